This is an optimization exercise on Yosys and OpenROAD, whose aim is small area, a short achievable clock period and few clock cycles, not a production implementation.
At most, simulation tests tie the RTL to the original design; equivalence was not proved.
Runs are listed by start time; runs that overlapped did not see each other's results, and the first one shown may already differ from the original design.
Some runs may be left out. An edit can pass the tests and still lose a function that they never use.
No functional check of the RTL was part of runs 2 to 6 and 13.
Power is estimated from default activity; no workload was simulated.

--- flow/config.mk ---
export PLATFORM = sky130hd
export DESIGN_NAME = sixteen_lane_string_hash
export DESIGN_NICKNAME = sixteen_lane_string_hash
export VERILOG_FILES = /design/flow/design.v
export SDC_FILE = /design/flow/constraint.sdc
export NUM_CORES = 4
export LEC_CHECK = 0
export CAP_MARGIN = 20
export CORE_MARGIN = 2
export CORE_UTILIZATION = 40
export SLEW_MARGIN = 20
--- flow/constraint.sdc ---
create_clock -name core_clock -period 17.0 [get_ports {clk}]
set_input_delay 3.4000 -clock core_clock [delete_from_list [all_inputs] [get_ports {clk}]]
set_output_delay 3.4000 -clock core_clock [all_outputs]
set_load 0.01 [all_outputs]
--- flow/design.v ---
`default_nettype none
package slsh_pkg;
  localparam int LANES      = 16;
  localparam int LANE_W     = 32;
  localparam int LANE_IDX_W = $clog2(LANES);
  localparam int CODE_W     = 6;
  localparam int SYM_W      = 8;
  localparam int HEX_W      = 64;
  localparam int S_DATA_W   = 8;
  localparam int M_FIELDS_W = LANE_IDX_W + LANE_W + HEX_W;
  localparam int M_DATA_W   = ((M_FIELDS_W + 7) / 8) * 8;
  typedef logic [LANE_W-1:0]     lane_word_t;
  typedef logic [CODE_W-1:0]     sym_code_t;
  typedef logic [LANE_IDX_W-1:0] lane_idx_t;
  typedef logic [HEX_W-1:0]      hex_text_t;
  localparam logic [1:0] SHIFT_NONE  = 2'd0;
  localparam logic [1:0] SHIFT_RIGHT = 2'd1;
  localparam logic [1:0] SHIFT_LEFT  = 2'd2;
  localparam sym_code_t CODE_SPACE = 6'd62;
  localparam sym_code_t CODE_OTHER = 6'd63;
  localparam logic [2*LANES-1:0] LANE_SHIFT_KIND = {
    SHIFT_RIGHT, SHIFT_NONE, SHIFT_NONE, SHIFT_LEFT,
    SHIFT_NONE, SHIFT_LEFT, SHIFT_NONE, SHIFT_LEFT,
    SHIFT_LEFT, SHIFT_LEFT, SHIFT_RIGHT, SHIFT_NONE,
    SHIFT_LEFT, SHIFT_NONE, SHIFT_RIGHT, SHIFT_RIGHT
  };
  localparam logic [2*LANES-1:0] LANE_SHIFT_AMT = {
    2'd1, 2'd0, 2'd0, 2'd1,
    2'd0, 2'd1, 2'd0, 2'd1,
    2'd2, 2'd1, 2'd3, 2'd0,
    2'd1, 2'd0, 2'd2, 2'd2
  };
  localparam logic [LANE_W*LANES-1:0] LANE_MUL = {
    32'd3359, 32'd3449, 32'd2111, 32'd317,
    32'd859, 32'd1549, 32'd673, 32'd709,
    32'd3917, 32'd1447, 32'd383, 32'd397,
    32'd491, 32'd1709, 32'd3727, 32'd41
  };
  localparam logic [LANE_W*LANES-1:0] LANE_CMUL = {
    32'd3011, 32'd3821, 32'd1049, 32'd3037,
    32'd727, 32'd3659, 32'd3163, 32'd3821,
    32'd1667, 32'd1733, 32'd1423, 32'd2609,
    32'd2999, 32'd149, 32'd3481, 32'd2467
  };
  localparam logic [LANE_W*LANES-1:0] LANE_ADD = {
    32'd31121, 32'd15901, 32'd8951, 32'd22193,
    32'd9743, 32'd32687, 32'd7717, 32'd31327,
    32'd26309, 32'd14771, 32'd18719, 32'd3907,
    32'd11953, 32'd23291, 32'd29363, 32'd6337
  };
  function automatic sym_code_t code_of(input logic [SYM_W-1:0] b);
    logic [SYM_W-1:0] d;
    sym_code_t        c;
    d = '0;
    c = CODE_OTHER;
    if (b >= 8'h41 && b <= 8'h5A) begin
      d = b - 8'h41;
      c = d[CODE_W-1:0];
    end else if (b >= 8'h61 && b <= 8'h7A) begin
      d = b - 8'h61 + 8'd26;
      c = d[CODE_W-1:0];
    end else if (b >= 8'h30 && b <= 8'h39) begin
      d = b - 8'h30 + 8'd52;
      c = d[CODE_W-1:0];
    end else if (b == 8'h20) begin
      c = CODE_SPACE;
    end
    code_of = c;
  endfunction
  function automatic lane_word_t lane_next(input lane_idx_t k, input lane_word_t v,
                                           input sym_code_t code);
    lane_word_t s;
    lane_word_t cw;
    s  = '0;
    cw = {{(LANE_W-CODE_W){1'b0}}, code};
    case (LANE_SHIFT_KIND[2*k +: 2])
      SHIFT_RIGHT: s = v >> LANE_SHIFT_AMT[2*k +: 2];
      SHIFT_LEFT:  s = v << LANE_SHIFT_AMT[2*k +: 2];
      default:     s = '0;
    endcase
    lane_next = s + v * LANE_MUL[LANE_W*k +: LANE_W] + cw * LANE_CMUL[LANE_W*k +: LANE_W]
           + LANE_ADD[LANE_W*k +: LANE_W];
  endfunction
  function automatic hex_text_t hex_of(input lane_word_t w);
    hex_text_t  t;
    logic [3:0] nib;
    t = '0;
    for (int n = 0; n < LANE_W / 4; n++) begin
      nib = w[4*n +: 4];
      t[8*n +: 8] = (nib < 4'd10) ? ({4'h0, nib} + 8'h30) : ({4'h0, nib} + 8'h37);
    end
    hex_of = t;
  endfunction
endpackage
`default_nettype wire
`default_nettype none
module sixteen_lane_string_hash (
  input  wire logic                         clk,
  input  wire logic                         rst,
  input  wire logic                         s_tvalid,
  output      logic                         s_tready,
  input  wire logic [slsh_pkg::S_DATA_W-1:0] s_tdata,    
  input  wire logic                         s_tuser,    
  input  wire logic                         s_tlast,    
  output      logic                         m_tvalid,
  input  wire logic                         m_tready,
  output      logic [slsh_pkg::M_DATA_W-1:0] m_tdata,    
  output      logic                         m_tlast     
);
  logic [slsh_pkg::LANES-1:0][slsh_pkg::LANE_W-1:0] lanes;
  logic [slsh_pkg::LANES-1:0][slsh_pkg::LANE_W-1:0] lanes_upd;
  logic [slsh_pkg::LANES-1:0][slsh_pkg::LANE_W-1:0] lanes_next;
  logic [slsh_pkg::LANES-1:0][slsh_pkg::LANE_W-1:0] digest;
  logic                         busy;
  slsh_pkg::lane_idx_t                    cnt;
  slsh_pkg::sym_code_t                    code;
  logic                         in_fire;
  logic                         out_fire;
  logic                         final_beat;
  assign code       = slsh_pkg::code_of(s_tdata[slsh_pkg::SYM_W-1:0]);
  assign final_beat = (cnt == slsh_pkg::lane_idx_t'(slsh_pkg::LANES - 1));
  assign s_tready   = !busy || (m_tready && final_beat);
  assign in_fire    = s_tvalid && s_tready;
  assign out_fire   = m_tvalid && m_tready;
  for (genvar k = 0; k < slsh_pkg::LANES; k++) begin : g_lane
    assign lanes_upd[k] = slsh_pkg::lane_next(slsh_pkg::lane_idx_t'(k), lanes[k], code);
  end
  assign lanes_next = s_tuser ? lanes_upd : lanes;
  always_ff @(posedge clk) begin
    if (rst) begin
      lanes <= '0;
      busy  <= 1'b0;
      cnt   <= '0;
    end else begin
      if (out_fire) begin
        cnt <= cnt + slsh_pkg::lane_idx_t'(1);
        if (final_beat) begin
          busy <= 1'b0;
        end
      end
      if (in_fire) begin
        if (s_tlast) begin
          lanes <= '0;
          busy  <= 1'b1;
          cnt   <= '0;
        end else begin
          lanes <= lanes_next;
        end
      end
    end
  end
  always_ff @(posedge clk) begin
    if (in_fire && s_tlast) begin
      digest <= lanes_next;
    end else if (out_fire) begin
      digest <= digest >> slsh_pkg::LANE_W;
    end
  end
  assign m_tvalid = busy;
  assign m_tlast  = final_beat;
  assign m_tdata  = {{(slsh_pkg::M_DATA_W-slsh_pkg::M_FIELDS_W){1'b0}}, slsh_pkg::hex_of(digest[0]), digest[0], cnt};
endmodule
`default_nettype wire
--- flow/run.sh ---
#!/bin/bash
# synth_recipe.tcl (not shown) runs the flow's synth.tcl, then flattens the netlist and writes it again
# the make line also repeats each setting of config.mk as NAME=value (left out here)
make -C /OpenROAD-flow-scripts/flow DESIGN_CONFIG=/design/flow/config.mk WORK_HOME=/design/flow/orfs CLKGATE_MAP_FILE= SYNTH_SCRIPT=/design/flow/synth_recipe.tcl finish
==> impl_metrics.ini, run 1 <==
[drt]
dr_total_vias = 109052
drtAntennaViolNets = 0
viasPerCell = 5.18
firstDrtPassIters = 7
routedWlPerCell_um = 22.4
wirelength_mm = 472
drcViolationCount = 0
drt_iter0_drc = 8371

[timing]
finalCritPeriodShare_pct = 92.9
fin_skew_ns = 0.0629
period_needed_ns = 15.78
hold_viol = 0
fmax_ghz = 0.0634
setup_viol = 0
tns_ns = 0
maxSlewViolCount = 0
slew_headroom_pct = 17.6
worst_slew_pin_slew_ns = 1.22
rsz0062_at_grt = false

[synth]
syn-cell-area_sq_um = 156000
yosysWarnings = 1
synth_common_cells = 3,849 x inv_1, 2,491 x fa_1, 2,478 x ha_1
synth_edf_count = 512
synth_cell_types = 93
synthFlopType = dfxtp_1
synth_top_area_share_pct = 31.9
synth_area_leaders = fa_1 32%, ha_1 20%, edfxtp_1 9.8%
synth_most_common_cell = inv_1
post_synth.cell_area_avg_sq_um = 9.93
yosysTopAreaCell = fa_1
postSynth.asyncResetShare_pct = 0
synth_seq_cells = 1029
yosysSeqAreaShare_pct = 16.5
netlist_instances = 15725

[hold_path]
min_path_type = register to register

[clock_tree]
path_clk_slew_ns = 0.06
cts_hold_buf = 0
cts_buffers = 143
cts_root_buffer = clkbuf_16
cts.sinks = 1029
cts_resized = 0
cts_setup_buffers = 0
clockBufferDepth = 4
htreeDepth = 4
tritoncts = built
clock_latency_ns = 0.88

[setup_path]
cp_max_fo = 10
critPathKind = primary input to register
slowest_delay_ns = 0.78
reg2reg_to = digest[251]
r2r_start = lanes[238]
endpoint = digest[286]
start_kind = primary input
arrival_ns = 16.46
rrSetupSlack_ns = 9.18
worstSetupEndpointType = register
r2r_cells = 22
cpMostUsedCell = inv_1
cp-startpoint = s_tdata[1]
worst_ep_required_time_ns = 17.68
cp_slowest_cell = clkdlybuf4s50_1

[die]
die_h_um = 629
die_w_um = 629
placementRows = 229
boundaryPins = 121
dieArea_sq_um = 395000
core_area_sq_um = 389000
initial_core_util_pct = 40.2

[global_route]
first_global_vias = 113571
grt_overflow = 0
antenna_found_initial = 29
grt_use_total_pct = 24.2
grt_max_degree = 129
grt_pass1_wl_mm = 724

[placement]
io_buffers = 108
dpl.hpwl_mm = 377
dpl_cell_area_sq_um = 163000
gp_congestion = 0.961

[layout]
drive_above_1_share_pct = 2.88
finish.instance_area_sq_um = 168000
syn2layout_area_growth_pct = 7.67
fin_nets = 20709

[run_status]
status = no timing/DRC/antenna violations

[flow_run]
maxCapViolations = 0
## metrics by stage
step | setup slack (ns) | hold WS [ns] | std cells | utilization (%)
final | 1.22 | 0.479 | 21037 | 43.2
after global routing | 0.556 | 0.497 | 21034 | 43.2
after detailed placement | 0.478 | 0.476 | 20778 | 42.0
after CTS | 1.34 | 0.473 | 21034 | 43.2
after floorplan | 0.847 | 0.443 | 15736 | -
after global placement | 0.460 | 0.467 | 20778 | 42.0
## cells by family (layout without fill, tap and decap cells)
logic type	Yosys count	after routing	share of synthesized area, %
AND/OR/NAND/NOR	2007	2007	5.60
multiplexers	356	356	2.29
flip-flops	1029	1029	16.5
other	1	15	0.00240
adder cells (fa/ha/maj)	4969	4969	51.8
XOR/XNOR	679	679	3.81
AO/OA/AOI/OAI	2435	2435	9.73
buffers and inverters	4249	4350	10.3
## critical path: cells and delay by family
family | cells | cell delay [ns]
AOI/OAI and AO/OA | 20 | 5.16
xor gates and xnor gates | 2 | 0.68
adders and majority gates | 10 | 4.50
buffers and inverters | 11 | 2.21
and+or+nand+nor | 2 | 0.46
## routing by layer
| metal | share of wire, % | up-vias | GRT usage [%] |
|---|---|---|---|
| met4 | 3.9 | 18 | 8.00 |
| li1 | - | 50183 | - |
| met3 | 6.8 | 694 | 3.82 |
| met1 | 44 | 55043 | 33.2 |
| met2 | 46 | 3114 | 39.0 |
| met5 | 0.024 | - | 0 |
## layout make-up
cell class | count | area [sq um]
multi-input cells | 10458 | 115000
diodes | 3 | 7.51
flip-flops and latches | 1029 | 25700
inverters | 3850 | 14500
fillers | 37631 | 221000
repair buffers | 244 | 2170
clock buffers | 186 | 3990
well taps | 5197 | 6500
clock inverters | 70 | 741
## placed cells by master (no fill, tap or decap), types with 37 or more instances in the layout
master           netlist  routed
inv_1               3849    3843
fa_1                2491    2491
ha_1                2478    2476
nand2_1              836     829
o21ai_0              767     763
nor2_1               639     633
a21oi_1              589     589
xnor2_1              526     526
dfxtp_1              517     517
edfxtp_1             512     512
mux2i_1              352     352
a21o_1               230     230
a22oi_1              192     192
xor2_1               153     153
clkbuf_16              0     150
nor2b_1              134     134
buf_4                 44     131
clkdlybuf4s50_1        0     106
a22o_1               101     101
o21a_1                84      84
nor3_1                75      75
o21bai_1              72      72
nand3_1               72      72
and3_1                67      67
nand2b_1              53      53
a211oi_1              51      51
a31oi_1               48      48
o22ai_1               41      41
o21ai_1               36      37
## flip-flops by register name, summed over array words and instances (netlist names)
| name | cells |
|---|---|
| digest | 512 |
| lanes | 512 |
| cnt | 4 |
| busy | 1 |
## worst min-delay path by stage
stage / from / end / slack, ns / cells past startpoint
floorplan: lanes[254] / lanes[254] / 0.44 / 2
global placement: lanes[159] / lanes[159] / 0.47 / 2
CTS: digest[129] / digest[97] / 0.47 / 2
finish: lanes[159] / lanes[159] / 0.48 / 2
detailed placement: lanes[159] / lanes[159] / 0.48 / 2
global route: lanes[159] / lanes[159] / 0.50 / 2
Testbench counts, summed over its fixed seeds: cycles 31,451.
Power of run 1 is left out: the tool's default activity adds up to more than one toggle a clock period on the data nets, which glitch-free logic cannot reach.
==> inputs of run 2 (changes only) <==
--- a/flow/design.v
+++ b/flow/design.v
@@ -108,56 +108,146 @@
   output      logic                         m_tlast     
 );
-  logic [slsh_pkg::LANES-1:0][slsh_pkg::LANE_W-1:0] lanes;
-  logic [slsh_pkg::LANES-1:0][slsh_pkg::LANE_W-1:0] lanes_upd;
-  logic [slsh_pkg::LANES-1:0][slsh_pkg::LANE_W-1:0] lanes_next;
-  logic [slsh_pkg::LANES-1:0][slsh_pkg::LANE_W-1:0] digest;
-  logic                         busy;
-  slsh_pkg::lane_idx_t                    cnt;
-  slsh_pkg::sym_code_t                    code;
-  logic                         in_fire;
-  logic                         out_fire;
-  logic                         final_beat;
-  assign code       = slsh_pkg::code_of(s_tdata[slsh_pkg::SYM_W-1:0]);
-  assign final_beat = (cnt == slsh_pkg::lane_idx_t'(slsh_pkg::LANES - 1));
-  assign s_tready   = !busy || (m_tready && final_beat);
-  assign in_fire    = s_tvalid && s_tready;
-  assign out_fire   = m_tvalid && m_tready;
-  for (genvar k = 0; k < slsh_pkg::LANES; k++) begin : g_lane
-    assign lanes_upd[k] = slsh_pkg::lane_next(slsh_pkg::lane_idx_t'(k), lanes[k], code);
-  end
-  assign lanes_next = s_tuser ? lanes_upd : lanes;
+  localparam int L = slsh_pkg::LANES;
+  localparam int W = slsh_pkg::LANE_W;
+  logic                r_v, r_user, r_last;
+  slsh_pkg::sym_code_t r_code;
+  logic                k_v, k_user, k_last;
+  slsh_pkg::sym_code_t k_code;
+  slsh_pkg::sym_code_t in_code;
+  logic                in_fire;
+  logic                go;        
+  logic                take;      
+  logic                space_ok;  
+  slsh_pkg::sym_code_t [L-1:0] sl_code;
+  logic [L-1:0]                sl_user;
+  logic [L:0]                  sl_last;
+  logic [L-1:0][W-1:0] lanes;
+  logic [L-1:0][W-1:0] lanes_upd;
+  logic [L-1:0]        z;
+  logic                a_v, b_v;
+  logic [W-1:0]        a_w, b_w;
+  slsh_pkg::lane_idx_t a_i, b_i;
+  logic                push, pop;
+  logic [W-1:0]        o_w;
+  slsh_pkg::lane_idx_t o_i;
+  assign in_code  = slsh_pkg::code_of(s_tdata);
+  assign s_tready = !k_v;
+  assign in_fire  = s_tvalid && !k_v;
+  assign go       = !b_v;
+  assign space_ok = !(|sl_last[L-2:0]);
+  assign take     = go && r_v && (!r_last || space_ok);
   always_ff @(posedge clk) begin
     if (rst) begin
-      lanes <= '0;
-      busy  <= 1'b0;
-      cnt   <= '0;
+      r_v <= 1'b0;
+      k_v <= 1'b0;
     end else begin
-      if (out_fire) begin
-        cnt <= cnt + slsh_pkg::lane_idx_t'(1);
-        if (final_beat) begin
-          busy <= 1'b0;
+      if (!r_v || take) begin
+        if (k_v) begin
+          r_v <= 1'b1;
+          k_v <= 1'b0;
+        end else begin
+          r_v <= in_fire;
         end
-      end
-      if (in_fire) begin
-        if (s_tlast) begin
-          lanes <= '0;
-          busy  <= 1'b1;
-          cnt   <= '0;
-        end else begin
-          lanes <= lanes_next;
+      end else if (in_fire) begin
+        k_v <= 1'b1;
+      end
+    end
+  end
+  always_ff @(posedge clk) begin
+    if (!r_v || take) begin
+      if (k_v) begin
+        r_code <= k_code;
+        r_user <= k_user;
+        r_last <= k_last;
+      end else begin
+        r_code <= in_code;
+        r_user <= s_tuser;
+        r_last <= s_tlast;
+      end
+    end
+    if (in_fire) begin
+      k_code <= in_code;
+      k_user <= s_tuser;
+      k_last <= s_tlast;
+    end
+  end
+  always_ff @(posedge clk) begin
+    if (rst) begin
+      sl_user <= '0;
+      sl_last <= '0;
+    end else if (go) begin
+      sl_user <= {sl_user[L-2:0], take && r_user};
+      sl_last <= {sl_last[L-1:0], take && r_last};
+    end
+  end
+  always_ff @(posedge clk) begin
+    if (go) begin
+      sl_code <= {sl_code[L-2:0], r_code};
+    end
+  end
+  for (genvar k = 0; k < L; k++) begin : g_lane
+    assign lanes_upd[k] = slsh_pkg::lane_next(slsh_pkg::lane_idx_t'(k),
+                                              z[k] ? '0 : lanes[k], sl_code[k]);
+    always_ff @(posedge clk) begin
+      if (rst) begin
+        z[k] <= 1'b1;
+      end else if (go) begin
+        if (sl_last[k]) begin
+          z[k] <= 1'b1;
+        end else if (sl_user[k]) begin
+          z[k] <= 1'b0;
         end
       end
     end
-  end
-  always_ff @(posedge clk) begin
-    if (in_fire && s_tlast) begin
-      digest <= lanes_next;
-    end else if (out_fire) begin
-      digest <= digest >> slsh_pkg::LANE_W;
-    end
-  end
-  assign m_tvalid = busy;
-  assign m_tlast  = final_beat;
-  assign m_tdata  = {{(slsh_pkg::M_DATA_W-slsh_pkg::M_FIELDS_W){1'b0}}, slsh_pkg::hex_of(digest[0]), digest[0], cnt};
+    always_ff @(posedge clk) begin
+      if (go && (sl_user[k] || z[k])) begin
+        lanes[k] <= sl_user[k] ? lanes_upd[k] : '0;
+      end
+    end
+  end
+  always_comb begin
+    o_w = '0;
+    o_i = '0;
+    for (int k = 0; k < L; k++) begin
+      if (sl_last[k+1]) begin
+        o_w = o_w | lanes[k];
+        o_i = o_i | slsh_pkg::lane_idx_t'(k);
+      end
+    end
+  end
+  assign push = go && (|sl_last[L:1]);
+  assign pop  = a_v && m_tready;
+  always_ff @(posedge clk) begin
+    if (rst) begin
+      a_v <= 1'b0;
+      b_v <= 1'b0;
+    end else begin
+      if (pop) begin
+        a_v <= b_v || push;
+        b_v <= 1'b0;
+      end else if (push) begin
+        if (a_v) b_v <= 1'b1;
+        else     a_v <= 1'b1;
+      end
+    end
+  end
+  always_ff @(posedge clk) begin
+    if (pop || !a_v) begin
+      if (b_v) begin
+        a_w <= b_w;
+        a_i <= b_i;
+      end else begin
+        a_w <= o_w;
+        a_i <= o_i;
+      end
+    end
+    if (push && a_v && !pop) begin
+      b_w <= o_w;
+      b_i <= o_i;
+    end
+  end
+  assign m_tvalid = a_v;
+  assign m_tlast  = (a_i == slsh_pkg::lane_idx_t'(L - 1));
+  assign m_tdata  = {{(slsh_pkg::M_DATA_W-slsh_pkg::M_FIELDS_W){1'b0}}, slsh_pkg::hex_of(a_w), a_w, a_i};
 endmodule
 `default_nettype wire
==> impl_metrics.ini, run 2 <==
[global_route]
grt_max_degree = 94
top_usage_layer = met2
grt_pass1_wl_mm = 682
use_met1_pct = 32.7
first_global_vias = 104919
use_met3_pct = 4.53
use_met2_pct = 37.9
grt_overflow = 0
antenna_found_initial = 30
grt_use_total_pct = 24.2

[pwr]
irDropWorstVdd_uv = 123
power.density_nw_per_um2 = 89.1
power.leakage_nw = 85.8
internal_power_mw = 7.53
power_frac_seq_pct = 15.9
power_frac_comb_pct = 68.9
p_switching_mw = 6.78
clockPowerShare_pct = 15.1
switching_share_pct = 47.4

[timing]
maxSlewViolCount = 0
slew_headroom_pct = 18.4
fmax_ghz = 0.126
finalCritPeriodShare_pct = 46.7
worst_slew_pin_slew_ns = 1.22
hold_viol = 0
rsz0062_at_grt = false
tns_ns = 0
setup_viol = 0
hold_ws_ns = 0.423
period_needed_ns = 7.94
fin_skew_ns = 0.0570

[setup_path]
worst_ep_required_time_ns = 17.48
worstSetupEndpointType = register
slowest_delay_ns = 0.57
arrival_ns = 8.41
cp_slowest_cell = a221oi_1
critPathBufInv = 8
cp_max_fo = 35
critical-path-top-delay-family = adder cells
start_kind = register
critPathKind = register to register

[synth]
netlist_instances = 14474
yosysTopAreaCell = fa_1
synth_seq_cells = 749
postSynth.asyncResetShare_pct = 0
synth_edf_count = 696
syn-cell-area_sq_um = 150000
synth_most_common_cell = inv_1
synth_cell_types = 89
yosysSeqAreaShare_pct = 14.7
synth_area_leaders = fa_1 34%, ha_1 22%, edfxtp_1 14%
synth_common_cells = 4,021 x inv_1, 2,579 x ha_1, 2,570 x fa_1
post_synth.cell_area_avg_sq_um = 10.4
synth_top_area_share_pct = 34.3
yosysWarnings = 1
synthFlopType = edfxtp_1

[clock_tree]
cts_buffers = 94
cts_hold_buf = 0
cts_setup_buffers = 0
cts.sinks = 749
clockBufferDepth = 3
cts_root_buffer = clkbuf_16
cts_resized = 0
htreeDepth = 3
path_clk_slew_ns = 0.07
clock_latency_ns = 0.77
tritoncts = built

[layout]
fin_nets = 19731
final_common_cell = inv_1
syn2layout_area_growth_pct = 7.11
largest_reg_flops = 512
post-route-util_pct = 43.1
final_cell_mix = 4,021 x inv_1, 2,579 x ha_1, 2,570 x fa_1
reg_top3 = lanes (512), sl_code (96)
drive_above_1_share_pct = 2.74
regMostFlops = lanes

[drt]
firstDrtPassIters = 6
drcViolationCount = 0
drt_iter0_drc = 7023
viasPerCell = 5.06
routedWlPerCell_um = 22.8
dr_total_vias = 99414
wirelength_mm = 448
drtAntennaViolNets = 0

[die]
boundaryPins = 121
die_h_um = 616
core_area_sq_um = 373000
dieArea_sq_um = 380000
placementRows = 224
die_w_um = 616
initial_core_util_pct = 40.2

[placement]
gp_congestion = 1.03
dpl.hpwl_mm = 391
io_buffers = 108

[hold_path]
min_path_type = register to register

[run_status]
status = no timing/DRC/antenna violations

[flow_run]
maxCapViolations = 0
==> run 2: metal layers <==
| layer | up-vias | share of wire [%] | wire (um) |
|---|---|---|---|
| li1 | 45986 | - | - |
| met2 | 2487 | 44 | 199000 |
| met1 | 50397 | 43 | 193000 |
| met4 | 8 | 5.5 | 24500 |
| met3 | 536 | 7.1 | 31700 |
| met5 | - | 0.013 | 60 |
==> run 2: worst register-to-register path, delay by kind of cell, from the launching register on <==
family                   cells  cell delay, ns
adder cells (fa/ha/maj)      8            3.83
multiplexers                 1            0.14
flip-flops                   1            0.30
AO/OA/AOI/OAI                8            2.25
AND/OR/NAND/NOR              1            0.30
buffers and inverters        8            0.84
==> run 2: metrics by stage <==
stage	area (sq um)	power (mW)	setup slack (ns)	cells
after floorplan	150000	9.74	9.91	14485
after global placement	157000	12.1	9.17	19440
after detailed placement	157000	12.0	9.15	19442
after CTS	160000	14.3	9.11	19616
after global routing	161000	15.8	8.62	19628
final	161000	14.3	9.06	19635
==> run 2: kinds of logic after synthesis <==
logic type | count (synthesis) | synth area share (%)
fa+ha+maj | 5149 | 55.9
buf+inv | 4252 | 10.7
simple gates | 2061 | 7.49
compound gates | 1602 | 7.33
flops | 749 | 14.7
xor+xnor | 576 | 3.38
mux | 84 | 0.600
other cells | 1 | 0.00250
==> run 2: final cells by class <==
type                       instances  area (sq um)
multi-input combinational       9484        112000
inverter                        4026         15100
fill                           36012        212000
clock inverter                    53           662
timing repair buffer             213          1890
clock buffer                     121          2560
sequential                       749         22000
antenna                           17          42.5
tap                             4972          6220
==> run 2: path summary, 6_finish.rpt <==
kind	startpoint	to	slack [ns]	cells after the start
max	z[1]	lanes[63]	9.06	26
min	r_code[5]	sl_code[5]	0.42	0
max reg2reg	z[1]	lanes[63]	9.06	26
min reg2reg	r_code[5]	sl_code[5]	0.42	0
==> run 2: power groups by stage <==
| stage | Combinational (mW) | Clock [mW] | Sequential, mW |
|---|---|---|---|
| 2_1_floorplan | 7.57 | 0 | 2.17 |
| 3_3_place_gp | 9.76 | 0 | 2.32 |
| 3_5_place_dp | 9.72 | 0 | 2.32 |
| 4_1_cts | 9.85 | 2.18 | 2.28 |
| 5_1_grt | 11.3 | 2.24 | 2.28 |
| 6_report | 9.86 | 2.16 | 2.28 |
==> run 3: too many edits to list; what changed since run 2 <==
flow/design.v: 253 -> 8085 lines; modules unchanged: 0
  sixteen_lane_string_hash: edited, 156 -> 7988 lines, shown in part
==> module sixteen_lane_string_hash, changes in run 3, first 69 of 7883 lines <==
@@ -28,5 +28,5 @@
   logic [L-1:0][W-1:0] lanes;
   logic [L-1:0][W-1:0] lanes_upd;
-  logic [L-1:0]        z;
+  logic                rst_q;   
   logic                a_v, b_v;
   logic [W-1:0]        a_w, b_w;
@@ -40,5 +40,8 @@
   assign go       = !b_v;
   assign space_ok = !(|sl_last[L-2:0]);
-  assign take     = go && r_v && (!r_last || space_ok);
+  assign take     = go && r_v && !sl_last[0] && (!r_last || space_ok);
+  always_ff @(posedge clk) begin
+    rst_q <= rst;
+  end
   always_ff @(posedge clk) begin
     if (rst) begin
@@ -90,21 +93,7850 @@
     end
   end
+  logic [31:0] v0, vn0;
+  assign v0  = lanes[0];
+  assign vn0 = ~v0;
+  logic hs0_0, hc0_0;
+  logic fs0_1, fc0_1;
+  logic fs0_2, fc0_2;
+  logic fs0_3, fc0_3;
+  logic fs0_4, fc0_4;
+  logic fs0_5, fc0_5;
+  logic fs0_6, fc0_6;
+  logic hs0_7, hc0_7;
+  logic fs0_8, fc0_8;
+  logic fs0_9, fc0_9;
+  logic fs0_10, fc0_10;
+  logic hs0_11, hc0_11;
+  logic fs0_12, fc0_12;
+  logic fs0_13, fc0_13;
+  logic hs0_14, hc0_14;
+  logic fs0_15, fc0_15;
+  logic fs0_16, fc0_16;
+  logic fs0_17, fc0_17;
+  logic fs0_18, fc0_18;
+  logic fs0_19, fc0_19;
+  logic fs0_20, fc0_20;
+  logic fs0_21, fc0_21;
+  logic fs0_22, fc0_22;
+  logic fs0_23, fc0_23;
+  logic fs0_24, fc0_24;
+  logic fs0_25, fc0_25;
+  logic fs0_26, fc0_26;
+  logic fs0_27, fc0_27;
+  logic fs0_28, fc0_28;
+  logic fs0_29, fc0_29;
+  logic fs0_30, fc0_30;
+  logic fs0_31, fc0_31;
+  logic fs0_32, fc0_32;
+  logic fs0_33, fc0_33;
+  logic hs0_34, hc0_34;
+  logic fs0_35, fc0_35;
+  logic hs0_36, hc0_36;
+  logic fs0_37, fc0_37;
+  logic hs0_38, hc0_38;
+  logic hs0_39, hc0_39;
+  logic hs0_40, hc0_40;
+  logic hs0_41, hc0_41;
+  logic hs0_42, hc0_42;
+  logic hs0_43, hc0_43;
+  logic hs0_44, hc0_44;
+  logic hs0_45, hc0_45;
removed: flow/run.sh
==> flow/flow/run.sh (new file) <==
#!/bin/bash
# Standard layout, with one extra step between synthesis and floorplan:
# flow/polarity.py pushes inverters through full-adder cells (a full adder is
# self-dual), which removes most of the inverters that synthesis leaves between
# the adders of the carry-save trees. Registers are not touched.
set -euo pipefail
work=$(pwd)
res=$work/orfs/results/${FLOW_PLATFORM:-sky130hd}/sixteen_lane_string_hash/base
bash standard.sh synth > "$work/synth.log" 2>&1
cp "$res/1_2_yosys.v" "$work/1_2_yosys.orig.v"
python3 flow/polarity.py "$work/1_2_yosys.orig.v" "$res/1_2_yosys.v" > "$work/polarity.log" 2>&1
bash standard.sh > "$work/layout.log" 2>&1
test -f out/final.def
==> flow/flow/polarity.py (new file) <==
#!/usr/bin/env python3
"""Pushes inverters through full-adder cells.

A full adder is self-dual: FA(~a, ~b, ~c) = (~sum, ~cout). Synthesis leaves many
inverters between full adders; this chooses, for each full adder, whether it
works on its signals' complements, so that as few nets as possible need an
inverted copy, then rewrites the netlist with one inverter per such net.
usage: polarity.py in.v out.v
"""
import re, sys, random

INV = 'sky130_fd_sc_hd__inv_1'
FA_TYPES = ('sky130_fd_sc_hd__fa_1', 'sky130_fd_sc_hd__fa_2', 'sky130_fd_sc_hd__fa_4')
OUT_PINS = {'X', 'Y', 'Q', 'Q_N', 'SUM', 'COUT', 'HI', 'LO'}
INV_TYPES = ('sky130_fd_sc_hd__inv_1', 'sky130_fd_sc_hd__inv_2', 'sky130_fd_sc_hd__inv_4',
             'sky130_fd_sc_hd__clkinv_1', 'sky130_fd_sc_hd__clkinv_2')

src = open(sys.argv[1]).read()
mstart = src.index('module ')
mend = src.rindex('endmodule')
body = src[mstart:mend]

cell_re = re.compile(r'^\s*(sky130_fd_sc_hd__\w+)\s+(\S+)\s*\((.*?)\);\s*$', re.S | re.M)
pin_re = re.compile(r'\.(\w+)\(\s*(.*?)\s*\)\s*(?:,|$)', re.S)

cells = []   # [type, name, [(pin, net)]]
spans = []
for m in cell_re.finditer(body):
    pins = pin_re.findall(m.group(3))
    cells.append([m.group(1), m.group(2), pins])
    spans.append((m.start(), m.end()))
if 'assign ' in body:
    sys.exit('netlist has assign statements')

ports = set()
for m in re.finditer(r'^\s*(input|output|inout)\s+(?:\[[^\]]*\]\s*)?(\S+)\s*;', body, re.M):
    ports.add(m.group(2))

def is_port_net(n):
    base = n.split('[')[0].strip()
    return base in ports or n in ports

driver = {}     # net -> (cell index, pin)
loads = {}      # net -> [(cell index, pin)]
for i, (t, name, pins) in enumerate(cells):
    for p, n in pins:
        if not n:
            continue
        if p in OUT_PINS:
            driver[n] = (i, p)
        else:
            loads.setdefault(n, []).append((i, p))

def is_inv(i):
    return cells[i][0] in INV_TYPES

def inv_in(i):
    return dict(cells[i][2])['A']

def root(n):
    par = 0
    seen = 0
    while n in driver and is_inv(driver[n][0]) and not is_port_net(n):
        n = inv_in(driver[n][0])
        par ^= 1
        seen += 1
        if seen > 1000:
            raise SystemExit('inverter loop')
    return n, par

fa = [i for i, c in enumerate(cells) if c[0] in FA_TYPES]
fa_set = set(fa)
# FAs that may not flip: an output is a port
fixed = set()
for i in fa:
    for p, n in cells[i][2]:
        if p in OUT_PINS and is_port_net(n):
            fixed.add(i)

# logical loads: every non-inverter load pin (and inverter loads driving ports), by root
# each load: (cell index or -1, pin, base net, parity)
ll = []
for i, (t, name, pins) in enumerate(cells):
    if is_inv(i):
        out = dict(pins)['Y']
        if is_port_net(out):
            b, par = root(dict(pins)['A'])
            ll.append((i, 'A', b, par))
        continue
    for p, n in pins:
        if p in OUT_PINS or not n:
            continue
        b, par = root(n)
        ll.append((i, p, b, par))
# output ports driven through inverters are loads of their own; port nets driven directly are fine.

p = {i: 0 for i in fa}
def drv_flip(b):
    d = driver.get(b)
    if d and d[0] in fa_set:
        return p[d[0]]
    return 0

by_base = {}
for k, (i, pin, b, par) in enumerate(ll):
    by_base.setdefault(b, []).append(k)
fa_loads = {i: [] for i in fa}   # load entries on FA inputs
for k, (i, pin, b, par) in enumerate(ll):
    if i in fa_set:
        fa_loads[i].append(k)
fa_outs = {i: [n for pp, n in cells[i][2] if pp in OUT_PINS and n] for i in fa}

def need(k):
    i, pin, b, par = ll[k]
    v = par ^ drv_flip(b)
    if i in fa_set:
        v ^= p[i]
    return v

def net_cost(b):
    return 1 if any(need(k) for k in by_base.get(b, [])) else 0

def cost_around(i):
    nets = set(ll[k][2] for k in fa_loads[i]) | set(fa_outs[i])
    return sum(net_cost(b) for b in nets), nets

total = sum(net_cost(b) for b in by_base)
before = sum(1 for c in cells if c[0] in INV_TYPES)
random.seed(1)
improved = True
rounds = 0
while improved and rounds < 50:
    improved = False
    rounds += 1
    order = fa[:]
    random.shuffle(order)
    for i in order:
        if i in fixed:
            continue
        c0, nets = cost_around(i)
        p[i] ^= 1
        c1 = sum(net_cost(b) for b in nets)
        if c1 < c0:
            improved = True
        elif c1 == c0 and random.random() < 0.3:
            pass
        else:
            p[i] ^= 1
after = sum(net_cost(b) for b in by_base)
sys.stderr.write('inverters before %d, inverted nets after %d (%d rounds)\n' % (before, after, rounds))

# rewrite: new pin connections for non-inverter cells; inverters rebuilt
newnet = {}   # base net -> inverted net name
newinv = []
cnt = 0
def inverted(b):
    global cnt
    if b not in newnet:
        cnt += 1
        nn = '_pol_n%d_' % cnt
        newnet[b] = nn
        newinv.append(('_pol_i%d_' % cnt, b, nn))
    return newnet[b]

conn = {}   # (cell index, pin) -> net
for k, (i, pin, b, par) in enumerate(ll):
    conn[(i, pin)] = inverted(b) if need(k) else b

out_cells = []
keep = [True] * len(cells)
for i, (t, name, pins) in enumerate(cells):
    if is_inv(i):
        outn = dict(pins)['Y']
        if not is_port_net(outn):
            keep[i] = False
            continue
    newpins = []
    for pp, n in pins:
        if pp in OUT_PINS or not n:
            newpins.append((pp, n))
        else:
            newpins.append((pp, conn.get((i, pp), n)))
    cells[i][2] = newpins

def esc(n):
    return n + ' ' if n.startswith('\\') else n

def fmt(t, name, pins):
    return '  %s %s (\n%s\n  );' % (t, esc(name), ',\n'.join('    .%s(%s)' % (pp, esc(n)) for pp, n in pins))

pieces = []
last = 0
for i, (a, e) in enumerate(spans):
    pieces.append(body[last:a])
    if keep[i]:
        pieces.append('\n' + fmt(*cells[i]))
    last = e
pieces.append(body[last:])
nb = ''.join(pieces)
decl = ''.join('  wire %s;\n' % nn for _, _, nn in newinv)
invs = ''.join('\n' + fmt(INV, name, [('A', b), ('Y', nn)]) for name, b, nn in newinv)
# put declarations after the port list
hdr_end = nb.index(');') + 2
nb = nb[:hdr_end] + '\n' + decl + nb[hdr_end:] + invs + '\n'
open(sys.argv[2], 'w').write(src[:mstart] + nb + src[mend:])
sys.stderr.write('wrote %d inverters\n' % len(newinv))
==> flow/standard.sh (new file) <==
#!/bin/bash
# synth_recipe.tcl (not shown) runs the flow's synth.tcl, then flattens the netlist and writes it again
# the make line also repeats each setting of config.mk as NAME=value (left out here)
make -C /OpenROAD-flow-scripts/flow DESIGN_CONFIG=/design/flow/config.mk WORK_HOME=/design/flow/orfs CLKGATE_MAP_FILE= SYNTH_SCRIPT=/design/flow/synth_recipe.tcl "${@:-finish}"
==> impl_metrics.ini, run 3 <==
[setup_path]
critical-path-top-delay-family = adder cells
cp_max_fo = 7
rrSetupSlack_ns = 10.89
crit_chain = inv_1 -> fa_1 -> fa_1 -> fa_1 -> inv_1 -> fa_1 -> ha_1 -> a21o_1 -> a21oi_1 -> o21ai_0 -> a31oi_1 -> a21boi_1 -> o21ai_1 -> o41ai_2 -> o21ai_1 -> xor2_1 -> a22o_1
start_kind = register
worstSetupEndpointType = register
slowest_delay_ns = 0.87
worst_ep_required_time_ns = 17.68
cp_slowest_cell = dfxtp_1
cpMostUsedCell = fa_1
critPathKind = register to register
critPathBufInv = 2
arrival_ns = 6.79

[layout]
reg_top3 = lanes (512), sl_code (96)
fin_nets = 12003
largest_reg_flops = 512
final_cell_mix = 1,552 x fa_1, 1,108 x inv_1, 979 x ha_1
regMostFlops = lanes
syn2layout_area_growth_pct = 8.66
final_common_cell = fa_1
drive_above_1_share_pct = 4.44

[die]
boundaryPins = 121
initial_core_util_pct = 40.3
die_h_um = 488
die_w_um = 488
placementRows = 177
dieArea_sq_um = 239000
core_area_sq_um = 233000

[placement]
dpl.hpwl_mm = 272
io_buffers = 108
place_ws_ns = 10.90
gp_congestion = 1.04

[drt]
routed.top_layer = met5
dr_wl_met3_mm = 28.9
viasPerCell = 5.77
met1_length_mm = 138
drcViolationCount = 0
wirelength_mm = 338
drt_iter0_drc = 6850
firstDrtPassIters = 6
dr_total_vias = 73209
wl_met2_mm = 152
routedWlPerCell_um = 26.6
drtAntennaViolNets = 0

[clock_tree]
tritoncts = built
clockBufferDepth = 3
clock_latency_ns = 0.82
cts_resized = 0
cts_buffers = 102
cts_root_buffer = clkbuf_16
path_clk_slew_ns = 0.06
cts_hold_buf = 0
htreeDepth = 3
cts_setup_buffers = 0
cts.sinks = 734

[global_route]
grt_max_degree = 54
grt_use_total_pct = 28.4
grt_overflow = 0
grt_pass1_wl_mm = 502
antenna_found_initial = 34
first_global_vias = 74921

[timing]
fmax_ghz = 0.164
fin_skew_ns = 0.0734
rsz0062_at_grt = false
maxSlewViolCount = 0
hold_ws_ns = 0.421
setup_viol = 0
period_needed_ns = 6.11
worst_slew_pin_slew_ns = 1.30
finalCritPeriodShare_pct = 36.0
slew_headroom_pct = 13.4
setup_slack_ns = 10.89
hold_viol = 0
tns_ns = 0

[flow_run]
maxCapViolations = 0

[run_status]
status = no timing/DRC/antenna violations

[synth]
post_synth.cell_area_avg_sq_um = 9.94
yosysWarnings = 1
syn-cell-area_sq_um = 93900
netlist_instances = 9444

[pwr]
power.leakage_nw = 42.4
irDropWorstVdd_uv = 1100
power.density_nw_per_um2 = 168

[hold_path]
min_path_type = register to register
## run 3: worst register-to-register path, delay by kind of cell, from the launching register on
family,cells,cell delay [ns]
compound gates,9,2.14
xor+xnor,1,0.19
fa+ha+maj,5,2.43
buf+inv,2,0.38
flops,1,0.87
## run 3: path summary, 6_finish.rpt
| path | from | endpoint | cells after the start |
|---|---|---|---|
| max reg2reg | lanes[198] | lanes[216] | 17 |
| max | lanes[198] | lanes[216] | 17 |
| min | r_code[3] | sl_code[3] | 0 |
| min reg2reg | r_code[3] | sl_code[3] | 0 |
## run 3: power by group
group	switching (mW)	total, mW	internal, mW
clock	1.01	2.30	1.29
sequential	0.292	2.16	1.86
combinational	7.20	12.7	5.50
total	8.49	17.2	8.66
## run 3: metal layers
metal,GRT usage [%],vias to the layer above
met4,13.2,28
met2,44.5,2845
met1,37.4,37291
met3,6.38,705
met5,0,-
li1,-,32340
## run 3: cell type report
type                       instances  area (sq um)
fill                           22405        131000
multi-input combinational       7316         72100
sequential                       734         16600
inverter                        1110          4170
tap                             3132          3920
clock buffer                     129          2760
timing repair buffer             194          1730
clock inverter                    64           747
antenna                           10          25.0
## run 3: stage by stage
step           utilization [%]  cell area, sq um  total power [mW]  instances
6_report                  43.8            102000              17.2      12689
5_1_grt                   43.8            102000              18.7      12681
4_1_cts                   43.8            102000              17.1      12677
3_5_place_dp              42.3             98500              14.6      12484
3_3_place_gp              42.3             98500              14.4      12484
2_1_floorplan                -             93900              11.9       9455
==> inputs of run 4 (changes only) <==
==> flow/run.sh (new file) <==
#!/bin/bash
# synth_recipe.tcl (not shown) runs the flow's synth.tcl, then flattens the netlist and writes it again
# the make line also repeats each setting of config.mk as NAME=value (left out here)
make -C /OpenROAD-flow-scripts/flow DESIGN_CONFIG=/design/flow/config.mk WORK_HOME=/design/flow/orfs CLKGATE_MAP_FILE= SYNTH_SCRIPT=/design/flow/synth_recipe.tcl finish
removed: flow/flow/run.sh
removed: flow/flow/polarity.py
removed: flow/standard.sh
==> impl_metrics.ini, run 4 <==
[setup_path]
worstSetupEndpointType = output pin
critical-path-top-delay-family = buffers and inverters
worst_ep_required_time_ns = 13.60
cp_max_fo = 5
rrSetupSlack_ns = 10.96
start_kind = register
crit_chain = o21ai_1 -> a21oi_1 -> inv_1 -> clkdlybuf4s50_1
cp_slowest_cell = clkdlybuf4s50_1
arrival_ns = 2.81
slowest_delay_ns = 0.63
critPathKind = register to output pin
critPathBufInv = 2

[layout]
num-fill-cells = 24208
drive_above_1_share_pct = 3.77
largest_reg_flops = 512
reg_top3 = lanes (512), sl_code (96)
syn2layout_area_growth_pct = 8.47
fin_nets = 13554
final_cell_mix = 2,667 x inv_1, 1,552 x fa_1, 979 x ha_1
regMostFlops = lanes
final_common_cell = inv_1
finish.instance_area_sq_um = 108000

[timing]
fin_skew_ns = 0.0535
fmax_ghz = 0.161
slew_headroom_pct = 14.5
worst_slew_pin_slew_ns = 1.27
finalCritPeriodShare_pct = 36.6
maxSlewViolCount = 0
setup_viol = 0
tns_ns = 0
hold_viol = 0
rsz0062_at_grt = false
setup_slack_ns = 10.79
period_needed_ns = 6.21

[pwr]
power_frac_comb_pct = 74.1
p_switching_mw = 8.77
power_frac_seq_pct = 12.3
internal_power_mw = 8.76
finalPower_mw = 17.5
switching_share_pct = 50.0
power.leakage_nw = 50.1
clockPowerShare_pct = 13.6
power.density_nw_per_um2 = 162
irDropWorstVdd_uv = 363

[drt]
dr_total_vias = 78919
drtAntennaViolNets = 0
drcViolationCount = 0
viasPerCell = 5.47
wirelength_mm = 345
dr_wl_met3_mm = 30.3
drt_iter0_drc = 7256
routedWlPerCell_um = 23.9
firstDrtPassIters = 6
wl_met2_mm = 151
routed.top_layer = met5
met1_length_mm = 144

[clock_tree]
cts.sinks = 734
cts_resized = 0
cts_setup_buffers = 0
cts_hold_buf = 0
clock_latency_ns = 0.80
htreeDepth = 3
tritoncts = built
clockBufferDepth = 3
path_clk_slew_ns = 0.06
cts_buffers = 101
cts_root_buffer = clkbuf_16

[die]
placementRows = 183
dieArea_sq_um = 253000
die_h_um = 503
initial_core_util_pct = 40.2
die_w_um = 503
core_area_sq_um = 248000
boundaryPins = 121

[synth]
synth_common_cells = 2,668 x inv_1, 1,552 x fa_1, 979 x ha_1
synth_top_area_share_pct = 31.2
synth_area_leaders = fa_1 31%, ha_1 12%, dfxtp_1 11%
synth_cell_types = 107
postSynth.asyncResetShare_pct = 0
synth_most_common_cell = inv_1
netlist_instances = 11003
syn-cell-area_sq_um = 99700
synth_edf_count = 184
post_synth.cell_area_avg_sq_um = 9.06
yosysTopAreaCell = fa_1
synth_seq_cells = 734
synthFlopType = dfxtp_1
yosysWarnings = 1
yosysSeqAreaShare_pct = 16.6

[global_route]
grt_use_total_pct = 27.4
grt_overflow = 0
first_global_vias = 80853
antenna_found_initial = 23
grt_max_degree = 112
grt_pass1_wl_mm = 519

[placement]
place_ws_ns = 10.96
io_buffers = 108
gp_congestion = 1.03
dpl.hpwl_mm = 281
dpl_cell_area_sq_um = 105000

[hold_path]
min_path_type = register to register

[flow_run]
maxCapViolations = 0

[run_status]
status = no timing/DRC/antenna violations
[run 4: layout make-up]
type / instances / area [sq um] / share of cell area (%)
timing repair buffer: 187 / 1680 / 1.55
tap: 3330 / 4170 / 3.85
multi-input combinational: 7316 / 72100 / 66.7
sequential: 734 / 16600 / 15.3
clock buffer: 129 / 2810 / 2.60
inverter: 2669 / 10000 / 9.27
antenna: 5 / 12.5 / 0.0116
clock inverter: 62 / 811 / 0.750
[run 4: per-stage QoR]
stage	utilization (%)	instances	hold WS, ns
finish	43.6	14432	0.422
global route	43.6	14429	0.437
CTS	43.6	14427	0.424
detailed placement	42.1	14236	0.410
global placement	42.1	14234	0.407
floorplan	-	11014	0.400
[run 4: worst paths after layout]
check                                 from  cells after the start          end
worst max register to register  lanes[198]                     19   lanes[223]
worst min-delay path             r_code[5]                      0   sl_code[5]
worst min register to register   r_code[5]                      0   sl_code[5]
worst max-delay path               a_w[13]                      4  m_tdata[64]
[run 4: power by group through the flow]
stage	clock [mW]	combinational [mW]	sequential, mW
CTS	2.42	12.9	2.15
global route	2.48	14.6	2.16
detailed placement	0	12.8	2.18
floorplan	0	10.1	2.02
finish	2.38	13.0	2.15
global placement	0	12.6	2.18
[run 4: cell families (layout without fill, tap and decap cells)]
| group | after synthesis | in the layout | share of synthesized area [%] |
|---|---|---|---|
| buffers and inverters | 2964 | 3047 | 11.2 |
| adders and majority gates | 2532 | 2532 | 43.4 |
| AOI/OAI and AO/OA | 2223 | 2223 | 14.6 |
| and+or+nand+nor | 2005 | 2005 | 9.23 |
| DFF | 734 | 734 | 16.6 |
| xor gates and xnor gates | 476 | 476 | 4.18 |
| muxes | 68 | 68 | 0.741 |
| other | 1 | 17 | 0.00376 |
[run 4: metal layers]
| layer | up-vias | GRT usage (%) |
|---|---|---|
| met5 | - | 0 |
| met4 | 22 | 13.7 |
| met3 | 676 | 6.10 |
| met2 | 2976 | 42.1 |
| met1 | 39814 | 36.5 |
| li1 | 35431 | - |
==> inputs of run 5 (changes only) <==
--- a/flow/design.v
+++ b/flow/design.v
@@ -111,8 +111,8 @@
   localparam int W = slsh_pkg::LANE_W;
   logic                r_v, r_user, r_last;
-  slsh_pkg::sym_code_t r_code;
+  logic [slsh_pkg::SYM_W-1:0] r_byte;
   logic                k_v, k_user, k_last;
-  slsh_pkg::sym_code_t k_code;
-  slsh_pkg::sym_code_t in_code;
+  logic [slsh_pkg::SYM_W-1:0] k_byte;
+  slsh_pkg::sym_code_t r_code;    
   logic                in_fire;
   logic                go;        
@@ -131,5 +131,5 @@
   logic [W-1:0]        o_w;
   slsh_pkg::lane_idx_t o_i;
-  assign in_code  = slsh_pkg::code_of(s_tdata);
+  assign r_code   = slsh_pkg::code_of(r_byte);
   assign s_tready = !k_v;
   assign in_fire  = s_tvalid && !k_v;
@@ -160,9 +160,9 @@
     if (!r_v || take) begin
       if (k_v) begin
-        r_code <= k_code;
+        r_byte <= k_byte;
         r_user <= k_user;
         r_last <= k_last;
       end else begin
-        r_code <= in_code;
+        r_byte <= s_tdata;
         r_user <= s_tuser;
         r_last <= s_tlast;
@@ -170,5 +170,5 @@
     end
     if (in_fire) begin
-      k_code <= in_code;
+      k_byte <= s_tdata;
       k_user <= s_tuser;
       k_last <= s_tlast;
==> flow/flow/run.sh (new file) <==
#!/bin/bash
# Standard layout with two changes:
#  - between synthesis and floorplan, flow/polarity.py pushes inverters through
#    full-adder cells (a full adder is self-dual), removing most of the inverters
#    synthesis leaves between the adders of the carry-save trees; registers are
#    not touched;
#  - timing repair aims for the setup margin in flow/margin (ns) instead of the
#    default, so that the achieved period is pushed below the clock period.
# The constraints (constraint.sdc) are the standard flow's, unchanged.
set -euo pipefail
work=$(pwd)
res=$work/orfs/results/${FLOW_PLATFORM:-sky130hd}/sixteen_lane_string_hash/base
margin=$(cat flow/margin 2>/dev/null || echo 0)
bash standard.sh synth > "$work/synth.log" 2>&1
cp "$res/1_2_yosys.v" "$work/1_2_yosys.orig.v"
python3 flow/polarity.py "$work/1_2_yosys.orig.v" "$res/1_2_yosys.v" > "$work/polarity.log" 2>&1
bash standard.sh "SETUP_SLACK_MARGIN=$margin" finish > "$work/layout.log" 2>&1
test -f out/final.def
==> flow/flow/margin (new file) <==
12
==> flow/flow/polarity.py (new file) <==
#!/usr/bin/env python3
"""Pushes inverters through full-adder cells.

A full adder is self-dual: FA(~a, ~b, ~c) = (~sum, ~cout). Synthesis leaves many
inverters between full adders; this chooses, for each full adder, whether it
works on its signals' complements, so that as few nets as possible need an
inverted copy, then rewrites the netlist with one inverter per such net.
usage: polarity.py in.v out.v
"""
import re, sys, random

INV = 'sky130_fd_sc_hd__inv_1'
FA_TYPES = ('sky130_fd_sc_hd__fa_1', 'sky130_fd_sc_hd__fa_2', 'sky130_fd_sc_hd__fa_4')
OUT_PINS = {'X', 'Y', 'Q', 'Q_N', 'SUM', 'COUT', 'HI', 'LO'}
INV_TYPES = ('sky130_fd_sc_hd__inv_1', 'sky130_fd_sc_hd__inv_2', 'sky130_fd_sc_hd__inv_4',
             'sky130_fd_sc_hd__clkinv_1', 'sky130_fd_sc_hd__clkinv_2')

src = open(sys.argv[1]).read()
mstart = src.index('module ')
mend = src.rindex('endmodule')
body = src[mstart:mend]

cell_re = re.compile(r'^\s*(sky130_fd_sc_hd__\w+)\s+(\S+)\s*\((.*?)\);\s*$', re.S | re.M)
pin_re = re.compile(r'\.(\w+)\(\s*(.*?)\s*\)\s*(?:,|$)', re.S)

cells = []   # [type, name, [(pin, net)]]
spans = []
for m in cell_re.finditer(body):
    pins = pin_re.findall(m.group(3))
    cells.append([m.group(1), m.group(2), pins])
    spans.append((m.start(), m.end()))
if 'assign ' in body:
    sys.exit('netlist has assign statements')

ports = set()
for m in re.finditer(r'^\s*(input|output|inout)\s+(?:\[[^\]]*\]\s*)?(\S+)\s*;', body, re.M):
    ports.add(m.group(2))

def is_port_net(n):
    base = n.split('[')[0].strip()
    return base in ports or n in ports

driver = {}     # net -> (cell index, pin)
loads = {}      # net -> [(cell index, pin)]
for i, (t, name, pins) in enumerate(cells):
    for p, n in pins:
        if not n:
            continue
        if p in OUT_PINS:
            driver[n] = (i, p)
        else:
            loads.setdefault(n, []).append((i, p))

def is_inv(i):
    return cells[i][0] in INV_TYPES

def inv_in(i):
    return dict(cells[i][2])['A']

def root(n):
    par = 0
    seen = 0
    while n in driver and is_inv(driver[n][0]) and not is_port_net(n):
        n = inv_in(driver[n][0])
        par ^= 1
        seen += 1
        if seen > 1000:
            raise SystemExit('inverter loop')
    return n, par

fa = [i for i, c in enumerate(cells) if c[0] in FA_TYPES]
fa_set = set(fa)
# FAs that may not flip: an output is a port
fixed = set()
for i in fa:
    for p, n in cells[i][2]:
        if p in OUT_PINS and is_port_net(n):
            fixed.add(i)

# logical loads: every non-inverter load pin (and inverter loads driving ports), by root
# each load: (cell index or -1, pin, base net, parity)
ll = []
for i, (t, name, pins) in enumerate(cells):
    if is_inv(i):
        out = dict(pins)['Y']
        if is_port_net(out):
            b, par = root(dict(pins)['A'])
            ll.append((i, 'A', b, par))
        continue
    for p, n in pins:
        if p in OUT_PINS or not n:
            continue
        b, par = root(n)
        ll.append((i, p, b, par))
# output ports driven through inverters are loads of their own; port nets driven directly are fine.

p = {i: 0 for i in fa}
def drv_flip(b):
    d = driver.get(b)
    if d and d[0] in fa_set:
        return p[d[0]]
    return 0

by_base = {}
for k, (i, pin, b, par) in enumerate(ll):
    by_base.setdefault(b, []).append(k)
fa_loads = {i: [] for i in fa}   # load entries on FA inputs
for k, (i, pin, b, par) in enumerate(ll):
    if i in fa_set:
        fa_loads[i].append(k)
fa_outs = {i: [n for pp, n in cells[i][2] if pp in OUT_PINS and n] for i in fa}

def need(k):
    i, pin, b, par = ll[k]
    v = par ^ drv_flip(b)
    if i in fa_set:
        v ^= p[i]
    return v

def net_cost(b):
    return 1 if any(need(k) for k in by_base.get(b, [])) else 0

def cost_around(i):
    nets = set(ll[k][2] for k in fa_loads[i]) | set(fa_outs[i])
    return sum(net_cost(b) for b in nets), nets

total = sum(net_cost(b) for b in by_base)
before = sum(1 for c in cells if c[0] in INV_TYPES)
random.seed(1)
improved = True
rounds = 0
while improved and rounds < 50:
    improved = False
    rounds += 1
    order = fa[:]
    random.shuffle(order)
    for i in order:
        if i in fixed:
            continue
        c0, nets = cost_around(i)
        p[i] ^= 1
        c1 = sum(net_cost(b) for b in nets)
        if c1 < c0:
            improved = True
        elif c1 == c0 and random.random() < 0.3:
            pass
        else:
            p[i] ^= 1
# annealing from the greedy result, keeping the best assignment seen
import math
free = [i for i in fa if i not in fixed]
cur = sum(net_cost(b) for b in by_base)
best = cur
bestp = dict(p)
steps = 100 * len(free)
for step in range(steps):
    T = 0.6 * (1 - step / steps) + 0.01
    i = random.choice(free)
    c0, nets = cost_around(i)
    p[i] ^= 1
    c1 = sum(net_cost(b) for b in nets)
    dlt = c1 - c0
    if dlt <= 0 or random.random() < math.exp(-dlt / T):
        cur += dlt
        if cur < best:
            best = cur
            bestp = dict(p)
    else:
        p[i] ^= 1
p = bestp
after = sum(net_cost(b) for b in by_base)
sys.stderr.write('inverters before %d, inverted nets after %d (%d rounds)\n' % (before, after, rounds))

# rewrite: new pin connections for non-inverter cells; inverters rebuilt
newnet = {}   # base net -> inverted net name
newinv = []
cnt = 0
def inverted(b):
    global cnt
    if b not in newnet:
        cnt += 1
        nn = '_pol_n%d_' % cnt
        newnet[b] = nn
        newinv.append(('_pol_i%d_' % cnt, b, nn))
    return newnet[b]

conn = {}   # (cell index, pin) -> net
for k, (i, pin, b, par) in enumerate(ll):
    conn[(i, pin)] = inverted(b) if need(k) else b

out_cells = []
keep = [True] * len(cells)
for i, (t, name, pins) in enumerate(cells):
    if is_inv(i):
        outn = dict(pins)['Y']
        if not is_port_net(outn):
            keep[i] = False
            continue
    newpins = []
    for pp, n in pins:
        if pp in OUT_PINS or not n:
            newpins.append((pp, n))
        else:
            newpins.append((pp, conn.get((i, pp), n)))
    cells[i][2] = newpins

def esc(n):
    return n + ' ' if n.startswith('\\') else n

def fmt(t, name, pins):
    return '  %s %s (\n%s\n  );' % (t, esc(name), ',\n'.join('    .%s(%s)' % (pp, esc(n)) for pp, n in pins))

pieces = []
last = 0
for i, (a, e) in enumerate(spans):
    pieces.append(body[last:a])
    if keep[i]:
        pieces.append('\n' + fmt(*cells[i]))
    last = e
pieces.append(body[last:])
nb = ''.join(pieces)
decl = ''.join('  wire %s;\n' % nn for _, _, nn in newinv)
invs = ''.join('\n' + fmt(INV, name, [('A', b), ('Y', nn)]) for name, b, nn in newinv)
# put declarations after the port list
hdr_end = nb.index(');') + 2
nb = nb[:hdr_end] + '\n' + decl + nb[hdr_end:] + invs + '\n'
open(sys.argv[2], 'w').write(src[:mstart] + nb + src[mend:])
sys.stderr.write('wrote %d inverters\n' % len(newinv))
==> flow/standard.sh (new file) <==
#!/bin/bash
# synth_recipe.tcl (not shown) runs the flow's synth.tcl, then flattens the netlist and writes it again
# the make line also repeats each setting of config.mk as NAME=value (left out here)
make -C /OpenROAD-flow-scripts/flow DESIGN_CONFIG=/design/flow/config.mk WORK_HOME=/design/flow/orfs CLKGATE_MAP_FILE= SYNTH_SCRIPT=/design/flow/synth_recipe.tcl "${@:-finish}"
--- a/flow/config.mk
+++ b/flow/config.mk
@@ -6,4 +6,5 @@
 export NUM_CORES = 4
 export LEC_CHECK = 0
+export ABC_CLOCK_PERIOD_IN_PS = 4000
 export CAP_MARGIN = 20
 export CORE_MARGIN = 2
removed: flow/run.sh
==> impl_metrics.ini, run 5 <==
[layout]
seq_area_sq_um = 17000
final_common_cell = fa_1
syn2layout_area_growth_pct = 18.9
fin_nets = 12484
post-route-util_pct = 47.8
instances_no_fill = 13075
regMostFlops = lanes
final_cell_mix = 1,431 x fa_1, 940 x inv_1, 907 x nand2_1
largest_reg_flops = 512
drive_above_1_share_pct = 19.1
num-fill-cells = 21188
multi_input_area_sq_um = 76100
reg_top3 = lanes (512), sl_code (96)

[synth]
post_synth.cell_area_avg_sq_um = 9.98
yosysWarnings = 1
syn-cell-area_sq_um = 93300
netlist_instances = 9346

[die]
placementRows = 177
die_h_um = 487
dieArea_sq_um = 237000
boundaryPins = 121
initial_core_util_pct = 40.2
core_area_sq_um = 232000
die_w_um = 487

[timing]
period_needed_ns = 5.40
maxSlewViolCount = 0
finalCritPeriodShare_pct = 31.8
slew_headroom_pct = 13.7
worst_slew_pin_slew_ns = 1.29
fin_skew_ns = 0.0383
tns_ns = 0
setup_viol = 0
fmax_ghz = 0.185
hold_viol = 0
rsz0062_at_grt = true

[global_route]
grt_max_degree = 75
grt_overflow = 0
antenna_found_initial = 24
first_global_vias = 77545
grt_use_total_pct = 29.0
grt_pass1_wl_mm = 512

[drt]
drt_iter0_drc = 6577
routedWlPerCell_um = 26.5
drcViolationCount = 0
viasPerCell = 5.78
firstDrtPassIters = 6
dr_total_vias = 75527
wirelength_mm = 347
drtAntennaViolNets = 0

[setup_path]
worst_ep_required_time_ns = 13.60
critPathKind = register to output pin
worstSetupEndpointType = output pin
start_kind = register
arrival_ns = 2.00
cp_max_fo = 3

[clock_tree]
path_clk_slew_ns = 0.06
tritoncts = built
htreeDepth = 3
cts.sinks = 738
cts_root_buffer = clkbuf_16
cts_hold_buf = 0
clockBufferDepth = 3
clock_latency_ns = 0.79
cts_buffers = 102

[placement]
dpl.hpwl_mm = 268
io_buffers = 108
dp_cells = 12281
gp_congestion = 1.00

[run_status]
status = no timing/DRC/antenna violations

[pwr]
irDropWorstVdd_uv = 403
power.density_nw_per_um2 = 215
power.leakage_nw = 45.0

[flow_run]
maxCapViolations = 0

[hold_path]
min_path_type = register to register
==> run 5: changes by cell type in the layout (fill, tap and decap cells not counted), sizes merged, moves of 20 or more <==
cell	change
a21oi	+31
a31oi	-21
buf	+680
clkdlybuf4s50	-95
inv	-1680
nand3	-20
nor2	+29
nor3	-45
o22ai	+27
xnor2	+36
==> run 5: final timing paths <==
check	depth (start not counted)	slack, ns	startpoint	to
max	6	11.60	a_w[1]	m_tdata[37]
min	2	0.48	lanes[444]	lanes[444]
max reg2reg	20	11.83	sl_code[52]	lanes[287]
min reg2reg	2	0.48	lanes[444]	lanes[444]
==> run 5: report_power, final <==
part	switching, mW	leakage, nW	internal [mW]
logic	10.1	36.9	9.33
clock network	0.982	1.67	1.30
registers	0.217	6.37	1.89
==> run 5: worst max-delay path, cell delays in order (launching register included) <==
cell and delay (ns):
edfxtp_1 0.51, buf_6 0.18, o21ai_4 0.17, buf_6 0.13, nand2_2 0.04, o21ai_1 0.06
buf_2 0.14
==> run 5: per-layer routing <==
| metal | part of all wire (%) | wire, um | GRT usage (%) |
|---|---|---|---|
| met5 | 0.019 | 65 | 0 |
| met4 | 6.9 | 23800 | 16.2 |
| met3 | 8.8 | 30600 | 6.66 |
| met2 | 45 | 157000 | 45.4 |
| met1 | 39 | 135000 | 37.0 |
==> run 5: area by class of cell <==
| class | count | area share, % |
|---|---|---|
| inverters | 1001 | 3.49 |
| flip-flops and latches | 738 | 15.3 |
| repair buffers | 788 | 6.08 |
| multi-input cells | 7308 | 68.6 |
| clock buffers | 132 | 2.53 |
| clock inverters | 61 | 0.577 |
| well taps | 3043 | 3.43 |
| diodes | 4 | 0.00902 |
==> run 5: per-stage QoR <==
stage          hold slack, ns  total power [mW]  instance area, sq um  setup WS, ns
2_1_floorplan           0.445              13.8                 93500         12.00
3_3_place_gp            0.462              16.8                 97900         11.18
3_5_place_dp            0.466              16.9                 97900         11.10
4_1_cts                 0.475              21.2                107000         11.54
5_1_grt                 0.497              25.8                111000         11.52
6_report                0.477              23.8                111000         11.60
==> run 5: what timing repair did <==
item | 4_1_cts | 5_1_grt
pin swaps | 253 | 526
setup buffers | 388 | 205
resized for setup | 1014 | 655
endpoints found under the setup margin | 293 | 217
==> inputs of run 6 (changes only) <==
==> flow/flow/margin (replaced) <==
11
--- a/flow/config.mk
+++ b/flow/config.mk
@@ -6,5 +6,4 @@
 export NUM_CORES = 4
 export LEC_CHECK = 0
-export ABC_CLOCK_PERIOD_IN_PS = 4000
 export CAP_MARGIN = 20
 export CORE_MARGIN = 2
==> impl_metrics.ini, run 6 <==
[run_status]
status = no timing/DRC/antenna violations

[clock_tree]
cts_root_buffer = clkbuf_16
cts_buffers = 103
htreeDepth = 3
path_clk_slew_ns = 0.06
cts.sinks = 738
tritoncts = built
clockBufferDepth = 3
clock_latency_ns = 0.83

[die]
placementRows = 177
dieArea_sq_um = 237000
die_w_um = 487
boundaryPins = 121
initial_core_util_pct = 40.2
core_area_sq_um = 232000
die_h_um = 487

[synth]
post_synth.cell_area_avg_sq_um = 9.98
syn-cell-area_sq_um = 93300
yosysWarnings = 1
netlist_instances = 9346

[setup_path]
r2r_start = lanes[354]
rrSetupSlack_ns = 11.16
crit_chain = inv_1 -> ha_1 -> o21ai_1 -> clkdlybuf4s50_1
cp_slowest_cell = clkdlybuf4s50_1
reg2reg_to = lanes[381]
arrival_ns = 2.57
cp-startpoint = a_w[17]
slowest_delay_ns = 0.62
worst_ep_required_time_ns = 13.60
start_kind = register
r2r_cells = 17
cp_max_fo = 5
worstSetupEndpointType = output pin
critPathKind = register to output pin

[layout]
post-route-util_pct = 43.9
final_common_cell = fa_1
syn2layout_area_growth_pct = 9.36
regMostFlops = lanes
largest_reg_flops = 512
reg_top3 = lanes (512), sl_code (96)
fin_nets = 11955
num-fill-cells = 22031
seq_area_sq_um = 16700
final_cell_mix = 1,552 x fa_1, 998 x inv_1, 979 x ha_1
multi_input_area_sq_um = 71900
drive_above_1_share_pct = 4.94

[global_route]
use_met3_pct = 6.55
grt_pass1_wl_mm = 504
grt_overflow = 0
grt_max_degree = 65
use_met2_pct = 44.9
top_usage_layer = met2
grt_use_total_pct = 28.8
use_met1_pct = 37.0
antenna_found_initial = 25
first_global_vias = 75219

[timing]
slew_headroom_pct = 15.8
hold_viol = 0
finalCritPeriodShare_pct = 35.1
tns_ns = 0
fmax_ghz = 0.167
setup_viol = 0
rsz0062_at_grt = true
maxSlewViolCount = 0
fin_skew_ns = 0.0756
period_needed_ns = 5.97
worst_slew_pin_slew_ns = 1.26

[pwr]
power.density_nw_per_um2 = 191
irDropWorstVdd_uv = 259
power.leakage_nw = 41.7

[placement]
dpl.hpwl_mm = 274
gp_congestion = 1.03
io_buffers = 108

[drt]
drt_iter0_drc = 6517
viasPerCell = 5.82
firstDrtPassIters = 6
dr_total_vias = 73128
routedWlPerCell_um = 27.0
drcViolationCount = 0
drtAntennaViolNets = 0
wirelength_mm = 339

[hold_path]
holdPathStages = 2
min_to = sl_last[4]
hp-start = sl_last[4]
min_path_type = register to register

[flow_run]
maxCapViolations = 0
run 6: cell count changes in the layout (fill, tap and decap cells not counted), sizes merged, moves of 4 or more:
cell,before,now
clkdlybuf4s50,12,104
dlygate4sd2,7,2
clkinvlp,26,19
buf,760,146
clkdlybuf4s15,5,0
bufinv,8,12
inv,997,1008
clkbuf,136,132
diode,4,11
run 6: how the worst max path moves through the flow:
| stage | end | slack, ns | depth (start not counted) |
|---|---|---|---|
| finish | m_tdata[69] | 11.03 | 4 |
| global route | lanes[381] | 10.83 | 17 |
| CTS | m_tdata[70] | 10.85 | 5 |
| detailed placement | lanes[381] | 11.09 | 17 |
| global placement | lanes[381] | 11.05 | 17 |
| floorplan | b_i[0] | 11.26 | 3 |
run 6: repair_timing:
action                     4_1_cts  5_1_grt
setup endpoints to repair        4       21
setup buffers                    0       56
hold buffers                     0        0
resized for setup                7       12
run 6: per-stage QoR:
| step | setup WS [ns] | power [mW] | cells | area, sq um | hold WS (ns) |
|---|---|---|---|---|---|
| after floorplan | 11.26 | 13.6 | 9357 | 93400 | 0.445 |
| after global placement | 11.05 | 16.7 | 12284 | 97800 | 0.451 |
| after detailed placement | 11.09 | 16.8 | 12287 | 97800 | 0.464 |
| after CTS | 10.85 | 19.4 | 12483 | 101000 | 0.470 |
| after global routing | 10.83 | 21.4 | 12547 | 102000 | 0.493 |
| final | 11.03 | 19.5 | 12555 | 102000 | 0.471 |
run 6: power breakdown:
| part | total, mW | internal, mW | switching, mW |
|---|---|---|---|
| sequential | 2.19 | 1.89 | 0.300 |
| clock | 2.42 | 1.40 | 1.02 |
| combinational | 14.9 | 6.51 | 8.36 |
| total | 19.5 | 9.80 | 9.68 |
run 6: layout make-up:
| cell class | instances | share of cell area [%] |
|---|---|---|
| Multi-Input combinational cell | 7308 | 70.4 |
| Inverter | 1001 | 3.70 |
| Timing Repair Buffer | 258 | 2.18 |
| Clock inverter | 69 | 0.786 |
| Sequential cell | 738 | 16.3 |
| Antenna cell | 11 | 0.0270 |
| Tap cell | 3043 | 3.73 |
| Clock buffer | 127 | 2.83 |
run 6: routing by layer:
| layer | part of all wire, % | vias to the layer above |
|---|---|---|
| met2 | 45 | 2952 |
| li1 | - | 32129 |
| met5 | 0.038 | - |
| met3 | 8.4 | 678 |
| met1 | 40 | 37355 |
| met4 | 6.7 | 14 |
run 6: worst max-delay path: cells and delay by family (launching register included):
family                     cells  cell delay, ns
adders and majority gates      1            0.23
buffers and inverters          2            0.72
AOI/OAI and AO/OA              1            0.36
DFF                            1            0.45
==> run 7: too many edits to list; what changed since run 6 <==
flow/design.v: 8085 -> 14257 lines; modules unchanged: 0
  sixteen_lane_string_hash: edited, 7988 -> 14160 lines, shown in part
==> module sixteen_lane_string_hash, changes in run 7, first 41 of 6317 lines <==
@@ -34,4 +34,9 @@
   logic                push, pop;
   logic [W-1:0]        o_w;
+  logic [W-1:0]        a_nw;    
+  logic [W-1:0]        a_hl;
+  slsh_pkg::hex_text_t hex;    
+  logic [W/4-1:0]      a_ge;    
+  logic                a_last;
   slsh_pkg::lane_idx_t o_i;
   assign r_code   = slsh_pkg::code_of(r_byte);
@@ -534,5 +539,390 @@
   assign r0_31 = fs0_113;
   assign q0_31 = fc0_112;
-  assign lanes_upd[0] = {r0_31, r0_30, r0_29, r0_28, r0_27, r0_26, r0_25, r0_24, r0_23, r0_22, r0_21, r0_20, r0_19, r0_18, r0_17, r0_16, r0_15, r0_14, r0_13, r0_12, r0_11, r0_10, r0_9, r0_8, r0_7, r0_6, r0_5, r0_4, r0_3, r0_2, r0_1, r0_0} + {q0_31, q0_30, q0_29, q0_28, q0_27, q0_26, q0_25, q0_24, q0_23, q0_22, q0_21, q0_20, q0_19, q0_18, q0_17, q0_16, q0_15, q0_14, q0_13, q0_12, q0_11, q0_10, q0_9, q0_8, q0_7, q0_6, q0_5, q0_4, q0_3, q0_2, q0_1, q0_0};
+  logic [31:0] pg0_p, pg0_g;
+  assign pg0_p[0] = r0_0 ^ q0_0;
+  assign pg0_g[0] = r0_0 & q0_0;
+  assign pg0_p[1] = r0_1 ^ q0_1;
+  assign pg0_g[1] = r0_1 & q0_1;
+  assign pg0_p[2] = r0_2 ^ q0_2;
+  assign pg0_g[2] = r0_2 & q0_2;
+  assign pg0_p[3] = r0_3 ^ q0_3;
+  assign pg0_g[3] = r0_3 & q0_3;
+  assign pg0_p[4] = r0_4 ^ q0_4;
+  assign pg0_g[4] = r0_4 & q0_4;
+  assign pg0_p[5] = r0_5 ^ q0_5;
+  assign pg0_g[5] = r0_5 & q0_5;
+  assign pg0_p[6] = r0_6 ^ q0_6;
+  assign pg0_g[6] = r0_6 & q0_6;
+  assign pg0_p[7] = r0_7 ^ q0_7;
+  assign pg0_g[7] = r0_7 & q0_7;
+  assign pg0_p[8] = r0_8 ^ q0_8;
+  assign pg0_g[8] = r0_8 & q0_8;
+  assign pg0_p[9] = r0_9 ^ q0_9;
+  assign pg0_g[9] = r0_9 & q0_9;
+  assign pg0_p[10] = r0_10 ^ q0_10;
+  assign pg0_g[10] = r0_10 & q0_10;
+  assign pg0_p[11] = r0_11 ^ q0_11;
+  assign pg0_g[11] = r0_11 & q0_11;
+  assign pg0_p[12] = r0_12 ^ q0_12;
+  assign pg0_g[12] = r0_12 & q0_12;
==> flow/flow/margin (replaced) <==
12
--- a/flow/config.mk
+++ b/flow/config.mk
@@ -6,4 +6,5 @@
 export NUM_CORES = 4
 export LEC_CHECK = 0
+export ABC_CLOCK_PERIOD_IN_PS = 4000
 export CAP_MARGIN = 20
 export CORE_MARGIN = 2
==> impl_metrics.ini, run 7 <==
[timing]
finalCritPeriodShare_pct = 31.1
rsz0062_at_grt = true
worst_slew_pin_slew_ns = 1.18
fin_skew_ns = 0.0439
setup_viol = 0
tns_ns = 0
fmax_ghz = 0.189
period_needed_ns = 5.29
maxSlewViolCount = 0
slew_headroom_pct = 21.2
hold_viol = 0

[clock_tree]
cts.sinks = 779
cts_hold_buf = 0
path_clk_slew_ns = 0.06
cts_root_buffer = clkbuf_16
cts_buffers = 102
htreeDepth = 3
clock_latency_ns = 0.79
tritoncts = built
clockBufferDepth = 3

[layout]
final_cell_mix = 1,515 x fa_1, 966 x inv_1, 905 x ha_1
multi_input_area_sq_um = 69300
largest_reg_flops = 512
drive_above_1_share_pct = 14.8
post-route-util_pct = 46.4
seq_area_sq_um = 18200
final_common_cell = fa_1
regMostFlops = lanes
fin_nets = 11278
reg_top3 = lanes (512), sl_code (96)
num-fill-cells = 20396
syn2layout_area_growth_pct = 15.4

[global_route]
grt_overflow = 0
antenna_found_initial = 24
grt_max_degree = 61
first_global_vias = 69203
grt_pass1_wl_mm = 465
grt_use_total_pct = 27.6

[synth]
post_synth.cell_area_avg_sq_um = 10.8
syn-cell-area_sq_um = 89300
netlist_instances = 8275
yosysWarnings = 1

[drt]
drtAntennaViolNets = 0
drt_iter0_drc = 5598
dr_total_vias = 65779
viasPerCell = 5.60
drcViolationCount = 0
firstDrtPassIters = 5
routedWlPerCell_um = 26.6
wirelength_mm = 312

[setup_path]
worstSetupEndpointType = register
r2r_cells = 18
start_kind = register
worst_ep_required_time_ns = 17.69
r2r_start = lanes[201]
cp_max_fo = 6
cp-startpoint = lanes[201]
critPathKind = register to register
rrSetupSlack_ns = 11.71
arrival_ns = 5.98
reg2reg_to = lanes[214]
endpoint = lanes[214]

[placement]
io_buffers = 108
gp_congestion = 1.03
dpl.hpwl_mm = 248

[die]
die_w_um = 477
dieArea_sq_um = 227000
core_area_sq_um = 222000
die_h_um = 477
placementRows = 173
initial_core_util_pct = 40.2
boundaryPins = 121

[hold_path]
min_path_type = register to register

[flow_run]
maxCapViolations = 0

[run_status]
status = no timing/DRC/antenna violations
run 7: final cells by class:
cell class / count / area share, %
multi-input cells: 6254 / 67.2
clock buffers: 126 / 2.71
flip-flops and latches: 779 / 17.6
repair buffers: 545 / 4.51
well taps: 2975 / 3.61
clock inverters: 68 / 0.735
diodes: 8 / 0.0194
inverters: 992 / 3.65
run 7: worst min path at each step:
stage / start / endpoint / slack (ns) / depth (start not counted)
finish: sl_user[4] / sl_user[4] / 0.48 / 2
global placement: sl_user[4] / sl_user[4] / 0.46 / 2
floorplan: lanes[380] / lanes[380] / 0.44 / 2
CTS: sl_user[4] / sl_user[4] / 0.48 / 2
detailed placement: sl_user[4] / sl_user[4] / 0.47 / 2
global route: sl_user[7] / sl_user[7] / 0.50 / 2
run 7: per-stage QoR:
| step | area (sq um) | hold slack (ns) | cells | setup slack [ns] |
|---|---|---|---|---|
| after floorplan | 89600 | 0.441 | 8286 | 11.63 |
| after global placement | 93900 | 0.462 | 11183 | 11.29 |
| after detailed placement | 94000 | 0.468 | 11185 | 11.21 |
| after CTS | 101000 | 0.477 | 11645 | 11.76 |
| after global routing | 103000 | 0.496 | 11740 | 11.60 |
| final | 103000 | 0.478 | 11747 | 11.71 |
run 7: per-layer routing:
layer | global-route usage (%) | share of wire (%) | vias to the layer above
met5 | 0.609 | 0.090 | -
met4 | 15.0 | 6.5 | 14
met3 | 5.88 | 8.3 | 592
met2 | 42.5 | 45 | 2484
met1 | 36.4 | 41 | 34063
li1 | - | - | 28626
run 7: worst max-delay path, cell delays in order (launching register included):
cell	delay, ns
dfxtp_1	0.71
fa_1	0.54
fa_1	0.47
fa_1	0.51
fa_1	0.56
ha_4	0.22
a21o_1	0.19
a2111o_1	0.37
a31oi_1	0.22
o21ai_2	0.13
buf_4	0.16
a21o_1	0.17
a21o_1	0.20
a21oi_2	0.17
buf_4	0.14
buf_6	0.09
xnor2_2	0.09
nand2_1	0.09
a21oi_2	0.15
run 7: repair_timing:
item | in CTS | in global routing
resized for setup | 505 | 324
setup buffers | 266 | 94
endpoints found under the setup margin | 295 | 156
gates cloned | 0 | 0
pin swaps | 219 | 268
Testbench counts for the RTL of run 7, summed over its fixed seeds: cycles 20,958.
Power of run 7 is not shown: the default activity estimate is doubtful for this run.
==> inputs of run 8 (changes only) <==
--- a/flow/config.mk
+++ b/flow/config.mk
@@ -6,5 +6,4 @@
 export NUM_CORES = 4
 export LEC_CHECK = 0
-export ABC_CLOCK_PERIOD_IN_PS = 4000
 export CAP_MARGIN = 20
 export CORE_MARGIN = 2
==> impl_metrics.ini, run 8 <==
[timing]
slew_headroom_pct = 21.2
worst_slew_pin_slew_ns = 1.18
finalCritPeriodShare_pct = 31.1
fmax_ghz = 0.189
tns_ns = 0
maxSlewViolCount = 0
hold_viol = 0
rsz0062_at_grt = true
fin_skew_ns = 0.0439
setup_viol = 0
period_needed_ns = 5.29

[die]
placementRows = 173
die_w_um = 477
dieArea_sq_um = 227000
boundaryPins = 121
die_h_um = 477
core_area_sq_um = 222000
initial_core_util_pct = 40.2

[layout]
regMostFlops = lanes
fin_nets = 11278
finish.instance_area_sq_um = 103000
largest_reg_flops = 512
final_common_cell = fa_1
drive_above_1_share_pct = 14.8
syn2layout_area_growth_pct = 15.4
reg_top3 = lanes (512), sl_code (96)
final_cell_mix = 1,515 x fa_1, 966 x inv_1, 905 x ha_1

[drt]
routedWlPerCell_um = 26.6
firstDrtPassIters = 5
drtAntennaViolNets = 0
drcViolationCount = 0
wl_met2_mm = 139
wirelength_mm = 312
dr_total_vias = 65779
viasPerCell = 5.60
dr_wl_met3_mm = 26.0
routed.top_layer = met5
met1_length_mm = 127
drt_iter0_drc = 5598

[clock_tree]
clock_latency_ns = 0.79
cts.sinks = 779
htreeDepth = 3
path_clk_slew_ns = 0.06
cts_hold_buf = 0
tritoncts = built
cts_root_buffer = clkbuf_16
clockBufferDepth = 3
cts_buffers = 102

[synth]
yosysWarnings = 1
netlist_instances = 8275
syn-cell-area_sq_um = 89300
post_synth.cell_area_avg_sq_um = 10.8

[run_status]
status = no timing/DRC/antenna violations

[placement]
dpl.hpwl_mm = 248
dpl_cell_area_sq_um = 94000
io_buffers = 108
gp_congestion = 1.03

[global_route]
grt_max_degree = 61
grt_pass1_wl_mm = 465
antenna_found_initial = 24
grt_use_total_pct = 27.6
first_global_vias = 69203
grt_overflow = 0

[setup_path]
cpMostUsedCell = fa_1
critPathKind = register to register
slowest_delay_ns = 0.71
cp_slowest_cell = dfxtp_1
arrival_ns = 5.98
crit_chain = fa_1 -> fa_1 -> fa_1 -> fa_1 -> ha_4 -> a21o_1 -> a2111o_1 -> a31oi_1 -> o21ai_2 -> buf_4 -> a21o_1 -> a21o_1 -> a21oi_2 -> buf_4 -> buf_6 -> xnor2_2 -> nand2_1 -> a21oi_2
cp_max_fo = 6
critPathBufInv = 3
worst_ep_required_time_ns = 17.69
start_kind = register
worstSetupEndpointType = register
critical-path-top-delay-family = adder cells

[hold_path]
min_path_type = register to register

[flow_run]
maxCapViolations = 0
==> run 8: layout make-up <==
| class | instances | area, sq um |
|---|---|---|
| fill | 20396 | 119000 |
| timing repair buffer | 545 | 4660 |
| multi-input combinational | 6254 | 69300 |
| antenna | 8 | 20.0 |
| tap | 2975 | 3720 |
| clock inverter | 68 | 758 |
| clock buffer | 126 | 2790 |
| inverter | 992 | 3770 |
| sequential | 779 | 18200 |
==> run 8: worst register-to-register path, stage by stage, from the launching register on <==
cell      delay, ns
dfxtp_1        0.71
fa_1           0.54
fa_1           0.47
fa_1           0.51
fa_1           0.56
ha_4           0.22
a21o_1         0.19
a2111o_1       0.37
a31oi_1        0.22
o21ai_2        0.13
buf_4          0.16
a21o_1         0.17
a21o_1         0.20
a21oi_2        0.17
buf_4          0.14
buf_6          0.09
xnor2_2        0.09
nand2_1        0.09
a21oi_2        0.15
==> run 8: metal layers <==
| metal | vias up | GRT usage [%] |
|---|---|---|
| met5 | - | 0.609 |
| met4 | 14 | 15.0 |
| met3 | 592 | 5.88 |
| met2 | 2484 | 42.5 |
| met1 | 34063 | 36.4 |
| li1 | 28626 | - |
==> run 8: what timing repair did <==
action / CTS / global route
gates resized for setup: 505 / 324
endpoints found under the setup margin: 295 / 156
setup buffers: 266 / 94
pin swaps: 219 / 268
==> run 8: metrics by stage <==
| step | std cells | setup slack [ns] | hold slack (ns) | util (%) |
|---|---|---|---|---|
| after global routing | 11740 | 11.60 | 0.496 | 46.4 |
| after detailed placement | 11185 | 11.21 | 0.468 | 42.3 |
| after global placement | 11183 | 11.29 | 0.462 | 42.3 |
| after CTS | 11645 | 11.76 | 0.477 | 45.5 |
| after floorplan | 8286 | 11.63 | 0.441 | - |
| final | 11747 | 11.71 | 0.478 | 46.4 |
==> run 8: final timing paths <==
| kind | end | slack [ns] | depth (start not counted) | from |
|---|---|---|---|---|
| hold reg to reg | sl_user[4] | 0.48 | 2 | sl_user[4] |
| setup / recovery | lanes[214] | 11.71 | 18 | lanes[201] |
| hold / removal | sl_user[4] | 0.48 | 2 | sl_user[4] |
| setup reg to reg | lanes[214] | 11.71 | 18 | lanes[201] |
Power of run 8 is not shown: the default activity estimate is doubtful for this run.
==> inputs of run 9 (changes only) <==
--- a/flow/config.mk
+++ b/flow/config.mk
@@ -6,4 +6,5 @@
 export NUM_CORES = 4
 export LEC_CHECK = 0
+export ABC_CLOCK_PERIOD_IN_PS = 8000
 export CAP_MARGIN = 20
 export CORE_MARGIN = 2
==> impl_metrics.ini, run 9 <==
[run_status]
status = no timing/DRC/antenna violations

[synth]
netlist_instances = 8275
post_synth.cell_area_avg_sq_um = 10.8
yosysWarnings = 1
syn-cell-area_sq_um = 89300

[drt]
routedWlPerCell_um = 26.6
viasPerCell = 5.60
wirelength_mm = 312
drtAntennaViolNets = 0
drt_iter0_drc = 5598
dr_total_vias = 65779
drcViolationCount = 0
firstDrtPassIters = 5

[clock_tree]
cts_buffers = 102
clockBufferDepth = 3
tritoncts = built
cts_hold_buf = 0
path_clk_slew_ns = 0.06
cts_root_buffer = clkbuf_16
htreeDepth = 3
clock_latency_ns = 0.79
cts.sinks = 779

[setup_path]
crit_cells = 18
worst_ep_required_time_ns = 17.69
cp_max_fo = 6
crit_chain = fa_1 -> fa_1 -> fa_1 -> fa_1 -> ha_4 -> a21o_1 -> a2111o_1 -> a31oi_1 -> o21ai_2 -> buf_4 -> a21o_1 -> a21o_1 -> a21oi_2 -> buf_4 -> buf_6 -> xnor2_2 -> nand2_1 -> a21oi_2
critPathKind = register to register
r2r_cells = 18
arrival_ns = 5.98
critPathBufInv = 3
start_kind = register
cp_slowest_cell = dfxtp_1
worstSetupEndpointType = register
critical-path-top-delay-family = adder cells
slowest_delay_ns = 0.71
cpMostUsedCell = fa_1

[timing]
setup_slack_ns = 11.71
hold_viol = 0
worst_slew_pin_slew_ns = 1.18
finalCritPeriodShare_pct = 31.1
setup_viol = 0
fmax_ghz = 0.189
maxSlewViolCount = 0
rsz0062_at_grt = true
fin_skew_ns = 0.0439
period_needed_ns = 5.29
tns_ns = 0
slew_headroom_pct = 21.2

[die]
boundaryPins = 121
dieArea_sq_um = 227000
die_h_um = 477
die_w_um = 477
initial_core_util_pct = 40.2
core_area_sq_um = 222000
placementRows = 173

[global_route]
antenna_found_initial = 24
grt_use_total_pct = 27.6
grt_max_degree = 61
grt_pass1_wl_mm = 465
grt_overflow = 0
first_global_vias = 69203

[placement]
gp_congestion = 1.03
dpl.hpwl_mm = 248
io_buffers = 108
place_ws_ns = 11.21

[layout]
fin_nets = 11278
regMostFlops = lanes
syn2layout_area_growth_pct = 15.4
largest_reg_flops = 512
final_cell_mix = 1,515 x fa_1, 966 x inv_1, 905 x ha_1
reg_top3 = lanes (512), sl_code (96)
final_common_cell = fa_1
drive_above_1_share_pct = 14.8

[flow_run]
maxCapViolations = 0

[hold_path]
holdPathStages = 2
min_path_type = register to register
run 9: cell counts in the layout (fill, tap and decap cells not counted):
Identical to the previous run, type by type.
run 9: worst paths after layout:
path,start,end,slack [ns]
worst max-delay path,lanes[201],lanes[214],11.71
worst min-delay path,sl_user[4],sl_user[4],0.48
worst min register to register,sl_user[4],sl_user[4],0.48
worst max register to register,lanes[201],lanes[214],11.71
run 9: worst reg2reg max path, cell delays in order, from the launching register on:
cell and delay, ns:
dfxtp_1 0.71, fa_1 0.54, fa_1 0.47, fa_1 0.51
fa_1 0.56, ha_4 0.22, a21o_1 0.19, a2111o_1 0.37
a31oi_1 0.22, o21ai_2 0.13, buf_4 0.16, a21o_1 0.17
a21o_1 0.20, a21oi_2 0.17, buf_4 0.14, buf_6 0.09
xnor2_2 0.09, nand2_1 0.09, a21oi_2 0.15
run 9: layer usage:
layer / GRT usage, % / wire length [um] / up-vias
met1: 36.4 / 127000 / 34063
met4: 15.0 / 20400 / 14
met5: 0.609 / 282 / -
met3: 5.88 / 26000 / 592
li1: - / - / 28626
met2: 42.5 / 139000 / 2484
run 9: through the flow:
| stage | util, % | std cells | hold slack, ns | instance area, sq um |
|---|---|---|---|---|
| global route | 46.4 | 11740 | 0.496 | 103000 |
| detailed placement | 42.3 | 11185 | 0.468 | 94000 |
| CTS | 45.5 | 11645 | 0.477 | 101000 |
| global placement | 42.3 | 11183 | 0.462 | 93900 |
| finish | 46.4 | 11747 | 0.478 | 103000 |
| floorplan | - | 8286 | 0.441 | 89600 |
run 9: cell type report:
| type | instances | area [sq um] |
|---|---|---|
| clock inverter | 68 | 758 |
| timing repair buffer | 545 | 4660 |
| fill | 20396 | 119000 |
| tap | 2975 | 3720 |
| sequential | 779 | 18200 |
| inverter | 992 | 3770 |
| clock buffer | 126 | 2790 |
| antenna | 8 | 20.0 |
| multi-input combinational | 6254 | 69300 |
run 9: repair_timing:
| action | 4_1_cts | 5_1_grt |
|---|---|---|
| endpoints found under the setup margin | 295 | 156 |
| pin swaps | 219 | 268 |
| gates resized for setup | 505 | 324 |
| setup buffers | 266 | 94 |
| hold endpoints to repair | 0 | 0 |
Power of run 9 is not shown: the default activity estimate is doubtful for this run.
==> inputs of run 10 (changes only) <==
--- a/flow/config.mk
+++ b/flow/config.mk
@@ -6,7 +6,6 @@
 export NUM_CORES = 4
 export LEC_CHECK = 0
-export ABC_CLOCK_PERIOD_IN_PS = 8000
 export CAP_MARGIN = 20
 export CORE_MARGIN = 2
-export CORE_UTILIZATION = 40
+export CORE_UTILIZATION = 60
 export SLEW_MARGIN = 20
==> impl_metrics.ini, run 10 <==
[layout]
final_common_cell = fa_1
reg_top3 = lanes (512), sl_code (96)
seq_area_sq_um = 18200
drive_above_1_share_pct = 15.8
syn2layout_area_growth_pct = 14.9
final_cell_mix = 1,517 x fa_1, 963 x inv_1, 906 x ha_1
largest_reg_flops = 512
fin_nets = 11368
multi_input_area_sq_um = 69300
num-fill-cells = 11146
regMostFlops = lanes

[timing]
slew_headroom_pct = 13.2
period_needed_ns = 5.25
tns_ns = 0
rsz0062_at_grt = true
fin_skew_ns = 0.0306
finalCritPeriodShare_pct = 30.9
setup_viol = 0
fmax_ghz = 0.190
worst_slew_pin_slew_ns = 1.30
maxSlewViolCount = 0
hold_viol = 0

[setup_path]
start_kind = register
critPathKind = register to register
r2r_start = sl_code[67]
worstSetupEndpointType = register
reg2reg_to = lanes[383]
rrSetupSlack_ns = 11.75
r2r_cells = 18
arrival_ns = 5.87
cp_max_fo = 3
worst_ep_required_time_ns = 17.61

[synth]
netlist_instances = 8275
syn-cell-area_sq_um = 89300
yosysWarnings = 1
post_synth.cell_area_avg_sq_um = 10.8

[hold_path]
min_to = sl_user[2]
holdPathStages = 2
hp-start = sl_user[2]
min_path_type = register to register

[placement]
io_buffers = 108
dpl.hpwl_mm = 240
gp_congestion = 1.07

[drt]
viasPerCell = 6.27
drcViolationCount = 0
drt_iter0_drc = 6371
firstDrtPassIters = 6
wirelength_mm = 308
dr_total_vias = 67655
routedWlPerCell_um = 28.6
drtAntennaViolNets = 0

[die]
boundaryPins = 121
dieArea_sq_um = 152000
initial_core_util_pct = 60.4
core_area_sq_um = 148000
die_w_um = 390
die_h_um = 390
placementRows = 141

[global_route]
grt_max_degree = 73
antenna_found_initial = 30
grt_use_total_pct = 41.3
grt_pass1_wl_mm = 458
first_global_vias = 70654
grt_overflow = 0

[clock_tree]
tritoncts = built
cts_root_buffer = clkbuf_16
clockBufferDepth = 3
cts.sinks = 779
cts_hold_buf = 0
htreeDepth = 3
path_clk_slew_ns = 0.06
clock_latency_ns = 0.76
cts_buffers = 99

[run_status]
status = no timing/DRC/antenna violations

[flow_run]
maxCapViolations = 0
## run 10: cell types whose count changed in the layout (fill, tap and decap cells not counted), moves of 10 or more
cell,change
dfxtp_4,+12
buf_6,+10
o21ai_1,-10
a21oi_1,-11
buf_4,+89
dfxtp_2,-21
## run 10: critical path, stage by stage (launching register included)
cell and delay [ns]:
edfxtp_1 0.47, buf_4 0.18, buf_6 0.12, fa_1 0.56
fa_2 0.45, fa_2 0.55, fa_1 0.45, ha_2 0.20
a21o_1 0.16, a21o_1 0.18, a21o_1 0.20, a221oi_2 0.30
o221ai_2 0.14, o21a_1 0.25, a41oi_4 0.27, o21ai_4 0.11
o31ai_2 0.27, xnor2_1 0.15, o21ai_1 0.07
## run 10: what timing repair did
item | CTS | global route
endpoints found under the hold margin | 0 | 0
pin swaps | 228 | 303
gates resized for setup | 459 | 382
endpoints found under the setup margin | 289 | 151
setup buffers | 323 | 126
## run 10: final cells by class
| class | instances | share of cell area (%) |
|---|---|---|
| Antenna cell | 14 | 0.0341 |
| Clock buffer | 123 | 2.64 |
| Clock inverter | 65 | 0.814 |
| Inverter | 992 | 3.68 |
| Multi-Input combinational cell | 6254 | 67.6 |
| Sequential cell | 779 | 17.7 |
| Tap cell | 1930 | 2.35 |
| Timing Repair Buffer | 638 | 5.19 |
## run 10: through the flow
| stage | util (%) | area (sq um) | std cells | hold slack, ns | setup slack, ns |
|---|---|---|---|---|---|
| after CTS | 67.5 | 99800 | 10650 | 0.477 | 11.77 |
| after global routing | 69.4 | 103000 | 10782 | 0.507 | 11.57 |
| after floorplan | - | 89600 | 8286 | 0.441 | 11.63 |
| final | 69.4 | 103000 | 10795 | 0.479 | 11.75 |
| after global placement | 62.7 | 92700 | 10139 | 0.463 | 11.19 |
| after detailed placement | 62.7 | 92700 | 10139 | 0.468 | 11.10 |
## run 10: per-layer routing
| layer | vias to the layer above | wire length, um | track usage (%) |
|---|---|---|---|
| li1 | 28775 | - | - |
| met1 | 34596 | 117000 | 53.6 |
| met2 | 3369 | 136000 | 62.3 |
| met3 | 889 | 32400 | 11.4 |
| met4 | 26 | 23200 | 24.4 |
| met5 | - | 180 | 0 |
## run 10: worst max path at each step
| stage | startpoint | endpoint | slack, ns | cells past startpoint |
|---|---|---|---|---|
| floorplan | m_tready | b_i[0] | 11.63 | 2 |
| global placement | lanes[357] | lanes[368] | 11.19 | 17 |
| detailed placement | lanes[357] | lanes[383] | 11.10 | 17 |
| CTS | sl_code[20] | lanes[127] | 11.77 | 17 |
| global route | sl_code[67] | lanes[383] | 11.57 | 18 |
| finish | sl_code[67] | lanes[383] | 11.75 | 18 |
Power of run 10 is not shown: the default activity estimate is doubtful for this run.
==> inputs of run 11 (changes only) <==
--- a/flow/config.mk
+++ b/flow/config.mk
@@ -6,6 +6,8 @@
 export NUM_CORES = 4
 export LEC_CHECK = 0
+export ABC_AREA = 1
 export CAP_MARGIN = 20
 export CORE_MARGIN = 2
-export CORE_UTILIZATION = 60
+export CORE_UTILIZATION = 40
 export SLEW_MARGIN = 20
+export TNS_END_PERCENT = 5
==> impl_metrics.ini, run 11 <==
[global_route]
top_usage_layer = met2
use_met1_pct = 34.3
grt_overflow = 0
grt_max_degree = 86
use_met3_pct = 5.44
grt_pass1_wl_mm = 487
grt_use_total_pct = 25.7
first_global_vias = 77942
use_met2_pct = 39.3
antenna_found_initial = 15

[layout]
drive_above_1_share_pct = 3.80
largest_reg_flops = 512
final_common_cell = nand2_1
instances_no_fill = 15288
reg_top3 = lanes (512), sl_code (96)
post-route-util_pct = 43.8
regMostFlops = lanes
num-fill-cells = 24281
final_cell_mix = 2,682 x nand2_1, 2,263 x inv_1, 1,616 x fa_1
fin_nets = 14483
syn2layout_area_growth_pct = 8.69

[drt]
drtAntennaViolNets = 0
viasPerCell = 5.11
drt_iter0_drc = 7184
drcViolationCount = 0
dr_total_vias = 78145
wirelength_mm = 318
routedWlPerCell_um = 20.8
firstDrtPassIters = 8

[setup_path]
crit_chain = inv_1 -> clkdlybuf4s50_1
critPathBufInv = 2
endpoint = m_tdata[73]
critPathKind = register to output pin
worst_ep_required_time_ns = 13.60
slowest_delay_ns = 0.53
rrSetupSlack_ns = 12.08
arrival_ns = 1.78
worstSetupEndpointType = output pin
start_kind = register
cp_slowest_cell = clkdlybuf4s50_1
cp_max_fo = 2
cp-startpoint = a_ge[4]
r2r_start = sl_code[33]
critical-path-top-delay-family = buffers and inverters
reg2reg_to = lanes[177]
r2r_cells = 13
crit_cells = 2

[die]
boundaryPins = 121
die_w_um = 502
core_area_sq_um = 246000
placementRows = 182
dieArea_sq_um = 252000
initial_core_util_pct = 40.3
die_h_um = 502

[timing]
maxSlewViolCount = 0
setup_viol = 0
hold_viol = 0
slew_headroom_pct = 13.9
fin_skew_ns = 0.0667
hold_ws_ns = 0.466
period_needed_ns = 5.18
finalCritPeriodShare_pct = 30.5
rsz0062_at_grt = true
fmax_ghz = 0.193
tns_ns = 0
worst_slew_pin_slew_ns = 1.28

[flow_run]
maxCapViolations = 0

[run_status]
status = no timing/DRC/antenna violations

[synth]
syn-cell-area_sq_um = 99200
yosysWarnings = 1
netlist_instances = 11781
post_synth.cell_area_avg_sq_um = 8.42

[clock_tree]
cts.sinks = 779
cts_root_buffer = clkbuf_16
clock_latency_ns = 0.82
clockBufferDepth = 3
cts_buffers = 107
tritoncts = built
htreeDepth = 3
path_clk_slew_ns = 0.06
cts_hold_buf = 0

[hold_path]
hp-start = sl_user[1]
min_path_type = register to register

[placement]
io_buffers = 108
gp_congestion = 1.03
dp_cells = 15028
dpl.hpwl_mm = 260
## run 11: layer usage
| metal | share of wire, % | routed length [um] | vias to the layer above |
|---|---|---|---|
| li1 | - | - | 36950 |
| met1 | 42 | 133000 | 38091 |
| met2 | 43 | 138000 | 2521 |
| met3 | 8.3 | 26400 | 563 |
| met4 | 6.3 | 19900 | 20 |
| met5 | 0.043 | 136 | - |
## run 11: through the flow
step | area (sq um) | setup slack (ns)
2_1_floorplan | 99200 | 12.12
3_3_place_gp | 104000 | 11.50
3_5_place_dp | 104000 | 11.49
4_1_cts | 107000 | 11.75
5_1_grt | 108000 | 11.74
6_report | 108000 | 11.82
## run 11: worst min path at each step
stage	depth (start not counted)	slack [ns]	to
after CTS	2	0.46	sl_user[6]
after global placement	2	0.45	sl_user[3]
after global routing	2	0.48	sl_user[14]
final	2	0.47	sl_user[1]
after floorplan	2	0.45	sl_last[0]
after detailed placement	2	0.46	sl_user[6]
## run 11: tightest hold or removal path: stages (launching register included)
cell and delay (ns):
dfxtp_1 0.31, nand2_1 0.06, a21oi_1 0.05
## run 11: what timing repair did
| item | CTS | global route |
|---|---|---|
| setup endpoints to repair | 98 | 150 |
| gates resized for setup | 7 | 8 |
| pin swaps | 0 | 2 |
| setup buffers | 2 | 52 |
## run 11: cell type report
cell class                      count  area (sq um)  area share [%]
Multi-Input combinational cell   8499         71500            66.3
Clock inverter                     61           698           0.648
Sequential cell                   779         17900            16.6
Tap cell                         3312          4140            3.84
Antenna cell                        2          5.00         0.00464
Inverter                         2267          8520            7.91
Clock buffer                      143          3040            2.82
Timing Repair Buffer              225          1990            1.84
Power of run 11 is not shown: the default activity estimate is doubtful for this run.
==> inputs of run 12 (changes only) <==
--- a/flow/config.mk
+++ b/flow/config.mk
@@ -11,3 +11,2 @@
 export CORE_UTILIZATION = 40
 export SLEW_MARGIN = 20
-export TNS_END_PERCENT = 5
==> impl_metrics.ini, run 12 <==
[run_status]
status = no timing/DRC/antenna violations

[placement]
place_ws_ns = 11.49
io_buffers = 108
gp_congestion = 1.03
dpl.hpwl_mm = 260

[layout]
syn2layout_area_growth_pct = 9.22
drive_above_1_share_pct = 4.51
num-fill-cells = 24303
largest_reg_flops = 512
reg_top3 = lanes (512), sl_code (96)
final_common_cell = nand2_1
fin_nets = 14565
regMostFlops = lanes
final_cell_mix = 2,682 x nand2_1, 2,260 x inv_1, 1,615 x fa_1

[setup_path]
slowest_delay_ns = 0.38
worst_ep_required_time_ns = 13.60
critPathKind = register to output pin
endpoint = m_tdata[41]
crit_chain = inv_1 -> dlygate4sd2_1
reg2reg_to = lanes[177]
r2r_start = sl_code[30]
worstSetupEndpointType = output pin
cp-startpoint = a_ge[0]
cp_slowest_cell = edfxtp_1
r2r_cells = 13
start_kind = register
arrival_ns = 1.52
cp_max_fo = 2
rrSetupSlack_ns = 12.20

[clock_tree]
clock_latency_ns = 0.82
clockBufferDepth = 3
tritoncts = built
cts_buffers = 107
cts_root_buffer = clkbuf_16
path_clk_slew_ns = 0.06
htreeDepth = 3
cts.sinks = 779
cts_hold_buf = 0

[drt]
viasPerCell = 5.12
drtAntennaViolNets = 0
wirelength_mm = 319
dr_total_vias = 78720
firstDrtPassIters = 6
drt_iter0_drc = 7070
drcViolationCount = 0
routedWlPerCell_um = 20.8

[timing]
fin_skew_ns = 0.0667
worst_slew_pin_slew_ns = 1.30
setup_viol = 0
setup_slack_ns = 12.08
period_needed_ns = 4.92
rsz0062_at_grt = true
tns_ns = 0
hold_viol = 0
fmax_ghz = 0.203
maxSlewViolCount = 0
slew_headroom_pct = 12.6
finalCritPeriodShare_pct = 28.9

[flow_run]
maxCapViolations = 0

[global_route]
antenna_found_initial = 15
first_global_vias = 78024
grt_pass1_wl_mm = 488
grt_use_total_pct = 25.7
grt_overflow = 0
grt_max_degree = 86

[die]
core_area_sq_um = 246000
die_w_um = 502
placementRows = 182
boundaryPins = 121
initial_core_util_pct = 40.3
die_h_um = 502
dieArea_sq_um = 252000

[synth]
yosysWarnings = 1
post_synth.cell_area_avg_sq_um = 8.42
syn-cell-area_sq_um = 99200
netlist_instances = 11781

[hold_path]
min_path_type = register to register
run 12: metrics by stage:
stage	area (sq um)	hold slack (ns)	util, %	instances
after CTS	107000	0.464	43.6	15242
after global placement	104000	0.452	42.1	15028
final	108000	0.466	44.0	15370
after detailed placement	104000	0.455	42.1	15028
after global routing	108000	0.484	44.0	15369
after floorplan	99200	0.445	-	11792
run 12: how the worst min path moves through the flow:
stage	startpoint	to	slack [ns]	depth (start not counted)
6_report	sl_user[3]	sl_user[3]	0.47	2
5_1_grt	sl_user[14]	sl_user[14]	0.48	2
4_1_cts	sl_user[6]	sl_user[6]	0.46	2
3_5_place_dp	sl_user[6]	sl_user[6]	0.46	2
3_3_place_gp	sl_user[3]	sl_user[3]	0.45	2
2_1_floorplan	sl_last[0]	sl_last[0]	0.45	2
run 12: area by class of cell:
cell class                      count  area [sq um]  area share [%]
Inverter                         2267          8530            7.88
Antenna cell                        2          5.00         0.00462
Multi-Input combinational cell   8499         71500            66.0
Tap cell                         3312          4140            3.83
Sequential cell                   779         17900            16.5
Timing Repair Buffer              307          2500            2.30
Clock buffer                      143          3040            2.80
Clock inverter                     61           698           0.645
run 12: repair_timing:
item	in CTS	in global routing
gates cloned	0	0
pin swaps	0	1
setup buffers	10	126
setup endpoints to repair	98	47
gates resized for setup	99	15
run 12: worst max-delay path: cells and delay by family, from the launching register on:
family	cells	cell delay [ns]
DFF	1	0.38
buffers and inverters	2	0.34
run 12: per-layer routing:
metal  vias to the layer above  track usage (%)  part of all wire, %
li1                      37108                -                    -
met5                         -                0                0.034
met2                      2744             39.4                   43
met4                        16             13.3                  6.5
met1                     38235             34.3                   42
met3                       617             5.45                  8.6
Power of run 12 is not shown: the default activity estimate is doubtful for this run.
==> inputs of run 13 (changes only) <==
--- a/flow/design.v
+++ b/flow/design.v
@@ -141,5 +141,5 @@
   assign go       = !b_v;
   assign space_ok = !(|sl_last[L-2:0]);
-  assign take     = go && r_v && !sl_last[0] && (!r_last || space_ok);
+  assign take     = go && r_v && !(sl_last[0] && r_user) && (!r_last || space_ok);
   always_ff @(posedge clk) begin
     rst_q <= rst;
==> impl_metrics.ini, run 13 <==
[run_status]
status = no timing/DRC/antenna violations

[timing]
fin_skew_ns = 0.0914
maxSlewViolCount = 0
hold_ws_ns = 0.464
finalCritPeriodShare_pct = 29.4
period_needed_ns = 4.99
hold_viol = 0
slew_headroom_pct = 16.7
rsz0062_at_grt = true
worst_slew_pin_slew_ns = 1.24
setup_slack_ns = 12.01
setup_viol = 0
fmax_ghz = 0.200
tns_ns = 0

[setup_path]
slowest_delay_ns = 0.56
critPathKind = register to output pin
cp_max_fo = 1
worst_ep_required_time_ns = 13.60
arrival_ns = 1.59
critPathBufInv = 1
crit_chain = buf_2
worstSetupEndpointType = output pin
start_kind = register
cp_slowest_cell = edfxtp_1
critical-path-top-delay-family = flip-flops
r2r_cells = 14
crit_cells = 1

[layout]
fin_nets = 14583
drive_above_1_share_pct = 4.65
final_common_cell = nand2_1
final_cell_mix = 2,697 x nand2_1, 2,253 x inv_1, 1,616 x fa_1
largest_reg_flops = 512
reg_top3 = lanes (512), sl_code (96)
syn2layout_area_growth_pct = 9.37
regMostFlops = lanes
finish.instance_area_sq_um = 109000

[global_route]
grt_pass1_wl_mm = 495
first_global_vias = 78506
grt_use_total_pct = 26.3
grt_overflow = 0
antenna_found_initial = 19
grt_max_degree = 132

[flow_run]
maxCapViolations = 0

[hold_path]
min_path_type = register to register
holdPathStages = 2

[synth]
yosysWarnings = 1
post_synth.cell_area_avg_sq_um = 8.43
syn-cell-area_sq_um = 99300
netlist_instances = 11773

[placement]
io_buffers = 108
dpl_cell_area_sq_um = 104000
gp_congestion = 1.04
place_ws_ns = 11.00
dpl.hpwl_mm = 265

[die]
initial_core_util_pct = 40.3
die_w_um = 502
boundaryPins = 121
dieArea_sq_um = 252000
placementRows = 182
core_area_sq_um = 246000
die_h_um = 502

[drt]
routedWlPerCell_um = 21.2
firstDrtPassIters = 10
drt_iter0_drc = 7069
drcViolationCount = 0
wirelength_mm = 327
dr_total_vias = 79241
viasPerCell = 5.15
drtAntennaViolNets = 0

[clock_tree]
path_clk_slew_ns = 0.06
cts_root_buffer = clkbuf_16
cts.sinks = 779
htreeDepth = 3
clock_latency_ns = 0.83
cts_hold_buf = 0
clockBufferDepth = 3
cts_buffers = 106
tritoncts = built
==> run 13: through the flow <==
stage / util [%] / cells
detailed placement: 42.0 / 15020
global placement: 42.0 / 15020
floorplan: - / 11784
CTS: 43.5 / 15225
finish: 44.1 / 15400
global route: 44.1 / 15386
==> run 13: metal layers <==
metal / global-route usage [%] / up-vias / wire [um]
met5: 0 / - / 234
met4: 14.1 / 14 / 21900
li1: - / 37167 / -
met3: 5.66 / 694 / 26600
met2: 40.6 / 2825 / 143000
met1: 34.4 / 38541 / 135000
==> run 13: area by class of cell <==
class,instances,area (sq um)
fillers,24459,138000
flip-flops and latches,779,17900
clock buffers,121,2740
diodes,16,40.0
multi-input cells,8491,71400
clock inverters,80,1050
repair buffers,340,2740
well taps,3312,4140
inverters,2261,8520
==> run 13: final timing paths <==
| path | startpoint | end | slack (ns) |
|---|---|---|---|
| worst min-delay path | sl_user[15] | sl_user[15] | 0.46 |
| worst max-delay path | a_i[0] | m_tdata[0] | 12.01 |
| worst max register to register | sl_code[48] | lanes[273] | 12.10 |
| worst min register to register | sl_user[15] | sl_user[15] | 0.46 |
==> run 13: repair_timing <==
| item | 4_1_cts | 5_1_grt |
|---|---|---|
| endpoints found under the setup margin | 132 | 49 |
| pin swaps | 1 | 2 |
| cloned | 1 | 0 |
| gates resized for setup | 137 | 17 |
| setup buffers | 3 | 159 |
==> run 13: worst reg2reg max path, delay by kind of cell (launching register included) <==
family,cells,cell delay [ns]
adders and majority gates,7,3.08
and+or+nand+nor,2,0.41
AOI/OAI and AO/OA,3,0.46
xor gates and xnor gates,1,0.13
DFF,1,0.60
buffers and inverters,1,0.07
Power of run 13 is not shown: the default activity estimate is doubtful for this run.
==> inputs of run 14 (changes only) <==
--- a/flow/design.v
+++ b/flow/design.v
@@ -134,4 +134,5 @@
   slsh_pkg::hex_text_t hex;    
   logic [W/4-1:0]      a_ge;    
+  logic [W/4-1:0]      a_lt;    
   logic                a_last;
   slsh_pkg::lane_idx_t o_i;
@@ -14237,4 +14238,5 @@
       for (int n = 0; n < W / 4; n++) begin
         a_ge[n]        <= (a_nw[4*n +: 4] >= 4'd10);
+        a_lt[n]        <= (a_nw[4*n +: 4] < 4'd10);
         a_hl[4*n +: 4] <= (a_nw[4*n +: 4] >= 4'd10) ? a_nw[4*n +: 4] - 4'd9 : a_nw[4*n +: 4];
       end
@@ -14248,5 +14250,5 @@
     hex = '0;
     for (int n = 0; n < W / 4; n++) begin
-      hex[8*n +: 8] = {1'b0, a_ge[n], !a_ge[n], !a_ge[n], a_hl[4*n +: 4]};
+      hex[8*n +: 8] = {1'b0, a_ge[n], a_lt[n], a_lt[n], a_hl[4*n +: 4]};
     end
   end
==> flow/flow/margin (replaced) <==
12.5
==> impl_metrics.ini, run 14 <==
[run_status]
status = no timing/DRC/antenna violations

[clock_tree]
cts.sinks = 787
clockBufferDepth = 3
tritoncts = built
clock_latency_ns = 0.79
cts_root_buffer = clkbuf_16
cts_hold_buf = 0
path_clk_slew_ns = 0.07
cts_buffers = 102
htreeDepth = 3

[layout]
final_common_cell = nand2_1
largest_reg_flops = 512
fin_nets = 14673
drive_above_1_share_pct = 10.1
post-route-util_pct = 45.3
regMostFlops = lanes
final_cell_mix = 2,544 x nand2_1, 2,145 x inv_1, 1,560 x fa_1
reg_top3 = lanes (512), sl_code (96)
syn2layout_area_growth_pct = 12.4

[setup_path]
worst_ep_required_time_ns = 13.60
crit_chain = buf_2
worstSetupEndpointType = output pin
critical-path-top-delay-family = flip-flops
r2r_start = sl_code[40]
cp_max_fo = 1
start_kind = register
critPathKind = register to output pin
crit_cells = 1
r2r_cells = 18
arrival_ns = 1.62
reg2reg_to = lanes[208]
cp-startpoint = a_hl[11]
critPathBufInv = 1
rrSetupSlack_ns = 12.46
endpoint = m_tdata[55]
slowest_delay_ns = 0.62
cp_slowest_cell = edfxtp_1

[timing]
tns_ns = 0
rsz0062_at_grt = true
setup_viol = 0
fmax_ghz = 0.199
finalCritPeriodShare_pct = 29.6
period_needed_ns = 5.02
maxSlewViolCount = 0
slew_headroom_pct = 23.2
setup_slack_ns = 11.98
hold_viol = 0
fin_skew_ns = 0.0385
worst_slew_pin_slew_ns = 1.15

[placement]
gp_congestion = 1.02
dpl.hpwl_mm = 263
io_buffers = 108
place_ws_ns = 11.24

[global_route]
grt_max_degree = 68
first_global_vias = 78717
grt_overflow = 0
grt_pass1_wl_mm = 498
antenna_found_initial = 15
grt_use_total_pct = 26.5

[drt]
drtAntennaViolNets = 0
routedWlPerCell_um = 21.4
drcViolationCount = 0
firstDrtPassIters = 8
drt_iter0_drc = 7071
dr_total_vias = 79416
viasPerCell = 5.13
wirelength_mm = 331

[die]
initial_core_util_pct = 40.3
boundaryPins = 121
placementRows = 182
dieArea_sq_um = 252000
die_w_um = 502
die_h_um = 502
core_area_sq_um = 246000

[synth]
post_synth.cell_area_avg_sq_um = 8.48
netlist_instances = 11699
yosysWarnings = 1
syn-cell-area_sq_um = 99200

[flow_run]
maxCapViolations = 0

[hold_path]
min_path_type = register to register
==> run 14: cell type report <==
type,count,area (sq um)
inverters,2214,8470
diodes,10,25.0
multi-input cells,8461,73200
clock inverters,54,584
fillers,23993,135000
repair buffers,503,3940
clock buffers,138,2930
flip-flops and latches,787,18200
well taps,3312,4140
==> run 14: per-layer routing <==
layer | vias up | wire (um) | global-route usage (%)
met1 | 38851 | 140000 | 36.0
met3 | 587 | 27600 | 5.23
met5 | - | 49 | 0
met2 | 2701 | 144000 | 40.1
li1 | 37269 | - | -
met4 | 8 | 20000 | 13.5
==> run 14: how the worst min path moves through the flow <==
stage / from / end / slack [ns] / cells after the start
6_report: sl_user[0] / sl_user[0] / 0.45 / 2
5_1_grt: sl_user[0] / sl_user[0] / 0.48 / 2
4_1_cts: sl_user[0] / sl_user[0] / 0.46 / 2
3_5_place_dp: sl_user[0] / sl_user[0] / 0.45 / 2
3_3_place_gp: sl_user[0] / sl_user[0] / 0.44 / 2
2_1_floorplan: sl_user[0] / sl_user[0] / 0.44 / 2
==> run 14: stage by stage <==
stage                     hold slack [ns]  area (sq um)  std cells
after floorplan                     0.436         99300      11710
after global placement              0.443        103000      14942
after detailed placement            0.448        103000      14942
after CTS                           0.457        109000      15354
after global routing                0.485        111000      15470
final                               0.454        111000      15479
==> run 14: timing repair <==
item | CTS | global route
setup endpoints to repair | 377 | 361
resized for setup | 497 | 436
setup buffers | 219 | 110
pin swaps | 21 | 208
cloned | 1 | 5
Testbench counts for the RTL of run 14, summed over its fixed seeds: cycles 20,899.
Power of run 14 is not shown: the default activity estimate is doubtful for this run.
==> inputs of run 15 (changes only) <==
==> flow/flow/margin (replaced) <==
12
==> impl_metrics.ini, run 15 <==
[timing]
setup_viol = 0
fmax_ghz = 0.200
period_needed_ns = 5.00
hold_ws_ns = 0.456
finalCritPeriodShare_pct = 29.4
hold_viol = 0
tns_ns = 0
worst_slew_pin_slew_ns = 1.25
rsz0062_at_grt = true
fin_skew_ns = 0.0699
maxSlewViolCount = 0
slew_headroom_pct = 16.1

[clock_tree]
cts.sinks = 787
cts_root_buffer = clkbuf_16
path_clk_slew_ns = 0.06
cts_buffers = 105
clockBufferDepth = 3
htreeDepth = 3
clock_latency_ns = 0.81
tritoncts = built

[die]
initial_core_util_pct = 40.3
die_w_um = 502
boundaryPins = 121
placementRows = 182
core_area_sq_um = 246000
dieArea_sq_um = 252000
die_h_um = 502

[layout]
final_common_cell = nand2_1
seq_area_sq_um = 18100
num-fill-cells = 24349
final_cell_mix = 2,641 x nand2_1, 2,202 x inv_1, 1,615 x fa_1
largest_reg_flops = 512
drive_above_1_share_pct = 4.47
syn2layout_area_growth_pct = 9.47
post-route-util_pct = 44.1
multi_input_area_sq_um = 71300
fin_nets = 14509
regMostFlops = lanes
finish.instance_area_sq_um = 109000
reg_top3 = lanes (512), sl_code (96)

[setup_path]
start_kind = register
crit_chain = buf_2
worstSetupEndpointType = output pin
cp_max_fo = 1
critPathBufInv = 1
cp_slowest_cell = edfxtp_1
slowest_delay_ns = 0.56
arrival_ns = 1.60
worst_ep_required_time_ns = 13.60
critPathKind = register to output pin
critical-path-top-delay-family = flip-flops

[synth]
netlist_instances = 11699
syn-cell-area_sq_um = 99200
post_synth.cell_area_avg_sq_um = 8.48
yosysWarnings = 1

[drt]
drcViolationCount = 0
drtAntennaViolNets = 0
dr_total_vias = 78466
firstDrtPassIters = 6
wirelength_mm = 322
routedWlPerCell_um = 21.0
viasPerCell = 5.12
drt_iter0_drc = 6582

[placement]
dpl_cell_area_sq_um = 103000
dpl.hpwl_mm = 261
io_buffers = 108
gp_congestion = 1.03

[global_route]
antenna_found_initial = 17
grt_use_total_pct = 26.0
first_global_vias = 78351
grt_pass1_wl_mm = 491
grt_max_degree = 98
grt_overflow = 0

[flow_run]
maxCapViolations = 0

[run_status]
status = no timing/DRC/antenna violations

[hold_path]
min_path_type = register to register
## run 15: cell type report
class | instances | area share (%)
antenna | 11 | 0.0253
clock buffer | 128 | 2.58
clock inverter | 71 | 0.935
inverter | 2214 | 7.69
multi-input combinational | 8459 | 65.7
sequential | 787 | 16.7
tap | 3312 | 3.82
timing repair buffer | 338 | 2.54
## run 15: path summary, 6_finish.rpt
check             slack (ns)  depth (start not counted)        start     endpoint
setup / recovery       12.00                          1      a_w[10]  m_tdata[14]
hold / removal          0.46                          2   sl_user[0]   sl_user[0]
setup reg to reg       12.19                         15  sl_code[72]   lanes[401]
hold reg to reg         0.46                          2   sl_user[0]   sl_user[0]
## run 15: per-layer routing
| metal | GRT usage, % | wire, um | up-vias |
|---|---|---|---|
| met2 | 39.8 | 140000 | 2674 |
| met3 | 5.56 | 27200 | 586 |
| met1 | 35.2 | 137000 | 38258 |
| met5 | 0 | 62 | - |
| met4 | 12.1 | 17700 | 10 |
| li1 | - | - | 36938 |
## run 15: what timing repair did
action	in CTS	in global routing
resized for setup	103	25
setup buffers	15	150
pin swaps	0	2
hold buffers	0	0
setup endpoints to repair	100	112
## run 15: per-stage QoR
step | std cells | setup WS [ns]
6_report | 15320 | 12.00
2_1_floorplan | 11710 | 12.08
3_5_place_dp | 14945 | 11.25
3_3_place_gp | 14945 | 11.26
5_1_grt | 15310 | 11.92
4_1_cts | 15159 | 11.80
Power of run 15 is not shown: the default activity estimate is doubtful for this run.

## separate check: timing with driven ports
The flow's constraints put no driver on any port. The routed layouts listed below were extracted and timed again, unchanged, in two steps.
Step 1 (the two cells are an assumption about what drives the block):
set clk [get_ports {clk}]
set_driving_cell -lib_cell sky130_fd_sc_hd__clkbuf_16 $clk
set_driving_cell -lib_cell sky130_fd_sc_hd__buf_2 [delete_from_list [all_inputs] $clk]
Step 2 moves the port delays by t, midway between the first and last clock arrival at a register: inputs arrive t later, outputs are due t later. That takes back most of the time a late clock gives input paths.
Three values: ideal ports, drivers, drivers and shift; two values: the first two.
| run | t, ns | setup WS [ns] | pins driven straight from the clock port |
|---|---|---|---|
| run 1 | 0.952 | 1.215 / 1.283 / 0.332 | 1 |
| run 2 | 0.834 | 9.063 / 9.063 / 9.063 | 1 |
| run 3 | 0.885 | 10.888 / 10.888 / 10.877 | 1 |
| run 4 | 0.879 | 10.786 / 10.684 / 10.912 | 1 |
| run 5 | 0.869 | 11.598 / 11.498 / 11.586 | 1 |
| run 6 | 0.888 | 11.029 / 10.926 / 11.162 | 1 |
| run 7 | 0.851 | 11.715 / 11.715 / 11.445 | 1 |
| run 8 | 0.851 | 11.715 / 11.715 / 11.445 | 1 |
| run 9 | 0.851 | 11.715 / 11.715 / 11.445 | 1 |
| run 10 | 0.833 | 11.745 / 11.745 / 11.660 | 1 |
| run 11 | 0.878 | 11.822 / 11.726 / 11.529 | 1 |
| run 12 | 0.880 | 12.085 / 11.987 / 11.519 | 1 |
| run 13 | 0.887 | 12.007 / 11.906 / 11.367 | 1 |
| run 14 | 0.865 | 11.975 / 11.884 / 11.739 | 1 |
| run 15 | 0.867 | 11.998 / 11.908 / 11.444 | 1 |
After both steps every run listed still meets setup and hold. The setup slack of run 1, which loses most, moves by +0.068 ns with the drivers and by -0.883 ns with both steps.
